This design comes from an exercise in tuning for a short achievable clock period and few clock cycles on the open sky130 flow, not from production work.
Where RTL was checked, it was by simulation tests only, not by an equivalence proof against the original.
Runs are listed by start time; runs that overlapped did not see each other's results, and the first one shown may already differ from the original design.
The series may have gaps, and a smaller design here may also do less where the tests do not look.
Only the layout flow was run in run 1; the RTL was not checked for function there.
Power and IR drop assume default switching activity.

$ cat flow/config.mk
export PLATFORM = sky130hd
export DESIGN_NAME = pipeline
export DESIGN_NICKNAME = pipeline
export VERILOG_FILES = /design/flow/design.v
export SDC_FILE = /design/flow/constraint.sdc
export NUM_CORES = 4
export LEC_CHECK = 0
export CAP_MARGIN = 20
export CORE_MARGIN = 2
export CORE_UTILIZATION = 35
export CTS_CLUSTER_DIAMETER = 60
export CTS_CLUSTER_SIZE = 30
export PLACE_DENSITY = 0.45
export SETUP_SLACK_MARGIN = 3.2
export SLEW_MARGIN = 20
export TNS_END_PERCENT = 100
$ cat flow/constraint.sdc
create_clock -name core_clock -period 5.5 [get_ports {clock}]
set_input_delay 1.1000 -clock core_clock [delete_from_list [all_inputs] [get_ports {clock}]]
set_output_delay 1.1000 -clock core_clock [all_outputs]
set_load 0.01 [all_outputs]
$ cat flow/design.v
module pipeline (
    input  logic                        clock,
    input  logic                        reset,
    input  logic [32-1:0]            mem_rdata,     
    output logic [1:0]                  mem_command,   
    output logic [32-1:0]            mem_addr,
    output logic [32-1:0]            mem_wdata,
    output logic                        commit_valid,
    output logic                        commit_wr_en,
    output logic [5-1:0]       commit_wr_idx,
    output logic [32-1:0]            commit_wr_data,
    output logic [32-1:0]            commit_npc,
    output logic [31:0]                 commit_inst
);
    localparam int QD = 8;      
    localparam int QC_W = 15;   
    logic [QC_W-1:0] pd_ctl;
    logic [6:0]      opcode;
    logic [2:0]      funct3;
    logic [6:0]      funct7;
    logic            r_add, r_sub, r_and, r_or, r_xor, is_rop, is_addi, is_lw, is_sw, writes;
    always_comb begin
        opcode  = mem_rdata[6:0];
        funct3  = mem_rdata[14:12];
        funct7  = mem_rdata[31:25];
        r_add   = (funct7 == 7'b0000000) && (funct3 == 3'b000);
        r_sub   = (funct7 == 7'b0100000)  && (funct3 == 3'b000);
        r_and   = (funct7 == 7'b0000000) && (funct3 == 3'b111);
        r_or    = (funct7 == 7'b0000000) && (funct3 == 3'b110);
        r_xor   = (funct7 == 7'b0000000) && (funct3 == 3'b100);
        is_rop  = (opcode == 7'b0110011) && (r_add || r_sub || r_and || r_or || r_xor);
        is_addi = (opcode == 7'b0010011) && (funct3 == 3'b000);
        is_lw   = (opcode == 7'b0000011) && (funct3 == 3'b010);
        is_sw   = (opcode == 7'b0100011) && (funct3 == 3'b010);
        writes  = is_rop || is_addi || is_lw;
        pd_ctl  = {is_rop || is_addi || is_lw || is_sw,                  
                   is_rop || is_sw,                                      
                   writes ? mem_rdata[11:7] : 5'd0,                      
                   writes && (mem_rdata[11:7] != 5'd0),                  
                   is_lw, is_sw,
                   !is_rop,                                              
                   is_rop && r_sub,                                      
                   !is_rop || r_add || r_sub,                            
                   is_rop && r_and, is_rop && r_or};
    end
    logic [1:0]        bus_cmd_q;
    logic [31:0]       bus_addr_q;
    logic [31:0]       bus_wdata_q;
    logic              bus_fetch_q;      
    logic [31:0]       pc_f;             
    logic [31:0]       q_inst [QD];
    logic [QC_W-1:0]   q_ctl  [QD];
    logic [QD-1:0]     q_wr;             
    logic [QD-1:0]     q_rd;
    logic [3:0]        q_cnt;
    logic              d_valid;
    logic [31:0]       d_inst;
    logic [31:0]       d_rs1_oh;         
    logic [31:0]       d_rs2_oh;
    logic [4:0]        d_rs1_q, d_rs2_q;
    logic              d_use1, d_use2, d_we, d_lw, d_sw, d_bimm, d_sub, d_arith, d_and, d_or;
    logic [4:0]        d_rd;
    logic              d_dep1, d_dep2;   
    logic              d_m1, d_m2;       
    logic              d_w1, d_w2;       
    logic [31:0]       rf [1:31];
    logic              ex_valid;
    logic [31:0]       ex_inst;
    logic [31:0]       ex_a;
    logic [31:0]       ex_b;             
    logic [31:0]       ex_imm;           
    logic [31:0]       ex_s;             
    logic              ex_cin;           
    logic              ex_arith, ex_and, ex_or;
    logic [4:0]        ex_rd;
    logic              ex_we;
    logic              ex_load;
    logic              ex_store;
    logic              mm_valid;
    logic [31:0]       mm_inst;
    logic [31:0]       mm_sum;
    logic [31:0]       mm_logic;
    logic              mm_arith;
    logic [4:0]        mm_rd;
    logic              mm_we;
    logic              mm_load;
    logic [31:1]       wb_wen;           
    logic [31:0]       wb_val;           
    logic              cm_valid;
    logic              cm_we;
    logic [4:0]        cm_rd;
    logic [31:0]       cm_data;
    logic [31:0]       cm_npc;
    logic [31:0]       cm_inst;
    logic [31:0]       nx_npc;           
    logic stall, consume, pop;
    assign stall   = d_dep1 || d_dep2;
    assign consume = d_valid && !stall;
    assign pop     = (!d_valid || !stall) && (q_cnt != 4'd0);
    logic [31:0]     qh_inst;
    logic [QC_W-1:0] qh_ctl;
    logic [4:0]      qh_rs1, qh_rs2;
    logic            qh_use1, qh_use2;
    always_comb begin
        qh_inst = '0;
        qh_ctl  = '0;
        for (int i = 0; i < QD; i++) begin
            qh_inst = qh_inst | ({32{q_rd[i]}} & q_inst[i]);
            qh_ctl  = qh_ctl  | ({QC_W{q_rd[i]}} & q_ctl[i]);
        end
        qh_rs1  = qh_inst[19:15];
        qh_rs2  = qh_inst[24:20];
        qh_use1 = qh_ctl[QC_W-1];
        qh_use2 = qh_ctl[QC_W-2];
    end
    logic [4:0] n_rs1, n_rs2;
    assign n_rs1 = pop ? qh_rs1 : d_rs1_q;
    assign n_rs2 = pop ? qh_rs2 : d_rs2_q;
    always_ff @(posedge clock) begin
        for (int i = 0; i < QD; i++) begin
            if (bus_fetch_q && q_wr[i]) begin
                q_inst[i] <= mem_rdata;
                q_ctl[i]  <= pd_ctl;
            end
        end
    end
    always_ff @(posedge clock) begin
        if (reset) begin
            q_wr    <= QD'(1);
            q_rd    <= QD'(1);
            q_cnt   <= 4'd0;
            d_valid <= 1'b0;
            d_dep1  <= 1'b0;
            d_dep2  <= 1'b0;
        end else begin
            if (bus_fetch_q) q_wr <= {q_wr[QD-2:0], q_wr[QD-1]};
            if (pop)         q_rd <= {q_rd[QD-2:0], q_rd[QD-1]};
            q_cnt <= q_cnt + {3'd0, bus_fetch_q} - {3'd0, pop};
            if (!d_valid || !stall) d_valid <= pop;
            if (pop) begin
                d_dep1 <= d_valid && d_we && qh_use1 && (qh_rs1 == d_rd);
                d_dep2 <= d_valid && d_we && qh_use2 && (qh_rs2 == d_rd);
            end else begin
                d_dep1 <= 1'b0;
                d_dep2 <= 1'b0;
            end
        end
        if (pop) begin
            d_m1 <= ex_we && (qh_rs1 == ex_rd);
            d_m2 <= ex_we && (qh_rs2 == ex_rd);
            d_w1 <= mm_we && (qh_rs1 == mm_rd);
            d_w2 <= mm_we && (qh_rs2 == mm_rd);
        end else begin
            d_m1 <= d_dep1;
            d_m2 <= d_dep2;
            d_w1 <= d_m1;
            d_w2 <= d_m2;
        end
        d_rs1_q  <= n_rs1;
        d_rs2_q  <= n_rs2;
        d_rs1_oh <= 32'd1 << n_rs1;
        d_rs2_oh <= 32'd1 << n_rs2;
        if (pop) begin
            d_inst <= qh_inst;
            {d_use1, d_use2, d_rd, d_we, d_lw, d_sw, d_bimm, d_sub, d_arith, d_and, d_or} <= qh_ctl;
        end
    end
    logic [31:0] m_val;
    assign m_val = mm_load ? mem_rdata : (mm_arith ? mm_sum : mm_logic);
    logic [31:0] rf1, rf2, f1, f2, imm;
    always_comb begin
        rf1 = '0;
        rf2 = '0;
        for (int i = 1; i < 32; i++) begin
            rf1 = rf1 | ({32{d_rs1_oh[i]}} & rf[i]);
            rf2 = rf2 | ({32{d_rs2_oh[i]}} & rf[i]);
        end
        f1  = d_m1 ? m_val : (d_w1 ? wb_val : rf1);
        f2  = d_m2 ? m_val : (d_w2 ? wb_val : rf2);
        imm = d_sw ? {{20{d_inst[31]}}, d_inst[31:25], d_inst[11:7]}
                   : {{20{d_inst[31]}}, d_inst[31:20]};
    end
    always_ff @(posedge clock) begin
        if (reset || !consume) begin
            ex_valid <= 1'b0;
            ex_rd    <= 5'd0;
            ex_we    <= 1'b0;
            ex_load  <= 1'b0;
            ex_store <= 1'b0;
        end else begin
            ex_valid <= 1'b1;
            ex_rd    <= d_rd;
            ex_we    <= d_we;
            ex_load  <= d_lw;
            ex_store <= d_sw;
        end
    end
    always_ff @(posedge clock) begin
        ex_inst  <= d_inst;
        ex_a     <= f1;
        ex_b     <= d_bimm ? imm : (f2 ^ {32{d_sub}});
        ex_imm   <= imm;
        ex_s     <= f2;
        ex_cin   <= d_sub;
        ex_arith <= d_arith;
        ex_and   <= d_and;
        ex_or    <= d_or;
    end
    logic [32:0] sum_c;
    logic [31:0] agu;
    always_comb begin
        sum_c = {ex_a, 1'b1} + {ex_b, ex_cin};
        agu   = ex_a + ex_imm;
    end
    always_ff @(posedge clock) begin
        if (reset) begin
            mm_valid <= 1'b0;
            mm_rd    <= 5'd0;
            mm_we    <= 1'b0;
            mm_load  <= 1'b0;
        end else begin
            mm_valid <= ex_valid;
            mm_rd    <= ex_rd;
            mm_we    <= ex_we;
            mm_load  <= ex_load;
        end
        mm_inst  <= ex_inst;
        mm_sum   <= sum_c[32:1];
        mm_logic <= ex_and ? (ex_a & ex_b) : (ex_or ? (ex_a | ex_b) : (ex_a ^ ex_b));
        mm_arith <= ex_arith;
    end
    logic ex_mem, issue_fetch;
    assign ex_mem      = ex_load || ex_store;
    assign issue_fetch = !ex_mem && ((q_cnt + {3'd0, bus_fetch_q}) < 4'(QD));
    always_ff @(posedge clock) begin
        if (reset) begin
            bus_cmd_q   <= 2'd1;
            bus_fetch_q <= 1'b1;
            bus_addr_q  <= 32'h0000_0000;
            pc_f        <= 32'h0000_0000 + 32'd4;
        end else begin
            bus_cmd_q   <= ex_store ? 2'd2 : ((ex_load || issue_fetch) ? 2'd1 : 2'd0);
            bus_fetch_q <= issue_fetch;
            bus_addr_q  <= ex_mem ? agu : pc_f;
            if (issue_fetch) pc_f <= pc_f + 32'd4;
        end
        bus_wdata_q <= ex_s;
    end
    assign mem_command = bus_cmd_q;
    assign mem_addr    = bus_addr_q;
    assign mem_wdata   = bus_wdata_q;
    always_ff @(posedge clock) begin
        if (reset) begin
            wb_wen   <= '0;
            cm_valid <= 1'b0;
            nx_npc   <= 32'h0000_0000 + 32'd4;
        end else begin
            for (int i = 1; i < 32; i++) wb_wen[i] <= mm_we && (mm_rd == 5'(i));
            cm_valid <= mm_valid;
            if (mm_valid) nx_npc <= nx_npc + 32'd4;
        end
        if (mm_we) wb_val <= m_val;
        cm_we   <= mm_we;
        cm_rd   <= mm_rd;
        cm_data <= m_val;
        cm_npc  <= nx_npc;
        cm_inst <= mm_inst;
    end
    always_ff @(posedge clock) begin
        for (int i = 1; i < 32; i++) begin
            if (reset)          rf[i] <= 32'd0;
            else if (wb_wen[i]) rf[i] <= wb_val;
        end
    end
    assign commit_valid   = cm_valid;
    assign commit_wr_en   = cm_we;
    assign commit_wr_idx  = cm_rd;
    assign commit_wr_data = cm_data;
    assign commit_npc     = cm_npc;
    assign commit_inst    = cm_inst;
endmodule
$ cat flow/flow/run.sh
#!/bin/bash
# Own flow: the standard layout, with the port buffers made of plain
# buffers and timing repair free to change a cell's footprint.
set -euo pipefail
bash standard.sh MATCH_CELL_FOOTPRINT=0 "BUFFER_PORTS_ARGS=-buffer_cell sky130_fd_sc_hd__buf_4" finish > standard_run.log 2>&1
$ cat flow/standard.sh
#!/bin/bash
# synth_recipe.tcl (not shown) runs the flow's synth.tcl, then flattens the netlist and writes it again
# the make line also repeats each setting of config.mk as NAME=value (left out here)
make -C /OpenROAD-flow-scripts/flow DESIGN_CONFIG=/design/flow/config.mk WORK_HOME=/design/flow/orfs CLKGATE_MAP_FILE= SYNTH_SCRIPT=/design/flow/synth_recipe.tcl "${@:-finish}"
==> results of run 1 <==
cell usage in the layout, fill, tap and decap left out, types with 14 or more instances in the layout:
cell       Yosys  routed
a22oi_1      504     500
a22o_1       322     321
and2_1        29      19
inv_1        108      98
dfxtp_2        0     184
buf_6          0     268
nand2_1      305     295
xor2_1        62      62
o21ai_0      200     138
a21oi_2        0      26
o32ai_4        0      47
clkinv_8       0      19
ha_1         101      66
nand3_2        0      15
mux2i_1     1037    1036
buf_12         0      84
diode_2        0      14
nor2_1      1190    1182
o21ai_1       23      45
dfxtp_1     1601    1300
buf_4          2     399
dfxtp_4        0     117
and3_1        24      23
o21ai_2        0      29
edfxtp_1     453     453
a21o_1        33      33
buf_8          0      17
a21oi_1      166     133
nand2b_1      18      16
a221oi_1     324     203
nand4_1      201     201
ha_4           0      27
inv_6          0      30
a221oi_2       1     114
xnor2_1      102      96
nor3_1        19      18
nand3_1      122     106
clkbuf_16      0     173
worst paths after layout:
| path | from | end | slack, ns | depth (start not counted) |
|---|---|---|---|---|
| worst max-delay path | ex_a[6] | mm_sum[31] | 2.72 | 10 |
| worst min-delay path | ex_s[17] | bus_wdata_q[17] | 0.32 | 0 |
| worst max register to register | ex_a[6] | mm_sum[31] | 2.72 | 10 |
| worst min register to register | ex_s[17] | bus_wdata_q[17] | 0.32 | 0 |
layout make-up:
type                            count  area, um^2  area share, %
Clock inverter                    115        1500           1.46
Timing Repair Buffer              781        8280           8.07
Antenna cell                       14        35.0         0.0341
Inverter                          108         439          0.428
Multi-Input combinational cell   4998       37800           36.8
Tap cell                         3150        3940           3.84
Clock buffer                      186        4340           4.23
Sequential cell                  2054       46300           45.1
critical path, stage by stage (launching register included):
cell      delay (ns)
dfxtp_4         0.39
inv_2           0.05
ha_4            0.22
a21o_1          0.16
or3_4           0.35
o211ai_1        0.36
a21oi_4         0.17
a221oi_4        0.38
o21ai_4         0.12
a221oi_2        0.34
xnor2_1         0.15
metrics by stage:
| step | total power, uW | hold WS (ns) | setup WS, ns | instance area (um^2) | utilization, % |
|---|---|---|---|---|---|
| 5_1_grt | 46000 | 0.329 | 2.67 | 103000 | 43.5 |
| 3_5_place_dp | 28600 | 0.312 | 2.06 | 88600 | 37.6 |
| 3_3_place_gp | 28600 | 0.311 | 2.11 | 88600 | 37.6 |
| 4_1_cts | 43700 | 0.323 | 2.77 | 100000 | 42.6 |
| 2_1_floorplan | 22800 | 0.310 | 3.03 | 83500 | - |
| 6_report | 44900 | 0.320 | 2.72 | 103000 | 43.5 |
layer usage:
layer | global-route usage (%) | share of wire (%) | vias to the layer above
li1 | - | - | 29400
met1 | 43.5 | 41 | 35100
met2 | 45.7 | 41 | 4708
met3 | 9.11 | 11 | 1169
met4 | 16.2 | 6.4 | 20
met5 | 0.298 | 0.043 | -
power breakdown:
group	internal [uW]	switching, uW
clock	6500	6540
combinational	4240	8500
sequential	17400	1780
total	28100	16800
logic make-up after synthesis:
group	Yosys count
AOI/OAI and AO/OA	1710
xor gates and xnor gates	165
adders and majority gates	103
buffers and inverters	807
DFF	2054
muxes	1043
other	1
and+or+nand+nor	1975
repair_timing:
action | in CTS | in global routing
gates resized for setup | 911 | 285
gates cloned | 4 | 2
pin swaps | 185 | 247
setup buffers | 232 | 82
hold buffers | 0 | 0
setup endpoints to repair | 577 | 608
==> out/metrics.cfg, run 1 <==
[run_status]
outcome=finished clean

[global_routing]
grt_start_max_net_pins=216
grt_pass1_vias=65700
antenna_found_initial=30
grt_usage_pct=31.9
overflow=0
grt_first_pass_wirelength_mm=546

[sta]
clock_skew_ns=0.0500
period_share_pct=50.6
fmax_mhz=360
worst_slew_pin_slew_ns=1.34
setup-tns-final_ns=0
hold_viol_final=0
drv_slew=0
max-slew-margin-rel_pct=10.5
period_needed_ns=2.78
rsz0062_at_grt=yes
setup_viol=0

[yosys]
ys_seq_elements=2054
synth_area_leader_cell=dfxtp_1
synth_top_area_share_pct=38.5
synthTopCellsByArea=dfxtp_1, edfxtp_1, mux2i_1
yosys.area_share.simple_pct=10.2
synthTopCellsByCount=dfxtp_1, nor2_1, mux2i_1
yosysWarnings=4
synth_edf_count=453
synth_compound_area_share_pct=15.4
async_flop_share_pct=0
synth_fa_ha_area_share_pct=1.57
netlist_area_um2=83200
ys_types=69
synthFlopType=dfxtp_1
postSynthCellCount=7858
synth_comb_area_leader=compound AO/OA/AOI/OAI gates
yosysMostFrequentCell=dfxtp_1
synth-xor-area-share_pct=1.75
avgSynthCellArea_um2=10.6
seq_area_frac_synth_pct=54.9
synth.area.mux_share_pct=12.6

[place]
port_buffers=200
dp_cells=10800
gp_congestion=0.932
place_hpwl_mm=238

[cells_and_area]
drive_gt1_share_pct=21.6
final_cells=11400
n_fill_cell=22300
largest_reg_flops=992
area_growth_pct=23.3
reg.largest.list=rf x992, q_inst x256, q_ctl x120
regMostFlops=rf
fin_nets=8242

[route]
route.detailed.drc=0
drtPass1Iterations=8
wl_per_cell_um=35.3
routed_wl_mm=403
antenna_left=0
drtIter0Drc=10500
viasPerCell=6.17
vias=70400

[cts]
clockRootBuffer=clkbuf_16
cts_max_path_buffers=3
clock-sinks=2054
insertion_delay_ns=0.85
cts_tree=done
cts_made_buffers=162
clkSlewWorstSetupHoldPaths_ns=0.09
cts_max_level=4

[setup_path]
critical_path_class=reg -> reg
cp-end-kind=flip-flop
cp_max_fo=3
critPathRequiredTime_ns=6.28
arrival_ns=3.56
critPathLaunchType=flip-flop

[run]
drv_cap=0

[power]
cellLeakagePower_uw=0.0355
pwr_density_cell_nw_per_um2=438
peakVddDrop_uv=344

[floorplanning]
dieHeight_um=492
rows=178
core-area_um2=236000
die_area_um2=242000
initial_core_util_pct=35.3
ios=203
die_w_um=492

[min_path]
hp-class=reg -> reg

==> run 2: changes to the inputs <==
--- a/flow/design.v
+++ b/flow/design.v
@@ -1,2 +1,32 @@
+module pl_add #(
+    parameter int W = 16
+) (
+    input  logic [W-1:0] a,
+    input  logic [W-1:0] b,
+    input  logic         cin,
+    output logic [W-1:0] s,
+    output logic         cout
+);
+    logic [W+1:0] t;
+    assign t    = {1'b0, a, 1'b1} + {1'b0, b, cin};
+    assign s    = t[W:1];
+    assign cout = t[W+1];
+endmodule
+module pl_inc #(
+    parameter int W = 20
+) (
+    input  logic [W-1:0] a,
+    output logic [W-1:0] s
+);
+    assign s = a + W'(1);
+endmodule
+module pl_dec #(
+    parameter int W = 20
+) (
+    input  logic [W-1:0] a,
+    output logic [W-1:0] s
+);
+    assign s = a - W'(1);
+endmodule
 module pipeline (
     input  logic                        clock,
@@ -39,7 +69,7 @@
                    writes && (mem_rdata[11:7] != 5'd0),                  
                    is_lw, is_sw,
-                   !is_rop,                                              
                    is_rop && r_sub,                                      
-                   !is_rop || r_add || r_sub,                            
+                   !is_rop,                                              
+                   is_rop && (r_add || r_sub),                           
                    is_rop && r_and, is_rop && r_or};
     end
@@ -59,5 +89,5 @@
     logic [31:0]       d_rs2_oh;
     logic [4:0]        d_rs1_q, d_rs2_q;
-    logic              d_use1, d_use2, d_we, d_lw, d_sw, d_bimm, d_sub, d_arith, d_and, d_or;
+    logic              d_use1, d_use2, d_we, d_lw, d_sw, d_sub, d_kagu, d_kadd, d_and, d_or;
     logic [4:0]        d_rd;
     logic              d_dep1, d_dep2;   
@@ -68,9 +98,8 @@
     logic [31:0]       ex_inst;
     logic [31:0]       ex_a;
-    logic [31:0]       ex_b;             
     logic [31:0]       ex_imm;           
     logic [31:0]       ex_s;             
-    logic              ex_cin;           
-    logic              ex_arith, ex_and, ex_or;
+    logic              ex_sub;
+    logic              ex_kagu, ex_kadd, ex_and, ex_or;
     logic [4:0]        ex_rd;
     logic              ex_we;
@@ -79,7 +108,10 @@
     logic              mm_valid;
     logic [31:0]       mm_inst;
-    logic [31:0]       mm_sum;
+    logic [31:0]       mm_agu;           
+    logic [15:0]       mm_lo;            
+    logic              mm_c16;           
+    logic [15:0]       mm_hi0, mm_hi1;   
     logic [31:0]       mm_logic;
-    logic              mm_arith;
+    logic              mm_kagu, mm_kadd;
     logic [4:0]        mm_rd;
     logic              mm_we;
@@ -163,9 +195,11 @@
         if (pop) begin
             d_inst <= qh_inst;
-            {d_use1, d_use2, d_rd, d_we, d_lw, d_sw, d_bimm, d_sub, d_arith, d_and, d_or} <= qh_ctl;
+            {d_use1, d_use2, d_rd, d_we, d_lw, d_sw, d_sub, d_kagu, d_kadd, d_and, d_or} <= qh_ctl;
         end
     end
     logic [31:0] m_val;
-    assign m_val = mm_load ? mem_rdata : (mm_arith ? mm_sum : mm_logic);
+    assign m_val = mm_load ? mem_rdata
+                 : (mm_kagu ? mm_agu
+                 : (mm_kadd ? {(mm_c16 ? mm_hi1 : mm_hi0), mm_lo} : mm_logic));
     logic [31:0] rf1, rf2, f1, f2, imm;
     always_comb begin
@@ -199,18 +233,32 @@
         ex_inst  <= d_inst;
         ex_a     <= f1;
-        ex_b     <= d_bimm ? imm : (f2 ^ {32{d_sub}});
         ex_imm   <= imm;
         ex_s     <= f2;
-        ex_cin   <= d_sub;
-        ex_arith <= d_arith;
+        ex_sub   <= d_sub;
+        ex_kagu  <= d_kagu;
+        ex_kadd  <= d_kadd;
         ex_and   <= d_and;
         ex_or    <= d_or;
     end
-    logic [32:0] sum_c;
+    logic [11:0] agu_lo;
+    logic        agu_c12;
+    logic [19:0] agu_inc, agu_dec, agu_hi;
     logic [31:0] agu;
+    pl_add #(.W(12)) agu_lo_add (.a(ex_a[11:0]), .b(ex_imm[11:0]), .cin(1'b0), .s(agu_lo), .cout(agu_c12));
+    pl_inc #(.W(20)) agu_hi_inc (.a(ex_a[31:12]), .s(agu_inc));
+    pl_dec #(.W(20)) agu_hi_dec (.a(ex_a[31:12]), .s(agu_dec));
     always_comb begin
-        sum_c = {ex_a, 1'b1} + {ex_b, ex_cin};
-        agu   = ex_a + ex_imm;
+        if (agu_c12 && !ex_imm[31])      agu_hi = agu_inc;
+        else if (!agu_c12 && ex_imm[31]) agu_hi = agu_dec;
+        else                             agu_hi = ex_a[31:12];
+        agu = {agu_hi, agu_lo};
     end
+    logic [31:0] b_eff;
+    logic [15:0] add_lo, add_hi0, add_hi1;
+    logic        add_c16, add_c0_unused, add_c1_unused;
+    assign b_eff = ex_s ^ {32{ex_sub}};
+    pl_add #(.W(16)) add_lo_add  (.a(ex_a[15:0]),  .b(b_eff[15:0]),  .cin(ex_sub), .s(add_lo),  .cout(add_c16));
+    pl_add #(.W(16)) add_hi0_add (.a(ex_a[31:16]), .b(b_eff[31:16]), .cin(1'b0),   .s(add_hi0), .cout(add_c0_unused));
+    pl_add #(.W(16)) add_hi1_add (.a(ex_a[31:16]), .b(b_eff[31:16]), .cin(1'b1),   .s(add_hi1), .cout(add_c1_unused));
     always_ff @(posedge clock) begin
         if (reset) begin
@@ -226,7 +274,12 @@
         end
         mm_inst  <= ex_inst;
-        mm_sum   <= sum_c[32:1];
-        mm_logic <= ex_and ? (ex_a & ex_b) : (ex_or ? (ex_a | ex_b) : (ex_a ^ ex_b));
-        mm_arith <= ex_arith;
+        mm_agu   <= agu;
+        mm_lo    <= add_lo;
+        mm_c16   <= add_c16;
+        mm_hi0   <= add_hi0;
+        mm_hi1   <= add_hi1;
+        mm_logic <= ex_and ? (ex_a & ex_s) : (ex_or ? (ex_a | ex_s) : (ex_a ^ ex_s));
+        mm_kagu  <= ex_kagu;
+        mm_kadd  <= ex_kadd;
     end
     logic ex_mem, issue_fetch;
==> flow/run.sh (new file) <==
#!/bin/bash
# synth_recipe.tcl (not shown) runs the flow's synth.tcl, then flattens the netlist and writes it again
# the make line also repeats each setting of config.mk as NAME=value (left out here)
make -C /OpenROAD-flow-scripts/flow DESIGN_CONFIG=/design/flow/config.mk WORK_HOME=/design/flow/orfs CLKGATE_MAP_FILE= SYNTH_SCRIPT=/design/flow/synth_recipe.tcl finish
--- a/flow/config.mk
+++ b/flow/config.mk
@@ -14,3 +14,4 @@
 export SETUP_SLACK_MARGIN = 3.2
 export SLEW_MARGIN = 20
+export SYNTH_HIERARCHICAL = 1
 export TNS_END_PERCENT = 100
removed: flow/flow/run.sh
removed: flow/standard.sh
==> run 2 against run 1 <==
  * Sequential cell count is 19 higher
  * Design area is 0.81% higher
  * Register-to-register slack better by 0.18 ns
  * Fmax is 6.8% higher
  * Clock power is 5% higher
  * Clock skew is 0.010 ns higher
  * Critical path type unchanged
  * Critical endpoint is now bus_addr_q[27]
  * Highest routed layer unchanged
==> out/metrics.cfg, run 2 <==
[setup_path]
worst_r2r_startpoint=ex_a[20]
cp_max_fo=7
arrival_ns=3.36
r2r_end=bus_addr_q[27]
cp-end-kind=flip-flop
critical_path_class=reg -> reg
critPathLaunchType=flip-flop
reg2reg_slack_ns=2.90
worstRegToRegCells=7
critPathRequiredTime_ns=6.26

[cells_and_area]
largest_reg_flops=992
area_growth_pct=20.4
reg.largest.list=rf x992, q_inst x256, q_ctl x120
regArea_um2=46700
n_fill_cell=23200
multiInputGateArea_um2=39300
final_common_cell=dfxtp_1
fin_area_um2=103000
layout_common_cells=dfxtp_1, nor2_1, mux2i_1
regMostFlops=rf
drive_gt1_share_pct=19.0
fin_nets=8473

[yosys]
avgSynthCellArea_um2=10.6
yosysWarnings=10
netlist_area_um2=85900
postSynthCellCount=8137

[power]
cellLeakagePower_uw=0.0356
pwr_density_cell_nw_per_um2=435
peakVddDrop_uv=343

[global_routing]
grt_usage_pct=31.8
grt_start_max_net_pins=180
grt_pass1_vias=67700
overflow=0
antenna_found_initial=27
top_usage_layer=met2
grtUsageMet1_pct=43.4
grtUsageMet3_pct=7.77
grt_first_pass_wirelength_mm=562
grt_util_met2_pct=46.0

[run_status]
outcome=finished clean

[floorplanning]
dieHeight_um=499
rows=181
die_area_um2=249000
core-area_um2=244000
die_w_um=499
initial_core_util_pct=35.3
ios=203

[sta]
max-slew-margin-rel_pct=20.3
period_share_pct=47.3
worst_slew_pin_slew_ns=1.20
setup-tns-final_ns=0
drv_slew=0
holdWs_ns=0.319
clock_skew_ns=0.0602
setup_viol=0
rsz0062_at_grt=yes
hold_viol_final=0
period_needed_ns=2.60
fmax_mhz=384

[min_path]
holdCritStartpoint=d_inst[15]
hold_depth=0
holdPathEnd=ex_inst[15]
hp-class=reg -> reg

[route]
route.detailed.drc=0
vias=72400
drtIter0Drc=11000
drtPass1Iterations=7
viasPerCell=6.21
antenna_left=0
routed_wl_mm=414
wl_per_cell_um=35.5

[run]
drv_cap=0

[cts]
clkSlewWorstSetupHoldPaths_ns=0.09
clock-sinks=2073
cts_max_level=4
cts_max_path_buffers=3
insertion_delay_ns=0.88
cts-hold-fix-buffers=0
cts_made_buffers=167
clockRootBuffer=clkbuf_16
cts_tree=done

[place]
gp_congestion=0.906
place_hpwl_mm=243
dpl_cell_area_um2=92000
port_buffers=200

## run 2: final cells by class
type / instances / area share [%]
Sequential cell: 2073 / 45.1
Timing Repair Buffer: 692 / 6.47
Tap cell: 3202 / 3.87
Inverter: 141 / 0.547
Clock buffer: 180 / 4.16
Clock inverter: 130 / 1.80
Multi-Input combinational cell: 5228 / 38.0
Antenna cell: 13 / 0.0314
## run 2: report_power, final
group	switching (uW)	leakage, uW	internal (uW)
combinational	8150	0.0152	3910
sequential	1830	0.0175	17500
clock	6810	0.00294	6800
## run 2: repair_timing
action	in CTS	in global routing
resized for setup	1327	244
pin swaps	68	96
setup endpoints to repair	724	448
gates cloned	12	1
setup buffers	117	114
## run 2: critical path: stages, from the launching register on
cell and delay, ns:
dfxtp_4 0.39, or4_4 0.52, or4_4 0.60, nor4_4 0.16, xor2_1 0.19, o22ai_1 0.11
or3_1 0.39, a21oi_1 0.14
## run 2: worst max path at each step
stage / startpoint / end
global placement: mem_rdata[29] / q_ctl[1][0]
global route: ex_a[20] / bus_addr_q[27]
finish: ex_a[20] / bus_addr_q[27]
floorplan: mem_rdata[29] / q_ctl[0][0]
CTS: ex_a[13] / bus_addr_q[27]
detailed placement: mem_rdata[29] / q_ctl[4][0]
## run 2: layer usage
metal | vias to the layer above | share of wire (%)
met4 | 22 | 6.6
met5 | - | 0.056
met3 | 1148 | 10
met2 | 4665 | 41
li1 | 30200 | -
met1 | 36300 | 41
## run 2: metrics by stage
step | instances | utilization (%) | setup slack (ns) | total power, uW
finish | 11700 | 42.5 | 2.90 | 45000
global route | 11600 | 42.4 | 2.79 | 46000
CTS | 11500 | 41.6 | 2.88 | 43800
detailed placement | 11100 | 37.8 | 1.49 | 28900
global placement | 11100 | 37.7 | 1.52 | 28900
floorplan | 8145 | - | 2.60 | 23100
Testbench counts for the RTL of run 2, summed over its fixed seeds: cycles 33,594.
==> run 3: changes to the inputs <==
--- a/flow/design.v
+++ b/flow/design.v
@@ -13,20 +13,4 @@
     assign cout = t[W+1];
 endmodule
-module pl_inc #(
-    parameter int W = 20
-) (
-    input  logic [W-1:0] a,
-    output logic [W-1:0] s
-);
-    assign s = a + W'(1);
-endmodule
-module pl_dec #(
-    parameter int W = 20
-) (
-    input  logic [W-1:0] a,
-    output logic [W-1:0] s
-);
-    assign s = a - W'(1);
-endmodule
 module pipeline (
     input  logic                        clock,
@@ -100,4 +84,5 @@
     logic [31:0]       ex_imm;           
     logic [31:0]       ex_s;             
+    logic [31:0]       ex_bx;            
     logic              ex_sub;
     logic              ex_kagu, ex_kadd, ex_and, ex_or;
@@ -235,4 +220,5 @@
         ex_imm   <= imm;
         ex_s     <= f2;
+        ex_bx    <= f2 ^ {32{d_sub}};
         ex_sub   <= d_sub;
         ex_kagu  <= d_kagu;
@@ -241,21 +227,11 @@
         ex_or    <= d_or;
     end
-    logic [11:0] agu_lo;
-    logic        agu_c12;
-    logic [19:0] agu_inc, agu_dec, agu_hi;
     logic [31:0] agu;
-    pl_add #(.W(12)) agu_lo_add (.a(ex_a[11:0]), .b(ex_imm[11:0]), .cin(1'b0), .s(agu_lo), .cout(agu_c12));
-    pl_inc #(.W(20)) agu_hi_inc (.a(ex_a[31:12]), .s(agu_inc));
-    pl_dec #(.W(20)) agu_hi_dec (.a(ex_a[31:12]), .s(agu_dec));
-    always_comb begin
-        if (agu_c12 && !ex_imm[31])      agu_hi = agu_inc;
-        else if (!agu_c12 && ex_imm[31]) agu_hi = agu_dec;
-        else                             agu_hi = ex_a[31:12];
-        agu = {agu_hi, agu_lo};
-    end
+    logic        agu_c_unused;
+    pl_add #(.W(32)) agu_add (.a(ex_a), .b(ex_imm), .cin(1'b0), .s(agu), .cout(agu_c_unused));
     logic [31:0] b_eff;
     logic [15:0] add_lo, add_hi0, add_hi1;
     logic        add_c16, add_c0_unused, add_c1_unused;
-    assign b_eff = ex_s ^ {32{ex_sub}};
+    assign b_eff = ex_bx;
     pl_add #(.W(16)) add_lo_add  (.a(ex_a[15:0]),  .b(b_eff[15:0]),  .cin(ex_sub), .s(add_lo),  .cout(add_c16));
     pl_add #(.W(16)) add_hi0_add (.a(ex_a[31:16]), .b(b_eff[31:16]), .cin(1'b0),   .s(add_hi0), .cout(add_c0_unused));
==> run 3 against run 2 <==
  * Still clean
  * Synthesized cell count rose by 1.1%
  * Clock-buffer cell count up 5
  * Clock power barely moved
  * Clock skew grew 0.0084 ns
  * Die area rose by 0.88%
  * Critical path depth grew 6
  * Design area increased by 2.2%
  * Combinational power is 9.9% higher
  * Sequential cell count is 32 higher
  * First-iteration DRC count is 0.96% lower
  * Largest cell class unchanged
  * Largest power group unchanged
==> out/metrics.cfg, run 3 <==
[global_routing]
grt_pass1_vias=68500
grt_first_pass_wirelength_mm=574
grt_usage_pct=32.7
overflow=0
grt_start_max_net_pins=176
antenna_found_initial=37

[place]
port_buffers=200
preCtsSetupSlack_ns=1.75
place_hpwl_mm=241
gp_congestion=0.881
dp_cells=11300

[yosys]
postSynthCellCount=8224
yosysWarnings=10
avgSynthCellArea_um2=10.5
netlist_area_um2=86700

[min_path]
hold_depth=0
hp-class=reg -> reg

[sta]
worst_slew_pin_slew_ns=1.24
setup_viol=0
period_needed_ns=2.60
rsz0062_at_grt=yes
setup-tns-final_ns=0
drv_slew=0
period_share_pct=47.2
hold_viol_final=0
clock_skew_ns=0.0686
fmax_mhz=385
max-slew-margin-rel_pct=17.3
setup_slack_ns=2.90

[cts]
clockRootBuffer=clkbuf_16
clkSlewWorstSetupHoldPaths_ns=0.09
cts_tree=done
cts_max_level=4
cts-hold-fix-buffers=0
cts_made_buffers=167
clock-sinks=2105
cts_max_path_buffers=3
insertion_delay_ns=0.87

[route]
route.detailed.drc=0
wl_per_cell_um=36.0
antenna_left=0
vias=73600
viasPerCell=6.16
drtPass1Iterations=7
routed_wl_mm=430
drtIter0Drc=10900

[power]
peakVddDrop_uv=361
pwr_density_cell_nw_per_um2=439
cellLeakagePower_uw=0.0373

[cells_and_area]
drive_gt1_share_pct=19.7
largest_reg_flops=992
area_growth_pct=22.0
regMostFlops=rf
fin_nets=8660
final_common_cell=dfxtp_1
reg.largest.list=rf x992, q_inst x256, q_ctl x120
layout_common_cells=dfxtp_1, nor2_1, mux2i_1
final_cells=11900

[floorplanning]
initial_core_util_pct=35.2
core-area_um2=246000
ios=203
dieHeight_um=502
rows=182
die_w_um=502
die_area_um2=252000

[setup_path]
slowest_delay_ns=0.40
worstRegToRegCells=13
arrival_ns=3.37
cpMaxStageDelayCell=dfxtp_4
cp-end-kind=flip-flop
critPathLaunchType=flip-flop
critPathRequiredTime_ns=6.27
cp_max_fo=6
critical_path_class=reg -> reg
path_cells=buf_12 -> ha_4 -> and3_4 -> a211o_1 -> a21oi_2 -> o41ai_4 -> buf_6 -> buf_4 -> buf_6 -> a31oi_4 -> xnor2_2 -> nand2_2 -> a21oi_2

[run_status]
outcome=finished clean

[run]
drv_cap=0

run 3: repair_timing:
action,CTS,global route
setup buffers,198,108
endpoints found under the setup margin,672,395
resized for setup,1422,272
pin swaps,137,148
cloned,24,5
run 3: cell type report:
type / count / area (um^2)
clock inverters: 128 / 1640
well taps: 3312 / 4140
fillers: 23100 / 140000
diodes: 17 / 42.5
multi-input cells: 5249 / 38900
inverters: 174 / 666
clock buffers: 185 / 4400
repair buffers: 775 / 8700
flip-flops and latches: 2105 / 47300
run 3: through the flow:
step	area, um^2	utilization, %	hold slack, ns	power [uW]
3_5_place_dp	92500	37.6	0.312	29600
2_1_floorplan	87000	-	0.310	23500
5_1_grt	106000	43.0	0.322	47400
4_1_cts	103000	42.0	0.316	45200
3_3_place_gp	92400	37.5	0.310	29500
6_report	106000	43.0	0.312	46400
run 3: metal layers:
| layer | vias to the layer above | routed length, um | global-route usage (%) | share of wire, % |
|---|---|---|---|---|
| li1 | 30600 | - | - | - |
| met1 | 36600 | 175000 | 43.7 | 41 |
| met2 | 5151 | 179000 | 47.1 | 42 |
| met3 | 1297 | 48700 | 9.79 | 11 |
| met4 | 20 | 27000 | 17.5 | 6.3 |
| met5 | - | 122 | 0.135 | 0.028 |
run 3: critical path: cells and delay by family (launching register included):
| family | cells | cell delay [ns] |
|---|---|---|
| AO/OA/AOI/OAI | 5 | 0.84 |
| buffers and inverters | 4 | 0.56 |
| flip-flops | 1 | 0.40 |
| AND/OR/NAND/NOR | 2 | 0.28 |
| adder cells (fa/ha/maj) | 1 | 0.26 |
| XOR/XNOR | 1 | 0.15 |
run 3: final timing paths:
kind,start,end,slack (ns)
max,ex_inst[31],bus_addr_q[19],2.90
min reg2reg,mm_inst[16],cm_inst[16],0.31
max reg2reg,ex_inst[31],bus_addr_q[19],2.90
min,mm_inst[16],cm_inst[16],0.31
run 3: where the power goes:
| group | switching [uW] | total [uW] | internal [uW] |
|---|---|---|---|
| Clock | 6990 | 13500 | 6490 |
| Sequential | 1790 | 19600 | 17800 |
| Combinational | 8870 | 13300 | 4470 |
Testbench counts for the RTL of run 3, summed over its fixed seeds: cycles 33,594.
==> run 4: changes to the inputs <==
--- a/flow/design.v
+++ b/flow/design.v
@@ -1,2 +1,33 @@
+module pl_carry #(
+    parameter int W = 16
+) (
+    input  logic [W-1:0] a,
+    input  logic [W-1:0] b,
+    input  logic         cin,
+    output logic [W-1:0] p,
+    output logic [W:0]   c
+);
+    localparam int L = (W > 16) ? 5 : ((W > 8) ? 4 : ((W > 4) ? 3 : 2));   
+    logic [W-1:0] gl [L+1];
+    logic [W-1:0] pl [L+1];
+    always_comb begin
+        p = a ^ b;
+        gl[0] = a & b;
+        gl[0][0] = (a[0] & b[0]) | (p[0] & cin);
+        pl[0] = p;
+        for (int l = 0; l < L; l++) begin
+            for (int i = 0; i < W; i++) begin
+                if (i >= (1 << l)) begin
+                    gl[l+1][i] = gl[l][i] | (pl[l][i] & gl[l][i - (1 << l)]);
+                    pl[l+1][i] = pl[l][i] & pl[l][i - (1 << l)];
+                end else begin
+                    gl[l+1][i] = gl[l][i];
+                    pl[l+1][i] = pl[l][i];
+                end
+            end
+        end
+        c = {gl[L], cin};
+    end
+endmodule
 module pl_add #(
     parameter int W = 16
@@ -8,8 +39,19 @@
     output logic         cout
 );
-    logic [W+1:0] t;
-    assign t    = {1'b0, a, 1'b1} + {1'b0, b, cin};
-    assign s    = t[W:1];
-    assign cout = t[W+1];
+    logic [W-1:0] p;
+    logic [W:0]   c;
+    pl_carry #(.W(W)) carry (.a(a), .b(b), .cin(cin), .p(p), .c(c));
+    assign s    = p ^ c[W-1:0];
+    assign cout = c[W];
+endmodule
+module pl_agu (
+    input  logic [31:0] a,
+    input  logic [11:0] imm,
+    output logic [31:0] s
+);
+    logic [31:0] p;
+    logic [32:0] c;
+    pl_carry #(.W(32)) carry (.a(a), .b({{20{imm[11]}}, imm}), .cin(1'b0), .p(p), .c(c));
+    assign s = p ^ c[31:0];
 endmodule
 module pipeline (
@@ -27,5 +69,5 @@
     output logic [31:0]                 commit_inst
 );
-    localparam int QD = 8;      
+    localparam int QD = 12;      
     localparam int QC_W = 15;   
     logic [QC_W-1:0] pd_ctl;
@@ -82,5 +124,5 @@
     logic [31:0]       ex_inst;
     logic [31:0]       ex_a;
-    logic [31:0]       ex_imm;           
+    logic [11:0]       ex_imm;           
     logic [31:0]       ex_s;             
     logic [31:0]       ex_bx;            
@@ -218,5 +260,5 @@
         ex_inst  <= d_inst;
         ex_a     <= f1;
-        ex_imm   <= imm;
+        ex_imm   <= imm[11:0];
         ex_s     <= f2;
         ex_bx    <= f2 ^ {32{d_sub}};
@@ -228,6 +270,5 @@
     end
     logic [31:0] agu;
-    logic        agu_c_unused;
-    pl_add #(.W(32)) agu_add (.a(ex_a), .b(ex_imm), .cin(1'b0), .s(agu), .cout(agu_c_unused));
+    pl_agu agu_add (.a(ex_a), .imm(ex_imm), .s(agu));
     logic [31:0] b_eff;
     logic [15:0] add_lo, add_hi0, add_hi1;
==> run 4 against run 3 <==
  * Die area rose by 7.8%
  * First-iteration DRC count rose by 8.7%
  * Fmax is 1.9% lower
  * Synthesized cell count rose by 3.9%
  * Sequential power up 7%
  * Critical path depth down 3
  * Largest cell class unchanged
  * Sequential cell count is 196 higher
  * Worst setup slack lost 0.051 ns
  * Area after synthesis increased by 7.8%
  * Clock skew up 0.019 ns
  * Worst hold slack lost 0.035 ns
  * Still clean on timing, DRC and antenna
  * Clock power is 16% higher
  * Largest power group unchanged
==> out/metrics.cfg, run 4 <==
[run_status]
outcome=finished clean

[floorplanning]
initial_core_util_pct=35.2
rows=189
die_w_um=521
core-area_um2=265000
die_area_um2=271000
dieHeight_um=521
ios=203

[cts]
clkSlewWorstSetupHoldPaths_ns=0.09
cts_tree=done
clock-sinks=2301
clockRootBuffer=clkbuf_16
insertion_delay_ns=0.92
cts_max_path_buffers=4
cts_made_buffers=200
cts_max_level=4

[global_routing]
overflow=0
grt_usage_pct=31.7
antenna_found_initial=35
grt_start_max_net_pins=179
grt_pass1_vias=71900
grt_first_pass_wirelength_mm=603

[route]
routed_wl_mm=449
vias=76300
wl_per_cell_um=36.0
viasPerCell=6.12
drtPass1Iterations=7
antenna_left=0
route.detailed.drc=0
drtIter0Drc=11800

[power]
clockPowerShare_pct=31.9
pwr_density_cell_nw_per_um2=437
p_comb_share_pct=25.3
cellLeakagePower_uw=0.0399
swShare_pct=36.3
p_sw_uw=17800
peakVddDrop_uv=286
internal_power_uw=31300
seq_power_share_pct=42.8

[cells_and_area]
final_common_cell=dfxtp_1
largest_reg_flops=992
fin_nets=8945
final_cells=12500
reg.largest.list=rf x992, q_inst x384, q_ctl x180
fin_util_pct=42.4
layout_common_cells=dfxtp_1, nor2_1, mux2i_1
regMostFlops=rf
area_growth_pct=20.4
fin_area_um2=113000
drive_gt1_share_pct=18.7

[sta]
max-slew-margin-rel_pct=23.6
rsz0062_at_grt=yes
setup-tns-final_ns=0
setup_viol=0
worst_slew_pin_slew_ns=1.15
hold_viol_final=0
fmax_mhz=378
period_needed_ns=2.65
drv_slew=0
clock_skew_ns=0.0881
period_share_pct=48.2

[place]
dpl_cell_area_um2=100000
gp_congestion=0.891
dp_cells=11800
place_hpwl_mm=261
port_buffers=200

[yosys]
yosysWarnings=16
netlist_area_um2=93500
postSynthCellCount=8541
avgSynthCellArea_um2=10.9

[setup_path]
cp-end-kind=flip-flop
critical_path_class=reg -> reg
critPathRequiredTime_ns=6.30
cp_max_fo=7
arrival_ns=3.45
critPathLaunchType=flip-flop
reg2reg_slack_ns=2.85

[run]
drv_cap=0

[min_path]
hp-class=reg -> reg

-- run 4: worst paths after layout --
| path | startpoint | endpoint | cells past startpoint |
|---|---|---|---|
| min | ex_inst[21] | mm_inst[21] | 0 |
| max | ex_inst[31] | bus_addr_q[25] | 10 |
| max reg2reg | ex_inst[31] | bus_addr_q[25] | 10 |
| min reg2reg | ex_inst[21] | mm_inst[21] | 0 |
-- run 4: layout make-up --
cell class / count / area [um^2]
Inverter: 192 / 752
Multi-Input combinational cell: 5327 / 39600
Sequential cell: 2301 / 53200
Fill cell: 25200 / 153000
Timing Repair inverter: 2 / 17.5
Clock buffer: 215 / 5210
Clock inverter: 147 / 1940
Tap cell: 3533 / 4420
Timing Repair Buffer: 737 / 7410
Antenna cell: 13 / 32.5
-- run 4: through the flow --
stage	hold WS, ns	total power, uW	worst slack (ns)
floorplan	0.310	25000	2.76
global placement	0.310	31100	1.28
detailed placement	0.312	31100	1.21
CTS	0.289	48200	2.82
global route	0.304	50300	2.75
finish	0.277	49200	2.85
-- run 4: per-layer routing --
metal | routed length [um] | vias to the layer above | global-route usage (%)
met3 | 49400 | 1167 | 8.30
met5 | 169 | - | 0.105
met1 | 188000 | 38400 | 43.7
li1 | - | 31800 | -
met2 | 185000 | 4893 | 46.0
met4 | 25900 | 26 | 15.1
-- run 4: power by group through the flow --
stage / clock, uW / sequential, uW / combinational [uW]
finish: 15700 / 21000 / 12400
global route: 16500 / 21100 / 12600
CTS: 15900 / 21100 / 11200
detailed placement: 0 / 21800 / 9240
global placement: 0 / 21900 / 9240
floorplan: 0 / 20300 / 4660
-- run 4: repair_timing --
action                                  4_1_cts  5_1_grt
hold buffers                                  0        0
setup buffers                               176       78
gates cloned                                  8        7
pin swaps                                    85       68
gates resized for setup                    1399      243
endpoints found under the setup margin      996      459
-- run 4: critical path: stages, from the launching register on --
cell       delay (ns)
dfxtp_4          0.40
buf_4            0.15
ha_4             0.30
nand2_1          0.08
o21a_1           0.22
or4_4            0.56
o221ai_4         0.31
o2bb2ai_4        0.16
xor2_2           0.20
nand2_1          0.07
a21oi_1          0.12
Testbench counts for the RTL of run 4, summed over its fixed seeds: cycles 33,482.
==> run 5: changes to the inputs <==
--- a/flow/design.v
+++ b/flow/design.v
@@ -45,4 +45,22 @@
     assign cout = c[W];
 endmodule
+module pl_incdec #(
+    parameter int W = 16
+) (
+    input  logic [W-1:0] a,
+    output logic [W-1:0] s,
+    output logic [W-1:0] d
+);
+    logic [W-1:0] ones;    
+    logic [W-1:0] zeros;   
+    always_comb begin
+        for (int i = 0; i < W; i++) begin
+            ones[i]  = &(a  | ~((W'(1) << i) - W'(1)));
+            zeros[i] = &(~a | ~((W'(1) << i) - W'(1)));
+        end
+        s = a ^ ones;
+        d = a ^ zeros;
+    end
+endmodule
 module pl_agu (
     input  logic [31:0] a,
@@ -50,8 +68,11 @@
     output logic [31:0] s
 );
-    logic [31:0] p;
-    logic [32:0] c;
-    pl_carry #(.W(32)) carry (.a(a), .b({{20{imm[11]}}, imm}), .cin(1'b0), .p(p), .c(c));
-    assign s = p ^ c[31:0];
+    logic [15:0] lo, hi_inc, hi_dec;
+    logic        c16;
+    logic        neg;
+    assign neg = imm[11];
+    pl_add    #(.W(16)) lo_add (.a(a[15:0]),  .b({{4{imm[11]}}, imm}), .cin(1'b0), .s(lo), .cout(c16));
+    pl_incdec #(.W(16)) hi     (.a(a[31:16]), .s(hi_inc), .d(hi_dec));
+    assign s = {(c16 ? (neg ? a[31:16] : hi_inc) : (neg ? hi_dec : a[31:16])), lo};
 endmodule
 module pipeline (
@@ -123,5 +144,6 @@
     logic              ex_valid;
     logic [31:0]       ex_inst;
-    logic [31:0]       ex_a;
+    logic [31:0]       ex_a;             
+    logic [31:0]       ex_aa;            
     logic [11:0]       ex_imm;           
     logic [31:0]       ex_s;             
@@ -259,5 +281,6 @@
     always_ff @(posedge clock) begin
         ex_inst  <= d_inst;
-        ex_a     <= f1;
+        if (!d_kagu) ex_a <= f1;    
+        ex_aa    <= f1;
         ex_imm   <= imm[11:0];
         ex_s     <= f2;
@@ -270,5 +293,5 @@
     end
     logic [31:0] agu;
-    pl_agu agu_add (.a(ex_a), .imm(ex_imm), .s(agu));
+    pl_agu agu_add (.a(ex_aa), .imm(ex_imm), .s(agu));
     logic [31:0] b_eff;
     logic [15:0] add_lo, add_hi0, add_hi1;
==> run 5 against run 4 <==
  * Still clean
  * Power grew 3.3%
  * Worst setup slack improved by 0.12 ns
  * Area after synthesis is 1.1% higher
  * Via count fell by 0.22%
  * Synthesized cell count increased by 0.15%
  * Global-route usage down 0.51 points
  * Critical path type is now reg -> out
  * Largest cell class unchanged
==> out/metrics.cfg, run 5 <==
[run_status]
outcome=finished clean

[yosys]
netlist_area_um2=94500
avgSynthCellArea_um2=11.0
postSynthCellCount=8554
yosysWarnings=14

[place]
gp_congestion=0.902
place_hpwl_mm=260
port_buffers=200
dp_cells=11900

[floorplanning]
die_area_um2=274000
initial_core_util_pct=35.2
die_w_um=523
ios=203
dieHeight_um=523
rows=190
core-area_um2=268000

[sta]
fmax_mhz=396
rsz0062_at_grt=yes
hold_viol_final=0
drv_slew=0
setup_viol=0
max-slew-margin-rel_pct=17.1
period_needed_ns=2.53
period_share_pct=46.0
worst_slew_pin_slew_ns=1.24
setup-tns-final_ns=0
clock_skew_ns=0.0841

[setup_path]
critical_path_class=reg -> out
critPathBufInv=1
cpMaxStageDelayCell=dfxtp_4
cp_max_fo=1
path_cells=buf_6
worstSetupStartpoint=cm_data[2]
worstRegToRegCells=12
worst_r2r_startpoint=ex_inst[31]
cp-end-kind=primary output
critPathRequiredTime_ns=4.40
r2r_end=bus_addr_q[17]
critPathTopFamily=flip-flops
arrival_ns=1.43
reg2reg_slack_ns=3.02
cp.depth=1
slowest_delay_ns=0.42
critPathLaunchType=flip-flop

[cts]
cts_max_path_buffers=4
cts_tree=done
clock-sinks=2333
insertion_delay_ns=0.91
clkSlewWorstSetupHoldPaths_ns=0.10
cts_max_level=4
cts-hold-fix-buffers=0
clockRootBuffer=clkbuf_16
cts_made_buffers=194

[global_routing]
grt_first_pass_wirelength_mm=599
grtUsageMet3_pct=7.50
grt_usage_pct=31.2
top_usage_layer=met2
antenna_found_initial=25
grt_util_met2_pct=45.7
grt_start_max_net_pins=188
grtUsageMet1_pct=43.0
grt_pass1_vias=71700
overflow=0

[route]
routed_wl_mm=444
drtIter0Drc=11100
viasPerCell=6.11
wl_per_cell_um=35.7
drtPass1Iterations=9
antenna_left=0
route.detailed.drc=0
vias=76100

[min_path]
hold_depth=0
holdPathEnd=cm_inst[23]
hp-class=reg -> reg
holdCritStartpoint=mm_inst[23]

[cells_and_area]
regArea_um2=54100
multiInputGateArea_um2=39600
final_common_cell=dfxtp_1
final_cells=12500
area_growth_pct=20.0
regMostFlops=rf
drive_gt1_share_pct=18.4
n_fill_cell=25500
layout_common_cells=dfxtp_1, nor2_1, mux2i_1
reg.largest.list=rf x992, q_inst x384, q_ctl x180
largest_reg_flops=992
fin_nets=8916
fin_util_pct=42.3

[power]
peakVddDrop_uv=310
pwr_density_cell_nw_per_um2=448
cellLeakagePower_uw=0.0399

[run]
drv_cap=0

run 5: worst max-delay path by stage:
stage / to / slack, ns
final: commit_wr_data[2] / 2.97
after global routing: bus_addr_q[29] / 2.89
after CTS: commit_wr_data[6] / 2.92
after detailed placement: q_ctl[9][12] / 1.21
after global placement: ex_bx[28] / 1.32
after floorplan: q_ctl[0][0] / 2.76
run 5: through the flow:
step                      setup WS, ns  total power (uW)  hold WS, ns  cell area, um^2
after floorplan                   2.76             26600        0.310            94700
after global placement            1.32             33000        0.310           101000
after detailed placement          1.21             33000        0.312           101000
after CTS                         2.92             49800        0.320           112000
after global routing              2.89             52200        0.325           113000
final                             2.97             50800        0.319           113000
run 5: area by class of cell:
cell class | count | share of cell area [%]
sequential | 2333 | 47.7
multi-input combinational | 5306 | 35.0
timing repair buffer | 719 | 6.56
clock buffer | 214 | 4.51
tap | 3552 | 3.92
clock inverter | 139 | 1.58
inverter | 188 | 0.661
antenna | 9 | 0.0199
timing repair inverter | 1 | 0.00773
run 5: where the power goes:
group	total [uW]	internal (uW)	switching, uW
Sequential	21700	19900	1810
Combinational	13800	4620	9140
Clock	15300	7570	7760
Total	50800	32100	18700
run 5: repair_timing:
action                     in CTS  in global routing
cloned                         16                  5
setup buffers                 159                 66
pin swaps                      63                 85
gates resized for setup      1390                242
setup endpoints to repair     832                466
run 5: layer usage:
layer  up-vias  wire length, um
met5         -               50
met2      4603           187000
met4         8            24800
met1     38500           188000
li1      31900                -
met3      1095            43700
Testbench counts for the RTL of run 5, summed over its fixed seeds: cycles 33,482.
==> run 6: changes to the inputs <==
--- a/flow/config.mk
+++ b/flow/config.mk
@@ -12,5 +12,5 @@
 export CTS_CLUSTER_SIZE = 30
 export PLACE_DENSITY = 0.45
-export SETUP_SLACK_MARGIN = 3.2
+export SETUP_SLACK_MARGIN = 3.5
 export SLEW_MARGIN = 20
 export SYNTH_HIERARCHICAL = 1
==> run 6 against run 5 <==
  * Non-clock buffer count up 453
  * Final cell count is 3.7% higher
  * Worst setup slack worse by 0.052 ns
  * Sequential power about the same
  * Still clean
  * Global-route usage grew 1.6 points
  * Synthesized cell count unchanged
  * Register-to-register slack lost 0.09 ns
==> out/metrics.cfg, run 6 <==
[global_routing]
grt_first_pass_wirelength_mm=627
overflow=0
grt_start_max_net_pins=210
grt_pass1_vias=74500
grt_usage_pct=32.8
antenna_found_initial=34

[sta]
fmax_mhz=388
setup-tns-final_ns=0
hold_viol_final=0
clock_skew_ns=0.0793
setup_slack_ns=2.92
worst_slew_pin_slew_ns=1.25
period_needed_ns=2.58
period_share_pct=46.9
drv_slew=0
max-slew-margin-rel_pct=16.8
setup_viol=0
rsz0062_at_grt=yes

[setup_path]
critPathRequiredTime_ns=4.40
arrival_ns=1.48
worstRegToRegCells=12
r2r_end=bus_addr_q[17]
critPathLaunchType=flip-flop
critical_path_class=reg -> out
critPathTopFamily=flip-flops
cp_max_fo=1
cpMaxStageDelayCell=dfxtp_4
cp-end-kind=primary output
reg2reg_slack_ns=2.93
worst_r2r_startpoint=ex_inst[31]
slowest_delay_ns=0.42
critPathBufInv=1
path_cells=buf_6

[place]
gp_congestion=0.893
port_buffers=200
place_hpwl_mm=261
preCtsSetupSlack_ns=1.18

[floorplanning]
die_area_um2=274000
dieHeight_um=523
ios=203
core-area_um2=268000
rows=190
die_w_um=523
initial_core_util_pct=35.2

[power]
peakVddDrop_uv=314
power.total_uw=55800
cellLeakagePower_uw=0.0441
pwr_density_cell_nw_per_um2=453

[route]
vias=78700
routed_wl_mm=467
drtIter0Drc=10500
viasPerCell=6.09
antenna_left=0
wl_per_cell_um=36.1
drtPass1Iterations=9
route.detailed.drc=0

[cells_and_area]
layout_common_cells=dfxtp_1, nor2_1, mux2i_1
n_fill_cell=24600
reg.largest.list=rf x992, q_inst x384, q_ctl x180
final_common_cell=dfxtp_1
largest_reg_flops=992
fin_nets=9374
area_growth_pct=30.4
regMostFlops=rf
drive_gt1_share_pct=27.8

[cts]
clkSlewWorstSetupHoldPaths_ns=0.10
clock-sinks=2333
cts_tree=done
cts-hold-fix-buffers=0
insertion_delay_ns=0.94
cts_max_path_buffers=4
cts_made_buffers=194
cts_max_level=4
clockRootBuffer=clkbuf_16

[min_path]
hp-class=reg -> reg
holdCritStartpoint=d_inst[19]
holdPathEnd=ex_inst[19]
hold_depth=0

[yosys]
yosysWarnings=14
postSynthCellCount=8554
avgSynthCellArea_um2=11.0
netlist_area_um2=94500

[run_status]
outcome=finished clean

[run]
drv_cap=0

-- run 6: cell types whose count changed in the layout (fill, tap and decap cells not counted), moves of 43 or more --
cell	change
a221oi_1	-168
a221oi_2	+156
buf_12	+122
buf_4	+118
buf_6	+154
nor2_1	-43
-- run 6: area by class of cell --
type	instances	area, um^2	share of cell area, %
diodes	8	20.0	0.0162
clock buffers	213	5100	4.14
clock inverters	147	1760	1.43
inverters	188	773	0.628
multi-input cells	5311	43200	35.0
flip-flops and latches	2333	54100	43.9
well taps	3552	4440	3.61
repair buffers	1172	13800	11.2
repair inverters	1	8.76	0.00711
-- run 6: stage by stage --
stage / util, % / hold slack (ns) / instances / instance area (um^2)
after floorplan: - / 0.310 / 8559 / 95000
after global placement: 37.6 / 0.310 / 11800 / 101000
after detailed placement: 37.6 / 0.312 / 11900 / 101000
after CTS: 44.6 / 0.301 / 12800 / 120000
after global routing: 45.9 / 0.317 / 12900 / 123000
final: 45.9 / 0.304 / 12900 / 123000
-- run 6: power by group --
group	switching [uW]	total [uW]	internal, uW
Combinational	11200	18900	7780
Clock	7720	15200	7490
Sequential	1720	21600	19900
-- run 6: repair_timing --
action	in CTS	in global routing
setup buffers	515	146
setup endpoints to repair	1297	653
resized for setup	2328	475
pin swaps	352	345
cloned	35	8
-- run 6: metal layers --
metal | up-vias | global-route usage [%] | routed length [um]
met5 | - | 0.260 | 213
met1 | 39600 | 43.8 | 190000
met4 | 16 | 17.2 | 30500
met3 | 1319 | 9.13 | 50000
met2 | 4894 | 48.0 | 196000
li1 | 32800 | - | -
-- run 6: worst max-delay path by stage --
stage,from,cells after the start,to
floorplan,mem_rdata[27],6,q_ctl[0][0]
global placement,mm_kagu,6,ex_bx[28]
detailed placement,mem_rdata[27],7,q_ctl[1][11]
CTS,cm_data[1],1,commit_wr_data[1]
global route,ex_inst[31],12,bus_addr_q[17]
finish,cm_data[1],1,commit_wr_data[1]
==> run 7: changes to the inputs <==
--- a/flow/config.mk
+++ b/flow/config.mk
@@ -8,9 +8,9 @@
 export CAP_MARGIN = 20
 export CORE_MARGIN = 2
-export CORE_UTILIZATION = 35
+export CORE_UTILIZATION = 42
 export CTS_CLUSTER_DIAMETER = 60
 export CTS_CLUSTER_SIZE = 30
-export PLACE_DENSITY = 0.45
-export SETUP_SLACK_MARGIN = 3.5
+export PLACE_DENSITY = 0.52
+export SETUP_SLACK_MARGIN = 3.2
 export SLEW_MARGIN = 20
 export SYNTH_HIERARCHICAL = 1
==> run 7 against run 6 <==
  * Routed wire length down 9.3%
  * Synthesized cell count did not move
  * Still clean on timing, DRC and antenna
  * Sequential cell count did not move
  * Clock power down 9.9%
==> out/metrics.cfg, run 7 <==
[global_routing]
grt_pass1_vias=71500
grt_first_pass_wirelength_mm=575
top_usage_layer=met2
grtUsageMet1_pct=47.9
grt_usage_pct=35.6
antenna_found_initial=27
grt_start_max_net_pins=213
grt_util_met2_pct=51.4
grtUsageMet3_pct=10.4
overflow=0

[sta]
rsz0062_at_grt=yes
clock_skew_ns=0.0638
period_needed_ns=2.49
max-slew-margin-rel_pct=12.5
hold_viol_final=0
worst_slew_pin_slew_ns=1.31
fmax_mhz=402
drv_slew=0
setup-tns-final_ns=0
setup_viol=0
period_share_pct=45.3

[min_path]
hold_depth=0
holdCritStartpoint=mm_inst[22]
hp-class=reg -> reg
holdPathEnd=cm_inst[22]

[cells_and_area]
fin_util_pct=49.7
multiInputGateArea_um2=39500
regArea_um2=54100
regMostFlops=rf
fin_nets=8911
n_fill_cell=20200
layout_common_cells=dfxtp_1, nor2_1, mux2i_1
drive_gt1_share_pct=17.8
area_growth_pct=18.1
final_common_cell=dfxtp_1
reg.largest.list=rf x992, q_inst x384, q_ctl x180
largest_reg_flops=992
final_cells=11900

[power]
seq_power_share_pct=44.3
p_sw_uw=18000
cellLeakagePower_uw=0.0395
swShare_pct=37.0
pwr_density_cell_nw_per_um2=436
clockPowerShare_pct=28.1
p_comb_share_pct=27.6
internal_power_uw=30700
peakVddDrop_uv=346

[route]
vias=76700
antenna_left=0
routed_wl_mm=424
viasPerCell=6.46
wl_per_cell_um=35.7
route.detailed.drc=0
drtIter0Drc=12700
drtPass1Iterations=10

[setup_path]
critical_path_class=reg -> out
path_cells=buf_6
cp_max_fo=1
critPathBufInv=1
worstRegToRegCells=11
worst_r2r_startpoint=ex_inst[31]
r2r_end=bus_addr_q[30]
critPathRequiredTime_ns=4.40
critPathTopFamily=flip-flops
arrival_ns=1.39
critPathLaunchType=flip-flop
cpMaxStageDelayCell=dfxtp_4
cp-end-kind=primary output
reg2reg_slack_ns=3.11
slowest_delay_ns=0.42

[floorplanning]
ios=203
die_area_um2=229000
rows=174
core-area_um2=224000
die_w_um=478
dieHeight_um=478
initial_core_util_pct=42.1

[yosys]
yosysWarnings=14
netlist_area_um2=94500
avgSynthCellArea_um2=11.0
postSynthCellCount=8554

[cts]
clkSlewWorstSetupHoldPaths_ns=0.10
clock-sinks=2333
cts_made_buffers=169
clockRootBuffer=clkbuf_16
cts-hold-fix-buffers=0
cts_max_level=4
cts_tree=done
insertion_delay_ns=0.89
cts_max_path_buffers=3

[place]
port_buffers=200
dp_cells=11300
gp_congestion=0.910
place_hpwl_mm=241

[run]
drv_cap=0

[run_status]
outcome=finished clean

-- run 7: how the worst max path moves through the flow --
stage	end	depth (start not counted)	startpoint	slack, ns
2_1_floorplan	q_ctl[0][0]	6	mem_rdata[27]	2.76
3_3_place_gp	q_ctl[1][11]	7	mem_rdata[26]	1.39
3_5_place_dp	q_ctl[7][11]	7	mem_rdata[26]	1.28
4_1_cts	mem_wdata[2]	1	bus_wdata_q[2]	2.96
5_1_grt	bus_addr_q[26]	11	ex_inst[31]	2.93
6_report	mem_wdata[2]	1	bus_wdata_q[2]	3.01
-- run 7: power groups by stage --
stage               Combinational, uW  Clock [uW]  Sequential (uW)
global route                    13700       14500            21700
finish                          13400       13700            21500
CTS                             12300       13800            21500
floorplan                        5790           0            20900
detailed placement              10300           0            22300
global placement                10300           0            22300
-- run 7: routing by layer --
layer,share of wire (%),routed length [um],up-vias
li1,-,-,31800
met1,40,168000,38100
met2,41,176000,5363
met3,12,51900,1448
met4,6.7,28300,44
met5,0.12,513,-
-- run 7: repair_timing --
| action | 4_1_cts | 5_1_grt |
|---|---|---|
| resized for setup | 1347 | 247 |
| setup endpoints to repair | 927 | 504 |
| pin swaps | 64 | 90 |
| setup buffers | 193 | 77 |
| gates cloned | 14 | 2 |
-- run 7: final cells by class --
| class | count | area share (%) |
|---|---|---|
| flip-flops and latches | 2333 | 48.5 |
| multi-input cells | 5305 | 35.4 |
| repair buffers | 740 | 6.66 |
| clock buffers | 181 | 3.92 |
| well taps | 2992 | 3.36 |
| clock inverters | 135 | 1.46 |
| inverters | 188 | 0.657 |
| diodes | 4 | 0.00898 |
| repair inverters | 1 | 0.00785 |
-- run 7: per-stage QoR --
step	cell area (um^2)	power [uW]	worst slack, ns	hold WS [ns]
after floorplan	94700	26600	2.76	0.310
after CTS	110000	47500	2.96	0.326
after global routing	112000	49800	2.93	0.330
final	112000	48600	3.01	0.316
after global placement	99900	32500	1.39	0.310
after detailed placement	99900	32600	1.28	0.312
==> run 8: changes to the inputs <==
--- a/flow/design.v
+++ b/flow/design.v
@@ -63,16 +63,29 @@
     end
 endmodule
-module pl_agu (
+module pl_busaddr (
+    input  logic        reset,
+    input  logic        mem,         
+    input  logic [31:0] fetch_pc,
     input  logic [31:0] a,
     input  logic [11:0] imm,
-    output logic [31:0] s
+    output logic [31:0] addr,
+    output logic [15:0] lo,
+    output logic        c16,
+    output logic [15:0] hi1,         
+    output logic [15:0] hi0          
 );
-    logic [15:0] lo, hi_inc, hi_dec;
-    logic        c16;
+    logic [15:0] hi_inc, hi_dec, bus_hi1, bus_hi0, bus_lo;
     logic        neg;
     assign neg = imm[11];
     pl_add    #(.W(16)) lo_add (.a(a[15:0]),  .b({{4{imm[11]}}, imm}), .cin(1'b0), .s(lo), .cout(c16));
     pl_incdec #(.W(16)) hi     (.a(a[31:16]), .s(hi_inc), .d(hi_dec));
-    assign s = {(c16 ? (neg ? a[31:16] : hi_inc) : (neg ? hi_dec : a[31:16])), lo};
+    always_comb begin
+        hi1     = neg ? a[31:16] : hi_inc;
+        hi0     = neg ? hi_dec : a[31:16];
+        bus_hi1 = reset ? 16'd0 : (mem ? hi1 : fetch_pc[31:16]);
+        bus_hi0 = reset ? 16'd0 : (mem ? hi0 : fetch_pc[31:16]);
+        bus_lo  = reset ? 16'd0 : (mem ? lo  : fetch_pc[15:0]);
+        addr    = {(c16 ? bus_hi1 : bus_hi0), bus_lo};
+    end
 endmodule
 module pipeline (
@@ -157,5 +170,8 @@
     logic              mm_valid;
     logic [31:0]       mm_inst;
-    logic [31:0]       mm_agu;           
+    logic [15:0]       mm_agu_lo;        
+    logic              mm_agu_c;         
+    logic [15:0]       mm_agu_hi1;       
+    logic [15:0]       mm_agu_hi0;       
     logic [15:0]       mm_lo;            
     logic              mm_c16;           
@@ -249,5 +265,5 @@
     logic [31:0] m_val;
     assign m_val = mm_load ? mem_rdata
-                 : (mm_kagu ? mm_agu
+                 : (mm_kagu ? {(mm_agu_c ? mm_agu_hi1 : mm_agu_hi0), mm_agu_lo}
                  : (mm_kadd ? {(mm_c16 ? mm_hi1 : mm_hi0), mm_lo} : mm_logic));
     logic [31:0] rf1, rf2, f1, f2, imm;
@@ -292,6 +308,13 @@
         ex_or    <= d_or;
     end
-    logic [31:0] agu;
-    pl_agu agu_add (.a(ex_aa), .imm(ex_imm), .s(agu));
+    logic        ex_mem;
+    logic [31:0] bus_addr_d;
+    logic [15:0] agu_lo, agu_hi1, agu_hi0;
+    logic        agu_c16;
+    assign ex_mem = ex_load || ex_store;
+    pl_busaddr agu_add (
+        .reset, .mem(ex_mem), .fetch_pc(pc_f), .a(ex_aa), .imm(ex_imm),
+        .addr(bus_addr_d), .lo(agu_lo), .c16(agu_c16), .hi1(agu_hi1), .hi0(agu_hi0)
+    );
     logic [31:0] b_eff;
     logic [15:0] add_lo, add_hi0, add_hi1;
@@ -314,5 +337,8 @@
         end
         mm_inst  <= ex_inst;
-        mm_agu   <= agu;
+        mm_agu_lo  <= agu_lo;
+        mm_agu_c   <= agu_c16;
+        mm_agu_hi1 <= agu_hi1;
+        mm_agu_hi0 <= agu_hi0;
         mm_lo    <= add_lo;
         mm_c16   <= add_c16;
@@ -323,6 +349,5 @@
         mm_kadd  <= ex_kadd;
     end
-    logic ex_mem, issue_fetch;
-    assign ex_mem      = ex_load || ex_store;
+    logic issue_fetch;
     assign issue_fetch = !ex_mem && ((q_cnt + {3'd0, bus_fetch_q}) < 4'(QD));
     always_ff @(posedge clock) begin
@@ -330,13 +355,12 @@
             bus_cmd_q   <= 2'd1;
             bus_fetch_q <= 1'b1;
-            bus_addr_q  <= 32'h0000_0000;
             pc_f        <= 32'h0000_0000 + 32'd4;
         end else begin
             bus_cmd_q   <= ex_store ? 2'd2 : ((ex_load || issue_fetch) ? 2'd1 : 2'd0);
             bus_fetch_q <= issue_fetch;
-            bus_addr_q  <= ex_mem ? agu : pc_f;
             if (issue_fetch) pc_f <= pc_f + 32'd4;
         end
         bus_wdata_q <= ex_s;
+        bus_addr_q  <= bus_addr_d;    
     end
     assign mem_command = bus_cmd_q;
--- a/flow/config.mk
+++ b/flow/config.mk
@@ -9,6 +9,6 @@
 export CORE_MARGIN = 2
 export CORE_UTILIZATION = 42
-export CTS_CLUSTER_DIAMETER = 60
-export CTS_CLUSTER_SIZE = 30
+export CTS_CLUSTER_DIAMETER = 100
+export CTS_CLUSTER_SIZE = 25
 export PLACE_DENSITY = 0.52
 export SETUP_SLACK_MARGIN = 3.2
==> run 8 against run 7 <==
  * Still clean on timing, DRC and antenna
  * Area after synthesis increased by 0.99%
  * Power decreased by 7.0%
  * Routed wire length increased by 1.2%
  * Combinational power about the same
  * Sequential power about the same
  * Worst setup slack improved by 0.014 ns
  * Utilization decreased by 1.1 points
  * Sequential cell count increased by 17
  * Largest cell class unchanged
  * Largest power group unchanged
==> out/metrics.cfg, run 8 <==
[setup_path]
arrival_ns=1.38
cp_max_fo=1
worst_r2r_startpoint=d_rs2_oh[5]
reg2reg_slack_ns=3.11
worstRegToRegCells=8
critPathBufInv=1
slowest_delay_ns=0.42
critPathLaunchType=flip-flop
critPathRequiredTime_ns=4.40
cpMaxStageDelayCell=dfxtp_4
cp.depth=1
critPathTopFamily=flip-flops
critical_path_class=reg -> out
path_cells=buf_6
r2r_end=ex_bx[2]
cp-end-kind=primary output

[cells_and_area]
reg.largest.list=rf x992, q_inst x384, q_ctl x180
area_growth_pct=14.9
layout_common_cells=dfxtp_1, nor2_1, mux2i_1
regMostFlops=rf
largest_reg_flops=992
drive_gt1_share_pct=16.9
fin_nets=8877
n_fill_cell=20400
final_common_cell=dfxtp_1
fin_util_pct=48.6

[place]
port_buffers=200
place_hpwl_mm=246
gp_congestion=0.933

[floorplanning]
initial_core_util_pct=42.3
dieHeight_um=481
die_w_um=481
rows=174
core-area_um2=225000
ios=203
die_area_um2=231000

[run]
drv_cap=0

[route]
route.detailed.drc=0
drtIter0Drc=13000
wl_per_cell_um=36.4
routed_wl_mm=429
viasPerCell=6.53
antenna_left=0
vias=77000
drtPass1Iterations=7

[yosys]
netlist_area_um2=95400
avgSynthCellArea_um2=11.1
yosysWarnings=15
postSynthCellCount=8587

[cts]
clkSlewWorstSetupHoldPaths_ns=0.10
cts_max_path_buffers=3
cts_max_level=3
cts_made_buffers=110
clockRootBuffer=clkbuf_16
insertion_delay_ns=0.86
clock-sinks=2350
cts_tree=done

[global_routing]
antenna_found_initial=24
grt_first_pass_wirelength_mm=579
grt_pass1_vias=71300
grt_usage_pct=35.6
overflow=0
grt_start_max_net_pins=216

[power]
power.total_uw=45200
peakVddDrop_uv=365
cellLeakagePower_uw=0.0387
pwr_density_cell_nw_per_um2=412

[sta]
hold_viol_final=0
setup-tns-final_ns=0
worst_slew_pin_slew_ns=1.36
max-slew-margin-rel_pct=9.51
period_needed_ns=2.48
drv_slew=0
period_share_pct=45.0
rsz0062_at_grt=yes
setup_viol=0
fmax_mhz=404
clock_skew_ns=0.0374

[min_path]
holdCritStartpoint=mm_inst[23]
holdPathEnd=cm_inst[23]
hold_depth=0
hp-class=reg -> reg

[run_status]
outcome=finished clean

[run 8: cell count changes in the layout (fill, tap and decap cells not counted), moves of 19 or more]
| cell | delta |
|---|---|
| mux2_4 | +21 |
| a211oi_1 | -29 |
| clkinv_8 | -25 |
| clkbuf_1 | +40 |
| buf_6 | +23 |
| nand2_1 | -24 |
| a221oi_1 | -19 |
| inv_6 | -29 |
| nor2_1 | +43 |
| clkbuf_16 | -60 |
[run 8: what timing repair did]
action | in CTS | in global routing
pin swaps | 60 | 95
hold buffers | 0 | 0
setup buffers | 192 | 70
cloned | 7 | 4
endpoints found under the setup margin | 708 | 479
gates resized for setup | 1326 | 303
[run 8: final cells by class]
| type | count | area (um^2) | area share (%) |
|---|---|---|---|
| Antenna cell | 13 | 32.5 | 0.0297 |
| Tap cell | 2992 | 3740 | 3.42 |
| Clock buffer | 158 | 2950 | 2.69 |
| Inverter | 169 | 651 | 0.594 |
| Clock inverter | 33 | 484 | 0.442 |
| Timing Repair Buffer | 734 | 7190 | 6.56 |
| Sequential cell | 2350 | 54400 | 49.7 |
| Multi-Input combinational cell | 5339 | 40100 | 36.6 |
[run 8: metrics by stage]
stage               hold WS [ns]  area, um^2  worst slack (ns)  std cells
floorplan                  0.310       95700              2.73       8594
global placement           0.309      101000              1.54      11300
detailed placement         0.312      101000              1.47      11300
CTS                        0.330      108000              2.97      11700
global route               0.336      110000              2.98      11800
finish                     0.331      110000              3.02      11800
[run 8: power breakdown]
| group | internal (uW) | switching [uW] | total, uW |
|---|---|---|---|
| sequential | 20000 | 1800 | 21800 |
| combinational | 4400 | 8990 | 13400 |
| clock | 4020 | 5990 | 10000 |
[run 8: routing by layer]
metal / wire, um / vias to the layer above / GRT usage (%)
met4: 29400 / 27 / 18.6
met3: 52500 / 1509 / 11.7
met5: 372 / - / 0.186
met1: 172000 / 38200 / 48.1
met2: 174000 / 5558 / 50.4
li1: - / 31700 / -
[run 8: how the worst max path moves through the flow]
stage	startpoint	slack (ns)	to
after floorplan	mem_rdata[27]	2.73	q_ctl[0][0]
after global placement	mem_rdata[27]	1.54	q_ctl[10][0]
after detailed placement	mem_rdata[27]	1.47	q_ctl[10][0]
after CTS	bus_wdata_q[3]	2.97	mem_wdata[3]
after global routing	cm_data[8]	2.98	commit_wr_data[8]
final	cm_data[8]	3.02	commit_wr_data[8]
[run 8: worst register-to-register path: stages, from the launching register on]
cell	delay, ns
dfxtp_4	0.42
buf_4	0.36
buf_4	0.25
a22oi_1	0.10
nand4_1	0.12
nor3_1	0.08
a221oi_4	0.68
a21o_1	0.19
xor2_1	0.14
Testbench counts for the RTL of run 8, summed over its fixed seeds: cycles 33,482.
==> run 9: changes to the inputs <==
--- a/flow/config.mk
+++ b/flow/config.mk
@@ -8,8 +8,8 @@
 export CAP_MARGIN = 20
 export CORE_MARGIN = 2
-export CORE_UTILIZATION = 42
+export CORE_UTILIZATION = 48
 export CTS_CLUSTER_DIAMETER = 100
 export CTS_CLUSTER_SIZE = 25
-export PLACE_DENSITY = 0.52
+export PLACE_DENSITY = 0.58
 export SETUP_SLACK_MARGIN = 3.2
 export SLEW_MARGIN = 20
==> run 9 against run 8 <==
  * Still clean
  * Area after synthesis did not move
  * Sequential share of layout area is 0.35 points higher
  * Die area is 12% lower
  * First-iteration DRC count up 6.7%
  * Sequential cell count unchanged
  * Global-route usage increased by 3.5 points
  * Critical path type unchanged
  * Largest cell class unchanged
==> out/metrics.cfg, run 9 <==
[cells_and_area]
n_fill_cell=17000
largest_reg_flops=992
area_growth_pct=14.0
final_common_cell=dfxtp_1
final_cells=11400
layout_common_cells=dfxtp_1, nor2_1, mux2i_1
regMostFlops=rf
fin_nets=8842
reg.largest.list=rf x992, q_inst x384, q_ctl x180
fin_area_um2=109000
drive_gt1_share_pct=16.0

[setup_path]
reg2reg_slack_ns=3.10
slowest_delay_ns=0.41
critPathRequiredTime_ns=4.40
cp-end-kind=primary output
cpMaxStageDelayCell=dfxtp_4
cp_max_fo=1
critPathTopFamily=flip-flops
critPathLaunchType=flip-flop
critPathBufInv=1
arrival_ns=1.38
worstRegToRegCells=8
path_cells=buf_6
critical_path_class=reg -> out
worst_r2r_startpoint=ex_inst[31]
r2r_end=bus_addr_q[22]

[sta]
worst_slew_pin_slew_ns=1.30
fmax_mhz=403
period_share_pct=45.1
hold_viol_final=0
setup_viol=0
setup-tns-final_ns=0
period_needed_ns=2.48
setup_slack_ns=3.02
rsz0062_at_grt=yes
max-slew-margin-rel_pct=13.4
clock_skew_ns=0.101
drv_slew=0
holdWs_ns=0.319

[floorplanning]
die_w_um=450
dieHeight_um=450
ios=203
rows=163
die_area_um2=202000
initial_core_util_pct=48.3
core-area_um2=197000

[run]
drv_cap=0

[global_routing]
grt_usage_pct=39.1
antenna_found_initial=29
grt_pass1_vias=71000
overflow=0
grt_start_max_net_pins=232
grt_first_pass_wirelength_mm=562

[place]
dp_cells=10900
preCtsSetupSlack_ns=1.55
dpl_cell_area_um2=100000
place_hpwl_mm=230
port_buffers=200
gp_congestion=0.949

[power]
clockPowerShare_pct=21.3
p_comb_share_pct=30.5
seq_power_share_pct=48.3
swShare_pct=37.0
internal_power_uw=28300
peakVddDrop_uv=450
p_sw_uw=16600
cellLeakagePower_uw=0.0383
pwr_density_cell_nw_per_um2=413

[cts]
clkSlewWorstSetupHoldPaths_ns=0.11
cts_max_level=3
cts_max_path_buffers=3
insertion_delay_ns=0.89
clockRootBuffer=clkbuf_16
cts_tree=done
clock-sinks=2350
cts_made_buffers=106

[route]
routed_wl_mm=413
drtPass1Iterations=10
viasPerCell=6.80
wl_per_cell_um=36.2
vias=77500
drtIter0Drc=13900
antenna_left=0
route.detailed.drc=0

[min_path]
hp-class=reg -> reg
hold_depth=0
holdCritStartpoint=mm_inst[29]
holdPathEnd=cm_inst[29]

[run_status]
outcome=finished clean

[yosys]
avgSynthCellArea_um2=11.1
postSynthCellCount=8587
netlist_area_um2=95400
yosysWarnings=15

[run 9: cell types whose count changed in the layout (fill, tap and decap cells not counted), moves of 7 or more]
| cell | before | now |
|---|---|---|
| diode_2 | 13 | 21 |
| o21ai_0 | 86 | 95 |
| dfxtp_2 | 133 | 158 |
| buf_4 | 390 | 328 |
| buf_12 | 53 | 93 |
| dfxtp_1 | 1415 | 1408 |
| o21ai_1 | 31 | 24 |
| dfxtp_4 | 129 | 111 |
| a221oi_1 | 369 | 401 |
| buf_2 | 44 | 31 |
| buf_6 | 198 | 189 |
| a221oi_2 | 72 | 43 |
[run 9: layer usage]
layer | GRT usage, % | vias to the layer above | wire [um] | part of all wire, %
li1 | - | 31600 | - | -
met1 | 52.0 | 38000 | 158000 | 38
met2 | 54.5 | 6208 | 166000 | 40
met3 | 14.4 | 1733 | 57800 | 14
met4 | 22.0 | 32 | 30800 | 7.5
met5 | 0.592 | - | 554 | 0.13
[run 9: what timing repair did]
item | CTS | global route
pin swaps | 59 | 74
setup endpoints to repair | 1011 | 514
setup buffers | 180 | 60
cloned | 9 | 6
hold buffers | 0 | 0
resized for setup | 1319 | 248
[run 9: worst max-delay path by stage]
stage | startpoint | endpoint | cells after the start | slack [ns]
finish | cm_data[8] | commit_wr_data[8] | 1 | 3.02
global route | cm_data[8] | commit_wr_data[8] | 1 | 2.99
CTS | bus_wdata_q[5] | mem_wdata[5] | 1 | 2.98
detailed placement | mem_rdata[1] | q_ctl[8][4] | 6 | 1.55
global placement | mem_rdata[27] | q_ctl[0][0] | 7 | 1.62
floorplan | mem_rdata[27] | q_ctl[0][0] | 6 | 2.73
[run 9: layout make-up]
cell class / instances / area (um^2) / area share, %
multi-input cells: 5343 / 39700 / 36.5
clock inverters: 18 / 278 / 0.255
well taps: 2640 / 3300 / 3.04
flip-flops and latches: 2350 / 54400 / 50.0
repair buffers: 698 / 7490 / 6.89
clock buffers: 157 / 2850 / 2.62
repair inverters: 1 / 8.76 / 0.00805
inverters: 169 / 656 / 0.603
diodes: 21 / 52.6 / 0.0483
[run 9: power groups by stage]
stage | clock network [uW] | registers [uW] | logic, uW
2_1_floorplan | 0 | 21000 | 6170
3_3_place_gp | 0 | 22800 | 9890
3_5_place_dp | 0 | 22800 | 9950
4_1_cts | 9580 | 21600 | 12300
5_1_grt | 10200 | 21800 | 13900
6_report | 9550 | 21700 | 13700
[run 9: metrics by stage]
| stage | util [%] | total power [uW] |
|---|---|---|
| 2_1_floorplan | - | 27200 |
| 3_3_place_gp | 50.7 | 32700 |
| 3_5_place_dp | 50.7 | 32700 |
| 4_1_cts | 54.2 | 43600 |
| 5_1_grt | 55.1 | 45800 |
| 6_report | 55.1 | 44900 |
==> run 10: changes to the inputs <==
--- a/flow/design.v
+++ b/flow/design.v
@@ -1,2 +1,26 @@
+module pl_rfread #(
+    parameter int W = 8
+) (
+    input  logic              clock,
+    input  logic [4:0]        n_rs1,     
+    input  logic [4:0]        n_rs2,
+    input  logic [31*W-1:0]   regs,      
+    output logic [W-1:0]      rs1_val,
+    output logic [W-1:0]      rs2_val
+);
+    logic [31:0] sel1, sel2;
+    always_ff @(posedge clock) begin
+        sel1 <= 32'd1 << n_rs1;
+        sel2 <= 32'd1 << n_rs2;
+    end
+    always_comb begin
+        rs1_val = '0;
+        rs2_val = '0;
+        for (int i = 1; i < 32; i++) begin
+            rs1_val = rs1_val | ({W{sel1[i]}} & regs[(i-1)*W +: W]);
+            rs2_val = rs2_val | ({W{sel2[i]}} & regs[(i-1)*W +: W]);
+        end
+    end
+endmodule
 module pl_carry #(
     parameter int W = 16
@@ -146,6 +170,4 @@
     logic              d_valid;
     logic [31:0]       d_inst;
-    logic [31:0]       d_rs1_oh;         
-    logic [31:0]       d_rs2_oh;
     logic [4:0]        d_rs1_q, d_rs2_q;
     logic              d_use1, d_use2, d_we, d_lw, d_sw, d_sub, d_kagu, d_kadd, d_and, d_or;
@@ -256,6 +278,4 @@
         d_rs1_q  <= n_rs1;
         d_rs2_q  <= n_rs2;
-        d_rs1_oh <= 32'd1 << n_rs1;
-        d_rs2_oh <= 32'd1 << n_rs2;
         if (pop) begin
             d_inst <= qh_inst;
@@ -268,11 +288,15 @@
                  : (mm_kadd ? {(mm_c16 ? mm_hi1 : mm_hi0), mm_lo} : mm_logic));
     logic [31:0] rf1, rf2, f1, f2, imm;
-    always_comb begin
-        rf1 = '0;
-        rf2 = '0;
-        for (int i = 1; i < 32; i++) begin
-            rf1 = rf1 | ({32{d_rs1_oh[i]}} & rf[i]);
-            rf2 = rf2 | ({32{d_rs2_oh[i]}} & rf[i]);
+    for (genvar k = 0; k < 4; k++) begin : rd
+        logic [31*8-1:0] regs;
+        always_comb begin
+            for (int i = 1; i < 32; i++) regs[(i-1)*8 +: 8] = rf[i][k*8 +: 8];
         end
+        pl_rfread #(.W(8)) slice (
+            .clock, .n_rs1, .n_rs2, .regs,
+            .rs1_val(rf1[k*8 +: 8]), .rs2_val(rf2[k*8 +: 8])
+        );
+    end
+    always_comb begin
         f1  = d_m1 ? m_val : (d_w1 ? wb_val : rf1);
         f2  = d_m2 ? m_val : (d_w2 ? wb_val : rf2);
--- a/flow/config.mk
+++ b/flow/config.mk
@@ -8,8 +8,8 @@
 export CAP_MARGIN = 20
 export CORE_MARGIN = 2
-export CORE_UTILIZATION = 48
+export CORE_UTILIZATION = 42
 export CTS_CLUSTER_DIAMETER = 100
 export CTS_CLUSTER_SIZE = 25
-export PLACE_DENSITY = 0.58
+export PLACE_DENSITY = 0.52
 export SETUP_SLACK_MARGIN = 3.2
 export SLEW_MARGIN = 20
==> run 10 against run 9 <==
  * Routed wire length shrank 9.3%
  * Combinational power grew 39%
  * Worst hold slack gained 0.0048 ns
  * Die area grew 21%
  * Worst setup slack lost 0.21 ns
  * Clock-buffer cell count grew 10
  * Still clean on timing, DRC and antenna
  * Clock power grew 12%
  * Non-clock buffer count shrank 27
  * Sequential share of layout area shrank 0.49 points
  * Design area grew 8.0%
  * Critical path depth grew 5
  * Highest routed layer unchanged
  * Final cell count grew 8.4%
==> out/metrics.cfg, run 10 <==
[run_status]
outcome=finished clean

[setup_path]
arrival_ns=3.40
cp_max_fo=4
critical_path_class=reg -> reg
cp.depth=6
worstRegToRegCells=6
cpMaxStageDelayCell=or4_4
reg2reg_slack_ns=2.81
critPathTopFamily=simple AND/OR/NAND/NOR gates
critPathRequiredTime_ns=6.21
slowest_delay_ns=0.58
worstSetupStartpoint=rd[2].slice.sel2[18]
cp_common_cell=mux2_4
path_cells=a222oi_1 -> nand3_2 -> or4_4 -> mux2_4 -> mux2_4 -> xor2_1
cp-end-kind=flip-flop
critPathLaunchType=flip-flop
worst_r2r_startpoint=rd[2].slice.sel2[18]
critPathBufInv=0

[place]
preCtsSetupSlack_ns=1.03
dp_cells=11800
port_buffers=200
place_hpwl_mm=226
gp_congestion=0.907

[yosys]
yosysWarnings=16
postSynthCellCount=9102
avgSynthCellArea_um2=11.1
netlist_area_um2=101000

[floorplanning]
die_area_um2=244000
ios=203
rows=179
core-area_um2=238000
dieHeight_um=494
initial_core_util_pct=42.3
die_w_um=494

[cells_and_area]
largest_reg_flops=992
layout_common_cells=dfxtp_1, nor2_1, mux2i_1
fin_util_pct=49.3
area_growth_pct=16.6
regMostFlops=rf
final_cells=12400
fin_nets=9275
reg.largest.list=rf x992, q_inst x384, q_ctl x180
drive_gt1_share_pct=21.9
final_common_cell=dfxtp_1

[route]
wl_per_cell_um=30.3
route.detailed.drc=0
routed_wl_mm=374
drtIter0Drc=8096
antenna_left=0
viasPerCell=6.07
drtPass1Iterations=10
vias=75000

[power]
peakVddDrop_uv=425
cellLeakagePower_uw=0.0408
pwr_density_cell_nw_per_um2=468

[sta]
fmax_mhz=372
setup-tns-final_ns=0
worst_slew_pin_slew_ns=1.22
drv_slew=0
clock_skew_ns=0.0577
setup_slack_ns=2.81
setup_viol=0
max-slew-margin-rel_pct=18.9
hold_viol_final=0
period_needed_ns=2.69
period_share_pct=48.9
rsz0062_at_grt=yes

[cts]
clock-sinks=2536
cts_made_buffers=119
insertion_delay_ns=0.86
cts_tree=done
clkSlewWorstSetupHoldPaths_ns=0.11
cts_max_path_buffers=3
cts_max_level=3
cts-hold-fix-buffers=0
clockRootBuffer=clkbuf_16

[global_routing]
grt_pass1_vias=71100
grt_first_pass_wirelength_mm=520
grt_start_max_net_pins=175
grt_usage_pct=29.2
overflow=0
antenna_found_initial=18

[min_path]
hp-class=reg -> reg
hold_depth=0
holdCritStartpoint=ex_kadd

[run]
drv_cap=0

==> run 10: through the flow <==
step                      hold WS [ns]  instance area, um^2  power (uW)
after floorplan                  0.310               101000       30400
after global placement           0.310               105000       35700
after detailed placement         0.313               105000       35800
after CTS                        0.329               114000       50700
after global routing             0.325               117000       56600
final                            0.324               118000       55000
==> run 10: per-layer routing <==
layer | GRT usage, % | up-vias | part of all wire [%]
met1 | 40.3 | 38100 | 43
met5 | 0 | - | 0.014
met3 | 4.05 | 680 | 7.1
met2 | 45.2 | 3099 | 44
met4 | 13.4 | 8 | 5.4
li1 | - | 33100 | -
==> run 10: final cells by class <==
cell class                      instances  area (um^2)
Fill cell                           21200       121000
Timing Repair Buffer                  671         7310
Clock buffer                          167         3220
Clock inverter                         37          469
Sequential cell                      2536        58200
Antenna cell                            3         7.51
Tap cell                             3167         3960
Multi-Input combinational cell       5617        43700
Inverter                              157          606
==> run 10: repair_timing <==
item,CTS,global route
gates cloned,22,18
setup buffers,194,120
setup endpoints to repair,1129,746
gates resized for setup,1830,540
pin swaps,275,321
==> run 10: path summary, 6_finish.rpt <==
kind | to
max | ex_bx[16]
min reg2reg | mm_kadd
max reg2reg | ex_bx[16]
min | mm_kadd
==> run 10: report_power, final <==
| part | leakage (uW) | switching, uW | total (uW) | internal, uW |
|---|---|---|---|---|
| logic | 0.0176 | 11300 | 19100 | 7870 |
| clock network | 0.00177 | 6380 | 10700 | 4360 |
| registers | 0.0215 | 3270 | 25100 | 21800 |
| total | 0.0408 | 20900 | 55000 | 34100 |
Testbench counts for the RTL of run 10, summed over its fixed seeds: cycles 33,482.
==> run 11: changes to the inputs <==
--- a/flow/design.v
+++ b/flow/design.v
@@ -1,26 +1,2 @@
-module pl_rfread #(
-    parameter int W = 8
-) (
-    input  logic              clock,
-    input  logic [4:0]        n_rs1,     
-    input  logic [4:0]        n_rs2,
-    input  logic [31*W-1:0]   regs,      
-    output logic [W-1:0]      rs1_val,
-    output logic [W-1:0]      rs2_val
-);
-    logic [31:0] sel1, sel2;
-    always_ff @(posedge clock) begin
-        sel1 <= 32'd1 << n_rs1;
-        sel2 <= 32'd1 << n_rs2;
-    end
-    always_comb begin
-        rs1_val = '0;
-        rs2_val = '0;
-        for (int i = 1; i < 32; i++) begin
-            rs1_val = rs1_val | ({W{sel1[i]}} & regs[(i-1)*W +: W]);
-            rs2_val = rs2_val | ({W{sel2[i]}} & regs[(i-1)*W +: W]);
-        end
-    end
-endmodule
 module pl_carry #(
     parameter int W = 16
@@ -170,4 +146,6 @@
     logic              d_valid;
     logic [31:0]       d_inst;
+    logic [31:0]       d_rs1_oh;         
+    logic [31:0]       d_rs2_oh;
     logic [4:0]        d_rs1_q, d_rs2_q;
     logic              d_use1, d_use2, d_we, d_lw, d_sw, d_sub, d_kagu, d_kadd, d_and, d_or;
@@ -278,4 +256,6 @@
         d_rs1_q  <= n_rs1;
         d_rs2_q  <= n_rs2;
+        d_rs1_oh <= 32'd1 << n_rs1;
+        d_rs2_oh <= 32'd1 << n_rs2;
         if (pop) begin
             d_inst <= qh_inst;
@@ -288,15 +268,11 @@
                  : (mm_kadd ? {(mm_c16 ? mm_hi1 : mm_hi0), mm_lo} : mm_logic));
     logic [31:0] rf1, rf2, f1, f2, imm;
-    for (genvar k = 0; k < 4; k++) begin : rd
-        logic [31*8-1:0] regs;
-        always_comb begin
-            for (int i = 1; i < 32; i++) regs[(i-1)*8 +: 8] = rf[i][k*8 +: 8];
-        end
-        pl_rfread #(.W(8)) slice (
-            .clock, .n_rs1, .n_rs2, .regs,
-            .rs1_val(rf1[k*8 +: 8]), .rs2_val(rf2[k*8 +: 8])
-        );
-    end
     always_comb begin
+        rf1 = '0;
+        rf2 = '0;
+        for (int i = 1; i < 32; i++) begin
+            rf1 = rf1 | ({32{d_rs1_oh[i]}} & rf[i]);
+            rf2 = rf2 | ({32{d_rs2_oh[i]}} & rf[i]);
+        end
         f1  = d_m1 ? m_val : (d_w1 ? wb_val : rf1);
         f2  = d_m2 ? m_val : (d_w2 ? wb_val : rf2);
--- a/flow/config.mk
+++ b/flow/config.mk
@@ -12,5 +12,5 @@
 export CTS_CLUSTER_SIZE = 25
 export PLACE_DENSITY = 0.52
-export SETUP_SLACK_MARGIN = 3.2
+export SETUP_SLACK_MARGIN = 3.0
 export SLEW_MARGIN = 20
 export SYNTH_HIERARCHICAL = 1
==> run 11 against run 10 <==
  * Still clean on timing, DRC and antenna
  * Clock skew up 0.013 ns
  * First-iteration DRC count is 55% higher
  * Synthesized cell count decreased by 5.7%
  * Global-route usage grew 5.5 points
  * Critical path type unchanged
  * Critical endpoint is now ex_bx[24]
  * Largest power group unchanged
==> out/metrics.cfg, run 11 <==
[power]
p_comb_share_pct=26.7
seq_power_share_pct=49.8
power.total_uw=44000
p_sw_uw=16200
pwr_density_cell_nw_per_um2=414
cellLeakagePower_uw=0.0373
swShare_pct=36.8
clockPowerShare_pct=23.5
peakVddDrop_uv=448
internal_power_uw=27800

[cells_and_area]
area_growth_pct=11.3
layout_common_cells=dfxtp_1, nor2_1, mux2i_1
largest_reg_flops=992
fin_nets=8720
drive_gt1_share_pct=12.9
final_common_cell=dfxtp_1
regMostFlops=rf
reg.largest.list=rf x992, q_inst x384, q_ctl x180
fin_util_pct=47.1

[global_routing]
top_usage_layer=met2
antenna_found_initial=17
grtUsageMet1_pct=47.6
grt_start_max_net_pins=151
grt_pass1_vias=70500
grt_util_met2_pct=49.7
grt_first_pass_wirelength_mm=566
grt_usage_pct=34.7
grtUsageMet3_pct=9.62
overflow=0

[place]
place_hpwl_mm=245
gp_congestion=0.928
port_buffers=200
preCtsSetupSlack_ns=1.17

[route]
drtIter0Drc=12500
vias=75400
route.detailed.drc=0
routed_wl_mm=416
viasPerCell=6.49
wl_per_cell_um=35.7
antenna_left=0
drtPass1Iterations=11

[yosys]
netlist_area_um2=95400
avgSynthCellArea_um2=11.1
postSynthCellCount=8587
yosysWarnings=15

[min_path]
hp-class=reg -> reg
hold_depth=0
holdPathEnd=cm_inst[26]
holdCritStartpoint=mm_inst[26]

[setup_path]
critical_path_class=reg -> reg
cp-end-kind=flip-flop
worst_r2r_startpoint=d_rs2_oh[16]
r2r_end=ex_bx[24]
worstRegToRegCells=7
critPathLaunchType=flip-flop
reg2reg_slack_ns=2.94
critPathRequiredTime_ns=6.26
cp_max_fo=14
arrival_ns=3.33

[sta]
setup_slack_ns=2.94
period_needed_ns=2.56
period_share_pct=46.6
hold_viol_final=0
drv_slew=0
max-slew-margin-rel_pct=16.0
setup_viol=0
holdWs_ns=0.317
setup-tns-final_ns=0
worst_slew_pin_slew_ns=1.26
rsz0062_at_grt=yes
fmax_mhz=390
clock_skew_ns=0.0706

[floorplanning]
dieHeight_um=481
initial_core_util_pct=42.3
ios=203
rows=174
die_w_um=481
core-area_um2=225000
die_area_um2=231000

[cts]
insertion_delay_ns=0.85
clockRootBuffer=clkbuf_16
cts_tree=done
cts_max_level=3
cts_made_buffers=111
cts_max_path_buffers=3
clkSlewWorstSetupHoldPaths_ns=0.11
clock-sinks=2350

[run]
drv_cap=0

[run_status]
outcome=finished clean

[run 11: layout make-up]
type	count	area, um^2
clock buffers	159	3060
clock inverters	34	563
fillers	20700	119000
well taps	2992	3740
repair buffers	578	4880
flip-flops and latches	2350	54400
diodes	11	27.5
multi-input cells	5337	38900
inverters	169	641
[run 11: critical path, cell delays in order, from the launching register on]
cell      delay, ns
dfxtp_2        0.66
buf_4          0.56
a22oi_1        0.18
nand4_1        0.11
nor3_1         0.07
a221oi_2       0.59
a21o_1         0.19
xor2_1         0.14
[run 11: worst max-delay path by stage]
| stage | startpoint | endpoint | depth (start not counted) |
|---|---|---|---|
| after CTS | d_rs1_oh[17] | ex_a[19] | 7 |
| after floorplan | mem_rdata[27] | q_ctl[0][0] | 6 |
| after global placement | mem_rdata[27] | q_ctl[10][9] | 7 |
| after detailed placement | mem_rdata[31] | q_ctl[3][8] | 7 |
| final | d_rs2_oh[16] | ex_bx[24] | 7 |
| after global routing | cm_data[13] | commit_wr_data[13] | 1 |
[run 11: metrics by stage]
stage | cells | cell area, um^2
2_1_floorplan | 8594 | 95500
3_3_place_gp | 11300 | 101000
3_5_place_dp | 11300 | 101000
4_1_cts | 11500 | 105000
5_1_grt | 11600 | 106000
6_report | 11600 | 106000
[run 11: power by group through the flow]
stage / Clock (uW) / Combinational (uW) / Sequential, uW
6_report: 10300 / 11700 / 21900
5_1_grt: 11000 / 12100 / 22000
4_1_cts: 10500 / 10800 / 22100
3_5_place_dp: 0 / 10400 / 22600
3_3_place_gp: 0 / 10300 / 22600
2_1_floorplan: 0 / 6130 / 21000
[run 11: repair_timing]
| item | 4_1_cts | 5_1_grt |
|---|---|---|
| pin swaps | 8 | 17 |
| gates resized for setup | 1032 | 88 |
| endpoints found under the setup margin | 629 | 275 |
| cloned | 1 | 3 |
| hold endpoints to repair | 0 | 0 |
| hold buffers | 0 | 0 |
| setup buffers | 41 | 67 |
[run 11: metal layers]
metal,wire length (um),vias up
li1,-,31300
met1,170000,37800
met2,173000,5061
met3,47200,1211
met4,25300,12
met5,113,-
Testbench counts for the RTL of run 11, summed over its fixed seeds: cycles 33,482.
==> run 12: changes to the inputs <==
--- a/flow/design.v
+++ b/flow/design.v
@@ -297,6 +297,6 @@
     always_ff @(posedge clock) begin
         ex_inst  <= d_inst;
-        if (!d_kagu) ex_a <= f1;    
-        ex_aa    <= f1;
+        ex_a     <= f1;
+        if (d_kagu) ex_aa <= f1;    
         ex_imm   <= imm[11:0];
         ex_s     <= f2;
--- a/flow/config.mk
+++ b/flow/config.mk
@@ -12,5 +12,5 @@
 export CTS_CLUSTER_SIZE = 25
 export PLACE_DENSITY = 0.52
-export SETUP_SLACK_MARGIN = 3.0
+export SETUP_SLACK_MARGIN = 3.2
 export SLEW_MARGIN = 20
 export SYNTH_HIERARCHICAL = 1
==> run 12 against run 11 <==
  * Non-clock buffer count increased by 139
  * Still clean
  * Critical path type unchanged
  * Global-route usage increased by 0.50 points
  * Utilization increased by 1.2 points
  * Synthesized cell count about the same
  * Clock power barely moved
  * Die area up 0.13%
  * Sequential cell count unchanged
==> out/metrics.cfg, run 12 <==
[run_status]
outcome=finished clean

[route]
top_layer_used=met5
wl_met2_mm=174
wl_per_cell_um=35.9
routed_wl_mm=423
met1_length_mm=170
vias=76200
drtIter0Drc=13200
antenna_left=0
viasPerCell=6.47
route.detailed.drc=0
dr_wl_met3_mm=53.2
drtPass1Iterations=7

[floorplanning]
dieHeight_um=481
ios=203
initial_core_util_pct=42.1
die_area_um2=231000
core-area_um2=227000
rows=175
die_w_um=481

[cts]
cts_max_path_buffers=3
clkSlewWorstSetupHoldPaths_ns=0.10
cts-hold-fix-buffers=0
cts_max_level=3
insertion_delay_ns=0.88
cts_tree=done
clock-sinks=2350
cts_made_buffers=111
clockRootBuffer=clkbuf_16

[setup_path]
cp_max_fo=5
worstRegToRegCells=9
arrival_ns=3.24
cp_common_cell=nor2_1
r2r_end=bus_addr_q[15]
critical_path_class=reg -> reg
slowest_delay_ns=0.58
critPathRequiredTime_ns=6.23
endpoint=bus_addr_q[15]
cp-end-kind=flip-flop
worst_r2r_startpoint=ex_aa[6]
critPathLaunchType=flip-flop
cpMaxStageDelayCell=edfxtp_1
reg2reg_slack_ns=2.99
worstSetupStartpoint=ex_aa[6]
path_cells=ha_4 -> nor2_1 -> or3_4 -> a21oi_2 -> o22a_2 -> a31o_1 -> xor2_2 -> mux2i_1 -> nor2_1

[cells_and_area]
largest_reg_flops=992
fin_nets=8860
area_growth_pct=14.8
multiInputGateArea_um2=39900
n_fill_cell=20700
layout_common_cells=dfxtp_1, nor2_1, mux2i_1
regMostFlops=rf
drive_gt1_share_pct=16.4
regArea_um2=54400
reg.largest.list=rf x992, q_inst x384, q_ctl x180
final_common_cell=dfxtp_1

[sta]
worst_slew_pin_slew_ns=1.31
period_needed_ns=2.51
period_share_pct=45.7
setup_slack_ns=2.99
setup_viol=0
rsz0062_at_grt=yes
clock_skew_ns=0.0882
drv_slew=0
max-slew-margin-rel_pct=12.9
hold_viol_final=0
setup-tns-final_ns=0
fmax_mhz=398

[min_path]
holdCritStartpoint=mm_inst[14]
hp-class=reg -> reg

[place]
port_buffers=200
preCtsSetupSlack_ns=1.49
gp_congestion=0.922
place_hpwl_mm=243

[yosys]
netlist_area_um2=95500
avgSynthCellArea_um2=11.1
yosysWarnings=15
postSynthCellCount=8583

[global_routing]
grt_pass1_vias=71200
grt_usage_pct=35.2
grt_first_pass_wirelength_mm=575
grt_start_max_net_pins=221
overflow=0
antenna_found_initial=37

[run]
drv_cap=0

[power]
peakVddDrop_uv=409
cellLeakagePower_uw=0.0387
pwr_density_cell_nw_per_um2=412

[run 12: worst min path at each step]
stage | end | slack, ns | cells after the start
after global routing | cm_inst[14] | 0.28 | 0
after floorplan | cm_inst[0] | 0.31 | 0
after global placement | mm_inst[6] | 0.31 | 0
after detailed placement | mm_kadd | 0.31 | 0
after CTS | cm_inst[14] | 0.26 | 0
final | cm_inst[14] | 0.27 | 0
[run 12: per-layer routing]
metal / track usage [%] / up-vias
li1: - / 31600
met1: 48.4 / 38200
met2: 50.1 / 5192
met3: 10.7 / 1250
met4: 17.0 / 34
met5: 0.166 / -
[run 12: repair_timing]
| item | CTS | global route |
|---|---|---|
| gates cloned | 8 | 8 |
| gates resized for setup | 1331 | 210 |
| setup endpoints to repair | 831 | 452 |
| setup buffers | 177 | 72 |
| pin swaps | 68 | 69 |
[run 12: layout make-up]
type	instances	share of cell area, %
Timing Repair Buffer	717	6.70
Tap cell	3009	3.43
Multi-Input combinational cell	5337	36.4
Inverter	170	0.594
Clock buffer	165	2.80
Sequential cell	2350	49.6
Antenna cell	10	0.0228
Clock inverter	33	0.429
[run 12: per-stage QoR]
| stage | cells | power, uW | hold WS, ns | utilization, % | instance area (um^2) |
|---|---|---|---|---|---|
| floorplan | 8590 | 26600 | 0.310 | - | 95800 |
| global placement | 11300 | 32300 | 0.310 | 44.4 | 101000 |
| detailed placement | 11300 | 32400 | 0.312 | 44.5 | 101000 |
| CTS | 11700 | 43900 | 0.261 | 47.6 | 108000 |
| global route | 11800 | 46100 | 0.277 | 48.3 | 110000 |
| finish | 11800 | 45200 | 0.269 | 48.4 | 110000 |
[run 12: critical path: cells and delay by family, from the launching register on]
kind / cells / cell delay, ns
flip-flops: 1 / 0.58
AND/OR/NAND/NOR: 3 / 0.56
AO/OA/AOI/OAI: 3 / 0.55
adder cells (fa/ha/maj): 1 / 0.39
XOR/XNOR: 1 / 0.20
multiplexers: 1 / 0.10
[run 12: report_power, final]
group | leakage, uW | internal, uW | total [uW] | switching, uW
clock network | 0.00168 | 4110 | 10200 | 6080
logic | 0.0170 | 4350 | 13300 | 8950
registers | 0.0200 | 20000 | 21700 | 1700
Testbench counts for the RTL of run 12, summed over its fixed seeds: cycles 33,482.

==> re-timing with driven ports <==
The results above use ideal ports. As a check the final layouts listed here were re-extracted and re-timed, cells and wires unchanged. Step 1: set_driving_cell puts a clkbuf_16 on clock and a buf_2 on each other input, an assumption about the parent block. Step 2 also shifts input and output timing later by t, the mid clock arrival at the registers, as if the neighbouring blocks saw the same clock. a / b / c = ideal ports / drivers / drivers and shift; a / b = the first two.
run | t (ns) | slack for setup (ns) | hold WS [ns] | latest minus earliest clock arrival (ns) | worst data-port slew with drivers (ns)
run 1 | 0.926 | 2.720 / 2.720 / 2.342 | 0.320 / 0.320 / 0.320 | 0.060 / 0.059 | 0.12
run 2 | 0.945 | 2.896 / 2.896 / 2.293 | 0.319 / 0.319 / 0.319 | 0.064 / 0.064 | 0.09
run 3 | 0.938 | 2.902 / 2.890 / 2.263 | 0.312 / 0.312 / 0.312 | 0.074 / 0.075 | 0.12
run 4 | 0.978 | 2.851 / 2.821 / 2.274 | 0.277 / 0.277 / 0.277 | 0.090 / 0.091 | 0.14
run 5 | 0.966 | 2.973 / 2.877 / 2.353 | 0.319 / 0.319 / 0.319 | 0.093 / 0.093 | 0.15
run 6 | 1.004 | 2.920 / 2.817 / 2.408 | 0.304 / 0.304 / 0.304 | 0.080 / 0.080 | 0.12
run 7 | 0.948 | 3.010 / 2.916 / 2.275 | 0.316 / 0.316 / 0.316 | 0.065 / 0.065 | 0.13
run 8 | 0.935 | 3.024 / 2.923 / 2.305 | 0.331 / 0.331 / 0.331 | 0.047 / 0.047 | 0.21
run 9 | 0.924 | 3.020 / 2.933 / 2.246 | 0.319 / 0.319 / 0.319 | 0.102 / 0.102 | 0.10
run 10 | 0.925 | 2.812 / 2.812 / 2.161 | 0.324 / 0.324 / 0.324 | 0.063 / 0.063 | 0.08
run 11 | 0.921 | 2.935 / 2.917 / 2.170 | 0.317 / 0.317 / 0.317 | 0.086 / 0.086 | 0.13
run 12 | 0.926 | 2.989 / 2.913 / 2.243 | 0.269 / 0.269 / 0.269 | 0.090 / 0.091 | 0.19
After both steps every run listed still meets setup and hold. The setup slack of run 9, which loses most, moves by -0.087 ns with the drivers and by -0.774 ns with both steps.
